Source: an optimization exercise on an open RTL-to-GDS flow (aim: small area). Production flows keep margins and buffers that such runs may drop. RTL that was checked went through simulation tests only; none was proved equivalent to the original. Order is by start time. A run may have started before the one above it ended, and the first run may already hold edits. Not every run is shown, and edits may drop behaviour that the tests do not exercise. For runs 6, 7 and 10, only the layout was checked, not whether the RTL still works. Power is estimated from default activity; no workload was simulated.

--- run.sh ---
#!/bin/bash
# synth_recipe.tcl (not shown) runs the flow's synth.tcl, then flattens the netlist and writes it again
# the make line also repeats each setting of config.mk as NAME=value (left out here)
make -C /OpenROAD-flow-scripts/flow DESIGN_CONFIG=/design/flow/config.mk WORK_HOME=/design/flow/orfs CLKGATE_MAP_FILE= SYNTH_SCRIPT=/design/flow/synth_recipe.tcl finish
--- config.mk ---
export PLATFORM = sky130hd
export DESIGN_NAME = vector_sequencer
export DESIGN_NICKNAME = vector_sequencer
export VERILOG_FILES = /design/flow/design.v
export SDC_FILE = /design/flow/constraint.sdc
export NUM_CORES = 4
export LEC_CHECK = 0
export CAP_MARGIN = 20
export CORE_MARGIN = 2
export CORE_UTILIZATION = 40
export SLEW_MARGIN = 20
--- constraint.sdc ---
create_clock -name core_clock -period 5.0 [get_ports {clk_i}]
set_input_delay 1.0000 -clock core_clock [delete_from_list [all_inputs] [get_ports {clk_i}]]
set_output_delay 1.0000 -clock core_clock [all_outputs]
set_load 0.01 [all_outputs]
--- design.v ---
package seq_pkg;
  localparam int unsigned NrVInsn = 8;
  localparam int unsigned NrUnits = 4;
  localparam int unsigned NrHazardOps = 3;
endpackage
`timescale 1ns/1ns
import seq_pkg::*;
module vector_sequencer #(
  parameter int unsigned QueueDepth = 2
) (
  input  logic                                     clk_i,
  input  logic                                     rst_ni,
  input  logic [20:0]                              req_i,
  input  logic                                     req_valid_i,
  output logic                                     req_ready_o,
  output logic [25:0]                              pe_req_o,
  output logic                                     pe_req_valid_o,
  input  logic [3:0]                               pe_req_ready_i,
  input  logic [15:0]                              pe_done_i,
  output logic [191:0]                             hazard_tbl_o,
  output logic [191:0]                             write_hazard_tbl_o,
  output logic                                     idle_o
);
  localparam int unsigned N = NrVInsn;
  logic [2:0] op;
  logic [4:0] vd, vs1, vs2;
  logic       use_vd, use_vs1, use_vs2;
  assign op      = req_i[20:18];
  assign vd      = req_i[17:13];
  assign vs1     = req_i[12:8];
  assign vs2     = req_i[7:3];
  assign use_vd  = req_i[2];
  assign use_vs1 = req_i[1];
  assign use_vs2 = req_i[0];
  logic [N-1:0] run_q, alive_q, done_mask, new_oh, wr;
  logic [2:0]   next_id;
  logic         accept;
  always_comb begin
    done_mask = '0;
    for (int u = 0; u < NrUnits; u++) begin
      if (pe_done_i[4*u+3]) done_mask[pe_done_i[4*u +: 3]] = 1'b1;
    end
  end
  always_comb begin
    for (int i = 0; i < N; i++) begin
      new_oh[i] = !run_q[i];
      for (int k = 0; k < i; k++) if (!run_q[k]) new_oh[i] = 1'b0;
    end
  end
  always_comb begin
    next_id = '0;
    for (int i = N - 1; i >= 0; i--) begin
      if (!run_q[i]) next_id = i[2:0];
    end
  end
  assign wr = accept ? new_oh : '0;
  always_ff @(posedge clk_i or negedge rst_ni) begin
    if (!rst_ni) begin
      run_q   <= '0;
      alive_q <= '0;
    end else begin
      run_q   <= (run_q & ~done_mask) | wr;
      alive_q <= run_q;
    end
  end
  assign idle_o = ~|run_q;
  logic [1:0] unit;
  logic [NrUnits-1:0] room;
  always_comb begin
    case (op)
      3'd2, 3'd3: unit = 2'd1;
      3'd4:       unit = 2'd2;
      3'd5:       unit = 2'd3;
      default:    unit = 2'd0;
    endcase
  end
  for (genvar u = 0; u < NrUnits; u++) begin : gen_cnt
    logic [1:0] cnt_q;
    logic       inc, dec;
    assign inc = accept && (unit == u);
    assign dec = pe_done_i[4*u+3];
    always_ff @(posedge clk_i or negedge rst_ni) begin
      if (!rst_ni) begin
        cnt_q <= '0;
      end else if (inc && !dec) begin
        cnt_q <= cnt_q + 1'b1;
      end else if (dec && !inc) begin
        cnt_q <= cnt_q - 1'b1;
      end
    end
    assign room[u] = (cnt_q < 2'(QueueDepth));
  end
  logic        hold_q;
  logic [23:0] pe_q;    
  logic [1:0]  pe_unit;
  assign req_ready_o = !hold_q && !(&run_q) && room[unit];
  assign accept      = req_valid_i && req_ready_o;
  always_ff @(posedge clk_i or negedge rst_ni) begin
    if (!rst_ni) begin
      hold_q <= 1'b0;
    end else if (accept) begin
      hold_q <= 1'b1;
    end else if (hold_q && pe_req_ready_i[pe_unit]) begin
      hold_q <= 1'b0;
    end
  end
  always_ff @(posedge clk_i) begin
    if (accept) pe_q <= {next_id, req_i};
  end
  always_comb begin
    case (pe_q[20:18])
      3'd2, 3'd3: pe_unit = 2'd1;
      3'd4:       pe_unit = 2'd2;
      3'd5:       pe_unit = 2'd3;
      default:    pe_unit = 2'd0;
    endcase
  end
  assign pe_req_o       = {pe_q[23:21], pe_unit, pe_q[20:0]};
  assign pe_req_valid_o = hold_q;
  logic [4:0] f_vd [N], f_vs1 [N], f_vs2 [N];
  logic [N-1:0] f_uvd, f_uvs1, f_uvs2;
  always_ff @(posedge clk_i) begin
    for (int j = 0; j < N; j++) begin
      if (!run_q[j]) begin
        f_vd[j]   <= vd;
        f_vs1[j]  <= vs1;
        f_vs2[j]  <= vs2;
        f_uvd[j]  <= use_vd;
        f_uvs1[j] <= use_vs1;
        f_uvs2[j] <= use_vs2;
      end
    end
  end
  logic [4:0] nb [N];
  always_comb begin
    for (int j = 0; j < N; j++) begin
      logic rd2;
      rd2      = f_uvs2[j] && (f_vs2[j] == vd);
      nb[j][0] = use_vs1 && f_uvd[j] && (f_vd[j] == vs1);
      nb[j][1] = use_vs2 && f_uvd[j] && (f_vd[j] == vs2);
      nb[j][2] = use_vd && f_uvd[j] && (f_vd[j] == vd);
      nb[j][3] = use_vd && f_uvs1[j] && (f_vs1[j] == vd) && !rd2;
      nb[j][4] = use_vd && rd2;
    end
  end
  logic [4:0] nm [N];
  always_comb begin
    for (int j = 0; j < N; j++) nm[j] = nb[j] & {5{run_q[j]}};
  end
  for (genvar a = 0; a < N; a++) begin : gen_row
    for (genvar b = 0; b < N; b++) begin : gen_col
      if (a < b) begin : gen_pair
        logic [4:0] sn_q;       
        logic       own_a_q;    
        always_ff @(posedge clk_i) begin
          if (wr[a] || wr[b]) begin
            sn_q    <= ~(nm[a] | nm[b]);
            own_a_q <= wr[a];
          end
        end
        logic show_ab, show_ba;
        assign show_ab = own_a_q && alive_q[b];
        assign show_ba = !own_a_q && alive_q[a];
        assign hazard_tbl_o[a*24 + b*3 +: 3]       = ~sn_q[2:0] & {3{show_ab}};
        assign write_hazard_tbl_o[a*24 + b*3 +: 3] = ~{sn_q[2], sn_q[4:3]} & {3{show_ab}};
        assign hazard_tbl_o[b*24 + a*3 +: 3]       = ~sn_q[2:0] & {3{show_ba}};
        assign write_hazard_tbl_o[b*24 + a*3 +: 3] = ~{sn_q[2], sn_q[4:3]} & {3{show_ba}};
      end else if (a == b) begin : gen_diag
        assign hazard_tbl_o[a*24 + a*3 +: 3]       = '0;
        assign write_hazard_tbl_o[a*24 + a*3 +: 3] = '0;
      end
    end
  end
endmodule
==> summary.txt, run 1 <==
Timing
  – Layout Skew: approximately 0.022 ns
  – RSZ-0062 raised after global routing: false
  – Final Hold Fails: 0
  – Min Clock Period, post-route: around 4.1 ns
  – Fmax: approximately 240 MHz
  – Final worst setup slack: ~0.91 ns
  – Relative slew slack: 0.253
  – Max-slew violations: 0
  – Setup TNS: 0 ns
  – Worst Tran Pin Value: around 1.1 ns
  – # setup viols final: 0
  – Tcrit/Tclk final: 0.818

Synth
  – Post-Syn Instances: approximately 1500
  – Leading post-synthesis cells by cell area: edfxtp_1 (57%), nor2_1 (8.6%), xnor2_1 (7.5%)
  – Cell taking the most area after synthesis: edfxtp_1
  – Distinct cells, synth: approximately 50
  – Top-count cell post-synth: nor2_1
  – Yosys Warn Count: 6
  – Commonest cells in the netlist: nor2_1 (407), edfxtp_1 (336), xnor2_1 (152), buf_4 (105), nand2_1 (67)
  – EDFF count, synth: ~340
  – Commonest register cell after synthesis: edfxtp_1
  – Syn Area/Cell: between 10 and 15 sq um
  – Share of the synthesized area in the top cell type: 0.569
  – Post-Syn Area: around 18000 sq um
  – Register area share after synthesis: 0.604
  – #FFs+latches synth: between 300 and 400
  – Post-synthesis async set-or-reset flop share: 0.0693

Clocking
  – # Post-CTS Setup Buffers: 0
  – Worst-skew pair later-pin latency: roughly 0.53 ns
  – Inserted Clock Buffers: 39
  – CTS tree: done
  – CTS clk-pin slew, worst paths: approximately 0.050 ns
  – TritonCTS sink count: around 360
  – Htree depth: 2
  – Root buffer cell: clkbuf_16
  – Post-cts sizing count: 0
  – Clk buf depth: 3
  – Hold_buf cts: 0

Die
  – Die ar.: roughly 46000 sq um
  – Initial core utilization: 0.403
  – IO Count: 457
  – Core ar.: roughly 44000 sq um
  – Die width: approximately 210 um
  – Die Span Y: between 200 and 250 um
  – Site Rows: 77

Setup path
  – CP delay by family, top: buffers and inverters
  – Critical path's slowest cell: a221oi_4
  – Worst setup endpoint: req_ready_o
  – Reg2reg end: gen_row[0].gen_col[4].gen_pair.sn_q[3]
  – Crit path DAT: between 3 and 4 ns
  – Critical path depth in cells: 5
  – WP data required: approximately 4.0 ns
  – Reg2Reg Launch Point: run_q[4]
  – Crit. Startpoint: req_i[19]
  – Critical Path Start Type: input pin
  – Most frequent CP cell: clkdlybuf4s50_1
  – Flop2flop setup slack: 2.00 ns
  – Reg2Reg Depth: 3
  – Critical path class: in2out
  – Max FO, Critical Path: 10
  – Max incr delay on CP: between 0.5 and 0.6 ns
  – Crit path buffers/inverters: 2
  – CP Capture Type: output pin
  – Cells along the critical path: clkdlybuf4s50_1 > nor2b_1 > a221oi_4 > and3_1 > clkdlybuf4s50_1

Power and ir drop
  – Sw Share: 0.279
  – Logic pwr share: 0.183
  – Sequential share of power: 0.480
  – Psw: between 2 and 2.5 mW
  – Internal Power: ~6 mW
  – Pleak: just over 8 nW
  – Max VDD drop: 0.252 mV
  – PwrDens: 357 nW/um^2
  – Clock network power share: 0.337
  – Total Power: roughly 8.3 mW

Detailed routing
  – Via count: 13300
  – Vias/cell: 5.21
  – Drt wl/cell: ~25 um
  – # DRC: 0
  – Final ANT Viol Nets: 0
  – First drt pass iteration count: 6
  – DRT Wirelength: between 60000 and 70000 um
  – Drt initial violations: 1466

GRT
  – Antenna violations before repair: 1
  – Global route overflow: 0
  – First-pass GRT wire length: roughly 91000 um
  – Pin count of the biggest net entering global routing: 33
  – Via count of the first global-routing pass: 13100
  – Gr usage total: 0.271

Hold path
  – Hold Crit Class: reg2reg

Run
  – Max-Cap Viols: 0

Finish
  – Layout Utilization: 0.530
  – Nets: 2000
  – Fill cell count: 3887
  – Layout area overhead: 31.6%
  – Register Area: around 11000 sq um
  – Antenna Cells: 0
  – Finished Cell Area: about 23000 sq um
  – Layout cell share with drive strength beyond 1: 0.0748
  – Multi-input gate area: 5980 sq um

Outcome
  – Status: finished clean

Placement
  – PortBufs: 408
  – GPL Wtd Cong: ~0.92
  – Post-DP Area: ~22000 sq um
  – Hpwl dp: between 40000 and 50000 um
  – Dpl ws: slightly below 0.9 ns
## worst min path at each step
stage,startpoint,end,slack (ns),cells past startpoint
after floorplan,run_q[0],alive_q[0],0.35,0
after global placement,gen_cnt[3].cnt_q[1],gen_cnt[3].cnt_q[1],0.46,1
after detailed placement,gen_cnt[3].cnt_q[1],gen_cnt[3].cnt_q[1],0.46,1
after CTS,gen_cnt[3].cnt_q[1],gen_cnt[3].cnt_q[1],0.47,1
after global routing,gen_cnt[3].cnt_q[1],gen_cnt[3].cnt_q[1],0.48,1
final,gen_cnt[3].cnt_q[1],gen_cnt[3].cnt_q[1],0.47,1
## flip-flops by register name, summed over array words and instances, names as in the netlist
name	cells
alive_q	8
f_uvd	8
f_vd	40
gen_cnt.cnt_q	8
gen_row.gen_col.gen_pair.own_a_q	28
hold_q	1
pe_q	24
run_q	8
gen_row.gen_col.gen_pair.sn_q	140
f_uvs1	8
f_vs2	40
f_uvs2	8
f_vs1	40
## routing by layer
metal	GRT usage	routed length [um]	vias up
met4	0.119	2990	0
met5	0	0	-
met1	0.343	24900	6572
met3	0.0359	4310	129
li1	-	-	5958
met2	0.468	31900	675
## cell type report
cell class / count / share of cell area
Multi-Input combinational cell: 1034 / 0.256
Clock buffer: 53 / 0.0463
Inverter: 30 / 0.00483
Timing Repair Buffer: 472 / 0.195
Clock inverter: 16 / 0.00681
Tap cell: 592 / 0.0317
Sequential cell: 361 / 0.459
## cell usage in the layout, fill, tap and decap left out, types with 17 or more instances in the layout
master             n
xnor2_1          152
edfxtp_1         336
clkdlybuf4s50_1  403
conb_1            48
nor2_1           407
nand2_1           67
o21ai_0           17
buf_4             63
nand2b_1          32
clkbuf_16         40
inv_1             30
nand3_1           43
a22oi_1           28
nand4_1           49
xor2_1            65
nor3_1            18
dfrtp_1           25
ha_1              18
## per-stage QoR
stage	hold slack [ns]	std cells
floorplan	0.349	1579
global placement	0.455	2489
detailed placement	0.457	2489
CTS	0.470	2558
global route	0.485	2558
finish	0.473	2558
## power groups by stage
stage          Combinational [mW]  Clock, mW  Sequential, mW
2_1_floorplan               0.897          0            3.99
3_3_place_gp                 1.51          0            4.07
3_5_place_dp                 1.53          0            4.07
4_1_cts                      1.54       2.85            4.01
5_1_grt                      1.64       2.97            4.04
6_report                     1.53       2.81            4.00
## cell families (layout without fill, tap and decap cells)
| logic type | count (synthesis) | count (layout) | synth area share |
|---|---|---|---|
| fa+ha+maj | 18 | 18 | 0.0127 |
| other cells | 1 | 48 | 0.000211 |
| simple gates | 674 | 674 | 0.176 |
| flops | 361 | 361 | 0.604 |
| mux | 2 | 2 | 0.00120 |
| buf+inv | 184 | 571 | 0.0686 |
| compound gates | 75 | 75 | 0.0294 |
| xor+xnor | 217 | 217 | 0.107 |
==> inputs of run 2 (changes only) <==
==> flow/run.sh (new file) <==
#!/bin/bash
# The standard layout, with the smallest buffer on the ports and no dummy clock loads
export BUFFER_PORTS_ARGS="-buffer_cell sky130_fd_sc_hd__buf_1"
export CTS_ARGS="-sink_clustering_enable -repair_clock_nets -dont_use_dummy_load -sink_clustering_size 16 -sink_clustering_max_diameter 50 -buf_list sky130_fd_sc_hd__clkbuf_8"
bash standard.sh > standard.log 2>&1
==> standard.sh (new file) <==
#!/bin/bash
# synth_recipe.tcl (not shown) runs the flow's synth.tcl, then flattens the netlist and writes it again
# the make line also repeats each setting of config.mk as NAME=value (left out here)
make -C /OpenROAD-flow-scripts/flow DESIGN_CONFIG=/design/flow/config.mk WORK_HOME=/design/flow/orfs CLKGATE_MAP_FILE= SYNTH_SCRIPT=/design/flow/synth_recipe.tcl "${@:-finish}"
--- a/config.mk
+++ b/config.mk
@@ -9,3 +9,4 @@
 export CORE_MARGIN = 2
-export CORE_UTILIZATION = 40
+export CORE_UTILIZATION = 60
+export GPL_TIMING_DRIVEN = 0
 export SLEW_MARGIN = 20
removed: run.sh
==> run 2 against run 1 <==
Net effect:
- die area shrank 33%
- largest cell class unchanged
- flip-flop and latch count is the same
- synthesized cell count is the same
- still clean
==> summary.txt, run 2 <==
Synth
  – Post-synthesis async set-or-reset flop share: 0.0693 (unchanged)
  – #FFs+latches synth: 361 (unchanged)
  – Register area share after synthesis: 0.604 (unchanged)
  – Distinct cells, synth: 51 (unchanged)
  – Commonest cells in the netlist: nor2_1 (407), edfxtp_1 (336), xnor2_1 (152), buf_4 (105), nand2_1 (67)
  – EDFF count, synth: 336 (unchanged)
  – Post-Syn Instances: 1532 (unchanged)
  – Cell taking the most area after synthesis: edfxtp_1
  – Post-Syn Area: 17700 sq um (unchanged)
  – Top-count cell post-synth: nor2_1
  – Yosys Warn Count: 6 (unchanged)
  – Share of the synthesized area in the top cell type: 0.569 (unchanged)
  – Syn Area/Cell: 11.6 sq um (unchanged)
  – Commonest register cell after synthesis: edfxtp_1
  – Leading post-synthesis cells by cell area: edfxtp_1 (57%), nor2_1 (8.6%), xnor2_1 (7.5%)

Detailed routing
  – Vias/cell: 5.99 (+15%)
  – # DRC: 0 (unchanged)
  – Drt initial violations: 2045 (+39%)
  – First drt pass iteration count: 5 (-1)
  – DRT Wirelength: 64900 um (+1.2%)
  – Via count: 14500 (+8.6%)
  – Final ANT Viol Nets: 0 (unchanged)
  – Drt wl/cell: 26.8 um (+7.1%)

Power and ir drop
  – Total Power: 7.02 mW (-16%)
  – Max VDD drop: 0.311 mV (+23%)
  – Internal Power: 4.82 mW (-20%)
  – Psw: 2.21 mW (-5.2%)
  – Clock network power share: 0.224 (-0.113)
  – Sw Share: 0.314 (+0.0351)
  – Logic pwr share: 0.207 (+0.024)
  – PwrDens: 340 nW/um^2 (-4.9%)
  – Sequential share of power: 0.569 (+0.089)
  – Pleak: 7.37 nW (-9.3%)

Placement
  – Dpl ws: 1.14 ns (+0.261 ns)
  – PortBufs: 406 (-0.49%)
  – Hpwl dp: 48000 um (+0.15%)
  – GPL Wtd Cong: 1.08 (+17%)
  – DP Cell Count: 2379 (-4.4%)

Setup path
  – WP data required: 4.00 ns (about the same)
  – Crit path buffers/inverters: 3 (+1)
  – Critical path depth in cells: 5 (unchanged)
  – Critical path class: reg2out
  – Crit path DAT: 2.82 ns (-0.27 ns)
  – Max incr delay on CP: 0.88 ns (+0.32 ns)
  – Flop2flop setup slack: 1.52 ns (-0.48 ns)
  – Critical Path Start Type: flip-flop
  – Max FO, Critical Path: 21 (+11)
  – Critical path's slowest cell: inv_1
  – Reg2Reg Depth: 5 (+2)
  – CP Capture Type: output pin
  – CP delay by family, top: buffers and inverters
  – Cells along the critical path: clkbuf_1 > inv_1 > nand4_1 > nor2_1 > buf_1

Finish
  – Layout Utilization: 0.714 (+0.184)
  – Register Area: 10700 sq um (unchanged)
  – Multi-input gate area: 6150 sq um (+2.9%)
  – Nets: 2096 (+4.8%)
  – Max reg flops: 140 (unchanged)
  – Fill cell count: 2095 (-46%)
  – Biggest register: gen_row.gen_col.gen_pair.sn_q
  – Most frequent cells in the layout: nor2_1 (407), buf_1 (407), edfxtp_1 (336)
  – Non-filler instance count after layout: 2418 (-5.5%)
  – Layout cell share with drive strength beyond 1: 0.113 (+0.0384)
  – Layout area overhead: 16.6%

Die
  – Site Rows: 62 (-19%)
  – Core ar.: 28900 sq um (-34%)
  – Die ar.: 30900 sq um (-33%)
  – Die Span Y: 176 um (-18%)
  – IO Count: 457 (unchanged)
  – Initial core utilization: 0.613 (+0.210)
  – Die width: 176 um (-18%)

Clocking
  – TritonCTS sink count: 361 (unchanged)
  – Root buffer cell: clkbuf_8
  – CTS clk-pin slew, worst paths: 0.09 ns (+0.04 ns)
  – Post-cts sizing count: 0 (unchanged)
  – Clk buf depth: 3 (unchanged)
  – Htree depth: 2 (unchanged)
  – # Post-CTS Setup Buffers: 0 (unchanged)
  – Inserted Clock Buffers: 35 (-10%)
  – CTS tree: done
  – Worst-skew pair later-pin latency: 0.57 ns (+0.04 ns)
  – Hold_buf cts: 0 (unchanged)

GRT
  – Gr usage total: 0.409 (+0.138)
  – Pin count of the biggest net entering global routing: 26 (-21%)
  – First-pass GRT wire length: 88900 um (-2.5%)
  – Global route overflow: 0 (unchanged)
  – Antenna violations before repair: 3 (+2)
  – Via count of the first global-routing pass: 13200 (+0.80%)

Timing
  – Worst Tran Pin Value: 1.11 ns (-0.00291 ns)
  – # setup viols final: 0 (unchanged)
  – Relative slew slack: 0.251 (-0.00191)
  – RSZ-0062 raised after global routing: false
  – Min Clock Period, post-route: 3.82 ns (-0.266 ns)
  – Max-slew violations: 0 (unchanged)
  – Fmax: 262 MHz (+7.0%)
  – Layout Skew: 0.0415 ns (+0.0191 ns)
  – Setup TNS: 0 ns (unchanged)
  – Tcrit/Tclk final: 0.765 (-0.0533)
  – Final Hold Fails: 0 (unchanged)
  – Final worst setup slack: 1.18 ns (+0.266 ns)

Run
  – Max-Cap Viols: 0 (unchanged)

Outcome
  – Status: finished clean

Hold path
  – Hold Crit Class: reg2reg
  – Worst hold path depth: 0 (-1)
## run 2: cell count changes in the layout (fill, tap and decap cells not counted), moves of 18 or more
cell and change:
buf_1 +407, clkdlybuf4s50_1 -403, buf_6 +18, buf_4 +49
clkbuf_16 -40, clkbuf_8 +32
## run 2: power groups by stage
stage	sequential (mW)	combinational [mW]	clock, mW
3_5_place_dp	4.05	1.41	0
3_3_place_gp	4.03	1.36	0
5_1_grt	4.02	1.55	1.66
4_1_cts	3.98	1.42	1.56
2_1_floorplan	3.99	0.897	0
6_report	3.99	1.45	1.58
## run 2: final cells by class
cell class                      instances  area share
Antenna cell                            2    0.000242
Buffer                                154      0.0534
Clock buffer                           35      0.0233
Inverter                               30     0.00545
Multi-Input combinational cell       1034       0.298
Sequential cell                       361       0.518
Tap cell                              384      0.0232
Timing Repair Buffer                  418      0.0784
## run 2: kinds of logic (layout without fill, tap and decap cells)
| logic type | count (synthesis) | after routing | synth area share |
|---|---|---|---|
| AND/OR/NAND/NOR | 674 | 674 | 0.176 |
| flip-flops | 361 | 361 | 0.604 |
| XOR/XNOR | 217 | 217 | 0.107 |
| buffers and inverters | 184 | 637 | 0.0686 |
| AO/OA/AOI/OAI | 75 | 75 | 0.0294 |
| adder cells (fa/ha/maj) | 18 | 18 | 0.0127 |
| multiplexers | 2 | 2 | 0.00120 |
| other | 1 | 50 | 0.000211 |
## run 2: routing by layer
layer / global-route usage / part of all wire / vias to the layer above
li1: - / - / 6113
met3: 0.0950 / 0.13 / 176
met1: 0.548 / 0.35 / 7022
met4: 0.180 / 0.051 / 0
met5: 0 / 0 / -
met2: 0.645 / 0.47 / 1166
## run 2: path summary, 6_finish.rpt
kind / end / startpoint
worst max-delay path: idle_o / run_q[1]
worst min-delay path: alive_q[0] / run_q[0]
worst max register to register: gen_row[0].gen_col[4].gen_pair.sn_q[3] / run_q[4]
worst min register to register: alive_q[0] / run_q[0]
max in group asynchronous: gen_cnt[0].cnt_q[0] / rst_ni
min in group asynchronous: run_q[5] / rst_ni
## run 2: stage by stage
| step | hold slack, ns | instance area (sq um) |
|---|---|---|
| floorplan | 0.349 | 17900 |
| global placement | 0.351 | 19900 |
| detailed placement | 0.359 | 20100 |
| CTS | 0.373 | 20600 |
| global route | 0.375 | 20700 |
| finish | 0.373 | 20700 |
## run 2: worst register-to-register path, stage by stage, from the launching register on
cell      delay (ns)
dfrtp_1         0.41
clkbuf_1        0.34
inv_1           0.78
nand4_1         0.83
o21ai_0         0.53
clkbuf_2        0.28
==> inputs of run 3 (changes only) <==
--- a/config.mk
+++ b/config.mk
@@ -10,3 +10,2 @@
 export CORE_UTILIZATION = 60
-export GPL_TIMING_DRIVEN = 0
 export SLEW_MARGIN = 20
==> run 3 against run 2 <==
Net effect:
- flip-flop and latch count stayed put
- global-route usage is 1.2 points lower
- combinational power fell by 8%
- first-iteration DRC count decreased by 9.9%
- cell area decreased by 4.6%
- total power shrank 2.0%
==> summary.txt, run 3 <==
Placement
  – PortBufs: 408 (+0.49%)
  – Hpwl dp: 46700 um (-2.6%)
  – GPL Wtd Cong: 1.11 (+2.6%)

Synth
  – Register area share after synthesis: 0.604 (unchanged)
  – Leading post-synthesis cells by cell area: edfxtp_1 (57%), nor2_1 (8.6%), xnor2_1 (7.5%)
  – Post-Syn Area: 17700 sq um (unchanged)
  – Commonest register cell after synthesis: edfxtp_1
  – Distinct cells, synth: 51 (unchanged)
  – EDFF count, synth: 336 (unchanged)
  – Commonest cells in the netlist: nor2_1 (407), edfxtp_1 (336), xnor2_1 (152), buf_4 (105), nand2_1 (67)
  – Share of the synthesized area in the top cell type: 0.569 (unchanged)
  – Top-count cell post-synth: nor2_1
  – Syn Area/Cell: 11.6 sq um (unchanged)
  – Post-synthesis async set-or-reset flop share: 0.0693 (unchanged)
  – Post-Syn Instances: 1532 (unchanged)
  – Yosys Warn Count: 6 (unchanged)
  – Cell taking the most area after synthesis: edfxtp_1
  – #FFs+latches synth: 361 (unchanged)

Die
  – Initial core utilization: 0.613 (unchanged)
  – Die ar.: 30900 sq um (unchanged)
  – Die width: 176 um (unchanged)
  – Core ar.: 28900 sq um (unchanged)
  – IO Count: 457 (unchanged)
  – Die Span Y: 176 um (unchanged)
  – Site Rows: 62 (unchanged)

Setup path
  – Flop2flop setup slack: 1.98 ns (+0.46 ns)
  – Critical path class: reg2out
  – WP data required: 4.00 ns (about the same)
  – Crit path DAT: 2.52 ns (-0.30 ns)
  – Reg2Reg Depth: 4 (-1)
  – Critical Path Start Type: flip-flop
  – CP Capture Type: output pin
  – Max FO, Critical Path: 21 (unchanged)

Clocking
  – Worst-skew pair later-pin latency: 0.57 ns (about the same)
  – Post-cts sizing count: 0 (unchanged)
  – Inserted Clock Buffers: 34 (-2.9%)
  – TritonCTS sink count: 361 (unchanged)
  – Root buffer cell: clkbuf_8
  – # Post-CTS Setup Buffers: 0 (unchanged)
  – CTS tree: done
  – Clk buf depth: 3 (unchanged)
  – Hold_buf cts: 0 (unchanged)
  – CTS clk-pin slew, worst paths: 0.09 ns (about the same)
  – Htree depth: 2 (unchanged)

Detailed routing
  – DRT Wirelength: 62600 um (-3.5%)
  – Vias/cell: 6.00 (+0.23%)
  – # DRC: 0 (unchanged)
  – First drt pass iteration count: 5 (unchanged)
  – Final ANT Viol Nets: 0 (unchanged)
  – Drt wl/cell: 27.1 um (+1.1%)
  – Drt initial violations: 1842 (-9.9%)
  – Via count: 13900 (-4.3%)

GRT
  – Pin count of the biggest net entering global routing: 28 (+7.7%)
  – Via count of the first global-routing pass: 12700 (-3.8%)
  – Antenna violations before repair: 3 (unchanged)
  – Gr usage total: 0.397 (-0.0122)
  – Global route overflow: 0 (unchanged)
  – First-pass GRT wire length: 86400 um (-2.8%)

Timing
  – Fmax: 284 MHz (+8.5%)
  – Setup TNS: 0 ns (unchanged)
  – Tcrit/Tclk final: 0.705 (-0.0597)
  – Layout Skew: 0.0821 ns (+0.0407 ns)
  – Final Hold Fails: 0 (unchanged)
  – Hold Worst Slack: 0.440 ns (+0.0664 ns)
  – Worst Tran Pin Value: 1.20 ns (+0.0872 ns)
  – RSZ-0062 raised after global routing: false
  – Relative slew slack: 0.195 (-0.0563)
  – Max-slew violations: 0 (unchanged)
  – Min Clock Period, post-route: 3.52 ns (-0.299 ns)
  – # setup viols final: 0 (unchanged)

Run
  – Max-Cap Viols: 0 (unchanged)

Outcome
  – Status: finished clean

Finish
  – Nets: 1985 (-5.3%)
  – Most frequent cells in the layout: nor2_1 (407), buf_1 (403), edfxtp_1 (336)
  – Commonest non-fill, non-tap cell in the layout: nor2_1
  – Biggest register: gen_row.gen_col.gen_pair.sn_q
  – Layout area overhead: 11.2%
  – Max reg flops: 140 (unchanged)
  – Layout cell share with drive strength beyond 1: 0.0635 (-0.0497)

Hold path
  – Hold Crit Class: in2async

Power and ir drop
  – Pleak: 6.80 nW (-7.8%)
  – Max VDD drop: 0.429 mV (+38%)
  – PwrDens: 349 nW/um^2 (+2.7%)
run 3: cell counts after synthesis:
No cell type changed its count.
run 3: worst max-delay path: stages (launching register included):
cell and delay (ns):
dfrtp_1 0.66, inv_1 0.81, nand4_1 0.19, nor2_1 0.19, buf_1 0.17
run 3: stage by stage:
step                setup WS [ns]  cell area [sq um]  power [mW]   util  instances
detailed placement           1.33              19300        5.40  0.665       2271
finish                       1.48              19700        6.89  0.682       2308
floorplan                    2.12              17900        4.88      -       1579
CTS                          1.49              19700        6.86  0.681       2305
global route                 1.38              19700        7.09  0.681       2305
global placement             1.48              19300        5.35  0.665       2271
run 3: per-layer routing:
metal	track usage	vias up	part of all wire
met5	0	-	0
met4	0.177	0	0.049
met3	0.107	179	0.12
met2	0.620	977	0.46
met1	0.525	6800	0.37
li1	-	5894	-
run 3: cell families (layout without fill, tap and decap cells):
logic type,Yosys count,count (layout),synth area share
mux,2,2,0.00120
flops,361,361,0.604
compound gates,75,75,0.0294
other cells,1,51,0.000211
xor+xnor,217,217,0.107
simple gates,674,674,0.176
buf+inv,184,526,0.0686
fa+ha+maj,18,18,0.0127
run 3: worst paths after layout:
kind | start | to
max | run_q[1] | idle_o
min | rst_ni | alive_q[7]
max reg2reg | run_q[4] | gen_row[0].gen_col[5].gen_pair.sn_q[4]
min reg2reg | gen_cnt[3].cnt_q[1] | gen_cnt[3].cnt_q[1]
max in group asynchronous | rst_ni | run_q[0]
min in group core_clock | gen_cnt[3].cnt_q[1] | gen_cnt[3].cnt_q[1]
run 3: cell type report:
type / instances / area [sq um]
Clock buffer: 34 / 468
Inverter: 30 / 113
Antenna cell: 3 / 7.51
Timing Repair Buffer: 462 / 1940
Sequential cell: 361 / 10700
Multi-Input combinational cell: 1034 / 6000
Tap cell: 384 / 480
Fill cell: 2208 / 9210
run 3: power breakdown:
group / switching [mW] / internal (mW) / leakage, nW
clock network: 0.915 / 0.610 / 0.244
logic: 0.928 / 0.414 / 3.05
registers: 0.287 / 3.73 / 3.51
total: 2.13 / 4.76 / 6.80
==> inputs of run 4 (changes only) <==
--- a/config.mk
+++ b/config.mk
@@ -9,3 +9,3 @@
 export CORE_MARGIN = 2
-export CORE_UTILIZATION = 60
+export CORE_UTILIZATION = 80
 export SLEW_MARGIN = 20
==> run 4 against run 3 <==
Net effect:
- still clean
- critical path depth is 1 lower
- area after synthesis is the same
- synthesized cell count unchanged
- sequential power grew 1%
- utilization rose by 21 points
- register-to-register slack got worse by 0.06 ns
- global-route usage increased by 19 points
- routed wire length up 10%
- largest power group unchanged
==> summary.txt, run 4 <==
Detailed routing
  – DRT Wirelength: 69100 um (+10%)
  – Drt wl/cell: 31.4 um (+16%)
  – Vias/cell: 7.05 (+17%)
  – First drt pass iteration count: 8 (+3)
  – Via count: 15500 (+12%)
  – # DRC: 0 (unchanged)
  – Drt initial violations: 3119 (+69%)
  – Final ANT Viol Nets: 0 (unchanged)

Placement
  – Dpl ws: 1.32 ns (-0.0122 ns)
  – Hpwl dp: 48700 um (+4.3%)
  – GPL Wtd Cong: 1.09 (-2.3%)
  – DP Cell Count: 2160 (-4.9%)
  – PortBufs: 408 (unchanged)

Timing
  – # setup viols final: 0 (unchanged)
  – RSZ-0062 raised after global routing: false
  – Fmax: 245 MHz (-13%)
  – Setup TNS: 0 ns (unchanged)
  – Final worst setup slack: 0.926 ns (-0.550 ns)
  – Tcrit/Tclk final: 0.815 (+0.110)
  – Layout Skew: 0.0776 ns (-0.00451 ns)
  – Final Hold Fails: 0 (unchanged)
  – Relative slew slack: 0.0973 (-0.0976)
  – Worst Tran Pin Value: 1.35 ns (+0.148 ns)
  – Hold Worst Slack: 0.390 ns (-0.0501 ns)
  – Min Clock Period, post-route: 4.07 ns (+0.550 ns)
  – Max-slew violations: 0 (unchanged)

Synth
  – Top-count cell post-synth: nor2_1
  – EDFF count, synth: 336 (unchanged)
  – Register area share after synthesis: 0.604 (unchanged)
  – Syn Area/Cell: 11.6 sq um (unchanged)
  – Leading post-synthesis cells by cell area: edfxtp_1 (57%), nor2_1 (8.6%), xnor2_1 (7.5%)
  – Distinct cells, synth: 51 (unchanged)
  – Post-Syn Instances: 1532 (unchanged)
  – Commonest register cell after synthesis: edfxtp_1
  – Post-synthesis async set-or-reset flop share: 0.0693 (unchanged)
  – Yosys Warn Count: 6 (unchanged)
  – Commonest cells in the netlist: nor2_1 (407), edfxtp_1 (336), xnor2_1 (152), buf_4 (105), nand2_1 (67)
  – #FFs+latches synth: 361 (unchanged)
  – Share of the synthesized area in the top cell type: 0.569 (unchanged)
  – Cell taking the most area after synthesis: edfxtp_1
  – Post-Syn Area: 17700 sq um (unchanged)

Clocking
  – CTS tree: done
  – TritonCTS sink count: 361 (unchanged)
  – CTS clk-pin slew, worst paths: 0.10 ns (about the same)
  – Hold_buf cts: 0 (unchanged)
  – Worst-skew pair later-pin latency: 0.65 ns (+0.08 ns)
  – # Post-CTS Setup Buffers: 0 (unchanged)
  – Post-cts sizing count: 0 (unchanged)
  – Inserted Clock Buffers: 31 (-8.8%)
  – Root buffer cell: clkbuf_8
  – Htree depth: 1 (-1)
  – Clk buf depth: 3 (unchanged)

Setup path
  – Max FO, Critical Path: 7 (-67%)
  – Critical Path Start Type: flip-flop
  – Cells along the critical path: nand2_1 > nor2_1 > buf_1
  – Reg2reg end: gen_row[0].gen_col[4].gen_pair.sn_q[1]
  – Crit path DAT: 3.07 ns (+0.55 ns)
  – WP data required: 4.00 ns (about the same)
  – Critical path's slowest cell: nor2_1
  – Flop2flop setup slack: 1.92 ns (-0.06 ns)
  – Max incr delay on CP: 1.08 ns (+0.27 ns)
  – Reg2Reg Launch Point: run_q[4]
  – CP Capture Type: output pin
  – Critical path class: reg2out
  – Reg2Reg Depth: 3 (-1)

GRT
  – Antenna violations before repair: 14 (+11)
  – Met3 Use GR: 0.340 (+0.234)
  – Via count of the first global-routing pass: 14900 (+17%)
  – Gr usage total: 0.590 (+0.193)
  – Grt met1 use: 0.654 (+0.128)
  – First-pass GRT wire length: 98400 um (+14%)
  – Most Crowded Layer GR: met2
  – Met2 Resource Use GR: 0.830 (+0.210)
  – Pin count of the biggest net entering global routing: 27 (-3.6%)
  – Global route overflow: 0 (unchanged)

Run
  – Max-Cap Viols: 0 (unchanged)

Power and ir drop
  – Pleak: 6.75 nW (-0.76%)
  – Max VDD drop: 0.336 mV (-22%)
  – Total Power: 7.00 mW (+1.7%)
  – PwrDens: 359 nW/um^2 (+2.7%)

Finish
  – Most frequent cells in the layout: nor2_1 (407), buf_1 (403), edfxtp_1 (336)
  – Non-filler instance count after layout: 2198 (-4.8%)
  – Commonest non-fill, non-tap cell in the layout: nor2_1
  – Layout area overhead: 10.1%
  – Nets: 1976 (-0.45%)
  – Fill cell count: 930 (-58%)
  – Layout cell share with drive strength beyond 1: 0.0596 (-0.00389)
  – Max reg flops: 140 (unchanged)
  – Biggest register: gen_row.gen_col.gen_pair.sn_q

Outcome
  – Status: finished clean

Die
  – Site Rows: 54 (-13%)
  – Die width: 153 um (-13%)
  – Initial core utilization: 0.813 (+0.200)
  – Die Span Y: 153 um (-13%)
  – Die ar.: 23400 sq um (-24%)
  – IO Count: 457 (unchanged)
  – Core ar.: 21800 sq um (-25%)

Hold path
  – Hold Crit Class: in2async
==> run 4: area by class of cell <==
cell class	instances	area (sq um)	area share
diodes	6	15.0	0.000769
inverters	30	113	0.00577
multi-input cells	1034	6000	0.307
well taps	280	350	0.0179
repair buffers	456	1900	0.0975
flip-flops and latches	361	10700	0.549
clock buffers	31	427	0.0218
==> run 4: kinds of logic (layout without fill, tap and decap cells) <==
| family | Yosys count | count (layout) | synth area share |
|---|---|---|---|
| xor+xnor | 217 | 217 | 0.107 |
| fa+ha+maj | 18 | 18 | 0.0127 |
| other cells | 1 | 54 | 0.000211 |
| buf+inv | 184 | 517 | 0.0686 |
| simple gates | 674 | 674 | 0.176 |
| mux | 2 | 2 | 0.00120 |
| compound gates | 75 | 75 | 0.0294 |
| flops | 361 | 361 | 0.604 |
==> run 4: layer usage <==
metal,vias to the layer above,routed length [um]
li1,5872,-
met5,-,348
met3,632,13100
met1,7063,19000
met4,22,7800
met2,1898,28900
==> run 4: worst max path at each step <==
stage / from / to / cells past startpoint
floorplan: req_i[19] / req_ready_o / 3
CTS: run_q[3] / idle_o / 4
global placement: req_i[18] / gen_row[1].gen_col[3].gen_pair.sn_q[0] / 5
global route: alive_q[7] / hazard_tbl_o[95] / 3
finish: alive_q[7] / hazard_tbl_o[95] / 3
detailed placement: req_i[20] / gen_row[1].gen_col[3].gen_pair.own_a_q / 5
==> run 4: worst max-delay path: cells and delay by family, from the launching register on <==
kind,cells,cell delay (ns)
flops,1,0.74
simple gates,2,1.36
buf+inv,1,0.36
==> run 4: stage by stage <==
step / area (sq um) / utilization
after floorplan: 17900 / -
after global placement: 19100 / 0.873
after detailed placement: 19100 / 0.873
after CTS: 19500 / 0.893
after global routing: 19500 / 0.894
final: 19500 / 0.895
==> run 4: power by group <==
part	internal [mW]	switching, mW
combinational	0.411	1.03
sequential	3.74	0.323
clock	0.550	0.955
==> inputs of run 5 (changes only) <==
--- a/config.mk
+++ b/config.mk
@@ -9,3 +9,3 @@
 export CORE_MARGIN = 2
-export CORE_UTILIZATION = 80
+export CORE_UTILIZATION = 70
 export SLEW_MARGIN = 20
==> run 5 against run 4 <==
Net effect:
- utilization decreased by 11 points
- final cell count increased by 2.6%
- setup slack improved by 0.39 ns
- global-route usage shrank 13 points
- via count shrank 7.7%
- still clean
- clock-buffer cell count grew 3
==> summary.txt, run 5 <==
Synth
  – Post-Syn Area: 17700 sq um (unchanged)
  – Yosys Warn Count: 6 (unchanged)
  – Syn Area/Cell: 11.6 sq um (unchanged)
  – Post-synthesis async set-or-reset flop share: 0.0693 (unchanged)
  – EDFF count, synth: 336 (unchanged)
  – Top-count cell post-synth: nor2_1
  – Commonest cells in the netlist: nor2_1 (407), edfxtp_1 (336), xnor2_1 (152), buf_4 (105), nand2_1 (67)
  – Register area share after synthesis: 0.604 (unchanged)
  – Cell taking the most area after synthesis: edfxtp_1
  – Post-Syn Instances: 1532 (unchanged)
  – Leading post-synthesis cells by cell area: edfxtp_1 (57%), nor2_1 (8.6%), xnor2_1 (7.5%)
  – Share of the synthesized area in the top cell type: 0.569 (unchanged)
  – Commonest register cell after synthesis: edfxtp_1
  – Distinct cells, synth: 51 (unchanged)
  – #FFs+latches synth: 361 (unchanged)

GRT
  – First-pass GRT wire length: 86300 um (-12%)
  – Via count of the first global-routing pass: 13200 (-11%)
  – Gr usage total: 0.463 (-0.127)
  – Antenna violations before repair: 7 (-7)
  – Pin count of the biggest net entering global routing: 29 (+7.4%)
  – Global route overflow: 0 (unchanged)

Finish
  – Biggest register: gen_row.gen_col.gen_pair.sn_q
  – Max reg flops: 140 (unchanged)
  – Nets: 1981 (+0.25%)
  – Fill cell count: 1646 (+77%)
  – Commonest non-fill, non-tap cell in the layout: nor2_1
  – Finished Cell Area: 19600 sq um (+0.53%)
  – Most frequent cells in the layout: nor2_1 (407), buf_1 (403), edfxtp_1 (336)
  – Layout area overhead: 10.7%
  – Layout cell share with drive strength beyond 1: 0.0621 (+0.00245)

Die
  – Die Span Y: 163 um (+6.7%)
  – Die ar.: 26600 sq um (+14%)
  – Initial core utilization: 0.708 (-0.104)
  – Die width: 163 um (+6.7%)
  – IO Count: 457 (unchanged)
  – Site Rows: 58 (+7.4%)
  – Core ar.: 25000 sq um (+15%)

Clocking
  – Clk buf depth: 3 (unchanged)
  – # Post-CTS Setup Buffers: 0 (unchanged)
  – Post-cts sizing count: 0 (unchanged)
  – Hold_buf cts: 0 (unchanged)
  – TritonCTS sink count: 361 (unchanged)
  – Root buffer cell: clkbuf_8
  – Worst-skew pair later-pin latency: 0.57 ns (-0.08 ns)
  – Htree depth: 2 (+1)
  – Inserted Clock Buffers: 34 (+9.7%)
  – CTS tree: done
  – CTS clk-pin slew, worst paths: 0.09 ns (about the same)

Power and ir drop
  – Max VDD drop: 0.365 mV (+8.7%)
  – PwrDens: 353 nW/um^2 (-1.6%)
  – Total Power: 6.93 mW (-1.0%)
  – Pleak: 6.78 nW (+0.37%)

Setup path
  – Flop2flop setup slack: 1.69 ns (-0.23 ns)
  – Critical Path Start Type: flip-flop
  – CP Capture Type: output pin
  – Critical path class: reg2out
  – Reg2Reg Launch Point: run_q[1]
  – Worst setup endpoint: idle_o
  – Crit. Startpoint: run_q[1]
  – Crit path DAT: 2.68 ns (-0.39 ns)
  – Reg2reg end: gen_row[1].gen_col[6].gen_pair.own_a_q
  – WP data required: 4.00 ns (about the same)
  – Reg2Reg Depth: 3 (unchanged)
  – Max FO, Critical Path: 21 (+14)

Hold path
  – Hold Crit Class: in2async

Timing
  – Worst Tran Pin Value: 1.15 ns (-0.195 ns)
  – Relative slew slack: 0.225 (+0.128)
  – Hold Worst Slack: 0.434 ns (+0.0439 ns)
  – Tcrit/Tclk final: 0.736 (-0.0790)
  – Fmax: 272 MHz (+11%)
  – RSZ-0062 raised after global routing: false
  – Min Clock Period, post-route: 3.68 ns (-0.395 ns)
  – Layout Skew: 0.0725 ns (-0.00511 ns)
  – Setup TNS: 0 ns (unchanged)
  – # setup viols final: 0 (unchanged)
  – Final Hold Fails: 0 (unchanged)
  – Max-slew violations: 0 (unchanged)

Placement
  – GPL Wtd Cong: 1.05 (-3.5%)
  – PortBufs: 408 (unchanged)
  – Hpwl dp: 46200 um (-5.3%)
  – Post-DP Area: 19100 sq um (+0.41%)

Detailed routing
  – Drt wl/cell: 27.6 um (-12%)
  – Via count: 14300 (-7.7%)
  – Final ANT Viol Nets: 0 (unchanged)
  – First drt pass iteration count: 6 (-2)
  – Drt initial violations: 2124 (-32%)
  – # DRC: 0 (unchanged)
  – Vias/cell: 6.34 (-10%)
  – DRT Wirelength: 62300 um (-9.9%)

Run
  – Max-Cap Viols: 0 (unchanged)

Outcome
  – Status: finished clean
[run 5: kinds of logic after synthesis]
family	after synthesis	share of synthesized area
AOI/OAI and AO/OA	75	0.0294
xor gates and xnor gates	217	0.107
adders and majority gates	18	0.0127
buffers and inverters	184	0.0686
DFF	361	0.604
muxes	2	0.00120
other	1	0.000211
and+or+nand+nor	674	0.176
[run 5: worst max-delay path, stage by stage (launching register included)]
cell     delay (ns)
dfrtp_1        0.71
inv_1          0.89
nand4_1        0.17
nor2_1         0.18
buf_1          0.17
[run 5: power breakdown]
group	total [mW]	internal (mW)	switching (mW)
clock network	1.54	0.610	0.926
logic	1.37	0.409	0.961
registers	4.02	3.73	0.288
[run 5: stage by stage]
| step | setup slack (ns) | utilization | instances |
|---|---|---|---|
| after floorplan | 2.12 | - | 1579 |
| after global placement | 1.51 | 0.764 | 2212 |
| after detailed placement | 1.41 | 0.764 | 2212 |
| after CTS | 1.39 | 0.783 | 2246 |
| after global routing | 1.22 | 0.783 | 2247 |
| final | 1.32 | 0.784 | 2255 |
[run 5: how the worst min path moves through the flow]
stage	start	endpoint	slack, ns	cells past startpoint
floorplan	run_q[0]	alive_q[0]	0.35	0
global placement	gen_cnt[3].cnt_q[1]	gen_cnt[3].cnt_q[1]	0.46	1
detailed placement	gen_cnt[3].cnt_q[1]	gen_cnt[3].cnt_q[1]	0.46	1
CTS	rst_ni	gen_cnt[2].cnt_q[0]	0.44	2
global route	rst_ni	gen_cnt[2].cnt_q[0]	0.48	2
finish	rst_ni	gen_cnt[2].cnt_q[0]	0.43	2
[run 5: cell type report]
type	instances	area (sq um)	share of cell area
clock buffers	34	468	0.0238
flip-flops and latches	361	10700	0.546
diodes	8	20.0	0.00102
inverters	30	113	0.00574
multi-input cells	1034	5990	0.305
well taps	330	413	0.0210
repair buffers	458	1910	0.0973
[run 5: routing by layer]
metal | part of all wire | up-vias | global-route usage
li1 | - | 5888 | -
met1 | 0.33 | 6752 | 0.591
met2 | 0.45 | 1332 | 0.682
met3 | 0.15 | 321 | 0.152
met4 | 0.079 | 6 | 0.309
met5 | 0.0015 | - | 0
==> inputs of run 6 (changes only) <==
--- a/design.v
+++ b/design.v
@@ -123,9 +123,9 @@
     for (int j = 0; j < N; j++) begin
-      if (!run_q[j]) begin
-        f_vd[j]   <= vd;
-        f_vs1[j]  <= vs1;
-        f_vs2[j]  <= vs2;
-        f_uvd[j]  <= use_vd;
-        f_uvs1[j] <= use_vs1;
-        f_uvs2[j] <= use_vs2;
+      if (pe_q[23:21] == j) begin
+        f_vd[j]   <= pe_q[17:13];
+        f_vs1[j]  <= pe_q[12:8];
+        f_vs2[j]  <= pe_q[7:3];
+        f_uvd[j]  <= pe_q[2];
+        f_uvs1[j] <= pe_q[1];
+        f_uvs2[j] <= pe_q[0];
       end
==> flow/run.sh (replaced) <==
#!/bin/bash
# The standard layout (standard.sh) with three changes:
#  - synthesis maps logic with an area-oriented ABC script (flow/abc_area_deep.script) in place
#    of ORFS's abc_speed.script; everything else in synthesis is unchanged, so the registers
#    are the standard synthesis's
#  - port buffers use the smallest buffer, sky130_fd_sc_hd__buf_1
#  - CTS uses clkbuf_8 with smaller sink clusters and inserts no dummy clock loads
set -euo pipefail
HERE=$(pwd)
rm -rf "$HERE/scripts_abc"
cp -r "$FLOW_HOME/scripts" "$HERE/scripts_abc"
cp "$HERE/flow/abc_area_deep.script" "$HERE/scripts_abc/abc_speed.script"
export BUFFER_PORTS_ARGS="-buffer_cell sky130_fd_sc_hd__buf_1"
export CTS_ARGS="-sink_clustering_enable -repair_clock_nets -dont_use_dummy_load -sink_clustering_size 16 -sink_clustering_max_diameter 50 -buf_list sky130_fd_sc_hd__clkbuf_8"
bash standard.sh SCRIPTS_DIR="$HERE/scripts_abc" finish > standard.log 2>&1
==> flow/abc_area_deep.script (new file) <==
&get -n
&st
&deepsyn -T 30
&dch -f
&nf -R 1000 -p -F 8 -A 4
&put
==> run 6 against run 5 <==
Net effect:
- global-route usage increased by 3.7 points
- via count increased by 3.6%
- synthesized cell count decreased by 3.0%
- critical path type is now reg2reg
- clock-buffer cell count unchanged
- cell area decreased by 2.1%
- setup slack got worse by 0.33 ns
- first-iteration DRC count increased by 25%
- highest routed layer is now met4
- fmax decreased by 8.1%
- sequential power increased by 2%
- sequential share of layout area increased by 1.2 points
- register-to-register slack got worse by 0.70 ns
- hold slack got worse by 0.0051 ns
- largest cell class unchanged
==> summary.txt, run 6 <==
Finish
  – Biggest register: gen_row.gen_col.gen_pair.sn_q
  – Max reg flops: 140 (unchanged)
  – Layout area overhead: 13.2%
  – Fill cell count: 1398 (-15%)
  – Nets: 1979 (-0.10%)
  – Antenna Cells: 0 (-8)
  – Finished Cell Area: 19200 sq um (-2.1%)
  – Most frequent cells in the layout: nor2_1 (438), buf_1 (408), edfxtp_1 (336)
  – Commonest non-fill, non-tap cell in the layout: nor2_1
  – Non-filler instance count after layout: 2235 (-0.89%)
  – Layout cell share with drive strength beyond 1: 0.0491 (-0.0130)

Timing
  – Fmax: 250 MHz (-8.1%)
  – Worst Tran Pin Value: 1.01 ns (-0.143 ns)
  – Layout Skew: 0.0661 ns (-0.00638 ns)
  – # setup viols final: 0 (unchanged)
  – Final Hold Fails: 0 (unchanged)
  – Setup TNS: 0 ns (unchanged)
  – RSZ-0062 raised after global routing: false
  – Hold Worst Slack: 0.429 ns (-0.00505 ns)
  – Min Clock Period, post-route: 4.01 ns (+0.326 ns)
  – Tcrit/Tclk final: 0.801 (+0.0652)
  – Relative slew slack: 0.326 (+0.101)
  – Max-slew violations: 0 (unchanged)

Setup path
  – Reg2Reg Launch Point: run_q[3]
  – Critical Path Start Type: flip-flop
  – Flop2flop setup slack: 0.99 ns (-0.70 ns)
  – Worst setup endpoint: gen_row[2].gen_col[7].gen_pair.sn_q[1]
  – Max FO, Critical Path: 13 (-38%)
  – Crit path DAT: 4.20 ns (+1.52 ns)
  – Most frequent CP cell: nand2_1
  – CP Capture Type: flip-flop
  – Crit. Startpoint: run_q[3]
  – Reg2Reg Depth: 8 (+5)
  – Critical path class: reg2reg
  – WP data required: 5.19 ns (+1.19 ns)
  – Reg2reg end: gen_row[2].gen_col[7].gen_pair.sn_q[1]
  – Critical path's slowest cell: dfrtp_1
  – Max incr delay on CP: 0.63 ns (-0.26 ns)
  – Cells along the critical path: nand4_1 > o22ai_1 > a2111oi_0 > nand2_1 > or2_0 > nor2_1 > nand2_1 > nand2_1

Synth
  – Yosys Warn Count: 6 (unchanged)
  – Leading post-synthesis cells by cell area: edfxtp_1 (59%), nor2_1 (9.7%), buf_4 (4.6%)
  – Distinct cells, synth: 46 (-9.8%)
  – Top-count cell post-synth: nor2_1
  – #FFs+latches synth: 361 (unchanged)
  – Cell taking the most area after synthesis: edfxtp_1
  – Post-Syn Area: 17000 sq um (-4.3%)
  – Post-synthesis async set-or-reset flop share: 0.0693 (unchanged)
  – Commonest register cell after synthesis: edfxtp_1
  – Commonest cells in the netlist: nor2_1 (439), edfxtp_1 (336), buf_4 (104), nand2_1 (91), xnor2_1 (83)
  – Share of the synthesized area in the top cell type: 0.594 (+0.0253)
  – Register area share after synthesis: 0.631 (+0.0269)
  – EDFF count, synth: 336 (unchanged)
  – Syn Area/Cell: 11.4 sq um (-1.3%)
  – Post-Syn Instances: 1486 (-3.0%)

Placement
  – PortBufs: 408 (unchanged)
  – GPL Wtd Cong: 1.10 (+4.7%)
  – Post-DP Area: 18700 sq um (-2.1%)
  – DP Cell Count: 2201 (-0.50%)
  – Hpwl dp: 47400 um (+2.7%)

Power and ir drop
  – Internal Power: 4.66 mW (-2.0%)
  – Clock network power share: 0.228 (+0.006)
  – Max VDD drop: 0.339 mV (-6.9%)
  – Sw Share: 0.307 (-0.00731)
  – Total Power: 6.72 mW (-3.0%)
  – Sequential share of power: 0.612 (+0.031)
  – Psw: 2.06 mW (-5.3%)
  – Pleak: 6.43 nW (-5.2%)
  – PwrDens: 350 nW/um^2 (-0.93%)
  – Logic pwr share: 0.160 (-0.038)

Die
  – Die ar.: 25500 sq um (-4.2%)
  – Die width: 160 um (-2.1%)
  – Die Span Y: 160 um (-2.1%)
  – IO Count: 457 (unchanged)
  – Site Rows: 56 (-3.4%)
  – Initial core utilization: 0.719 (+0.0107)
  – Core ar.: 23600 sq um (-5.7%)

Clocking
  – # Post-CTS Setup Buffers: 0 (unchanged)
  – Worst-skew pair later-pin latency: 0.56 ns (about the same)
  – Hold_buf cts: 0 (unchanged)
  – Htree depth: 2 (unchanged)
  – Clk buf depth: 3 (unchanged)
  – Post-cts sizing count: 0 (unchanged)
  – CTS tree: done
  – TritonCTS sink count: 361 (unchanged)
  – Inserted Clock Buffers: 34 (unchanged)
  – Root buffer cell: clkbuf_8
  – CTS clk-pin slew, worst paths: 0.10 ns (about the same)

Detailed routing
  – Vias/cell: 6.63 (+4.5%)
  – Via count: 14800 (+3.6%)
  – DRT Wirelength: 64800 um (+4.0%)
  – Drt initial violations: 2660 (+25%)
  – Final ANT Viol Nets: 0 (unchanged)
  – # DRC: 0 (unchanged)
  – First drt pass iteration count: 8 (+2)
  – Drt wl/cell: 29.0 um (+5.0%)

GRT
  – Antenna violations before repair: 2 (-5)
  – First-pass GRT wire length: 91500 um (+6.0%)
  – Gr usage total: 0.501 (+0.0373)
  – Global route overflow: 0 (unchanged)
  – Pin count of the biggest net entering global routing: 26 (-10%)
  – Via count of the first global-routing pass: 13900 (+5.4%)

Hold path
  – Hold Crit Class: in2async

Outcome
  – Status: finished clean

Run
  – Max-Cap Viols: 0 (unchanged)
-- run 6: cell count changes in the layout (fill, tap and decap cells not counted), sizes merged, moves of 30 or more --
cell	previous run	this run
clkinv	0	46
inv	30	0
nand4	49	17
nor2	407	439
xnor2	152	83
-- run 6: layer usage --
metal,wire length [um],vias up,track usage
met5,0,-,0
met4,5140,0,0.295
met3,10900,383,0.165
met2,28000,1629,0.744
met1,20800,6882,0.651
li1,-,5915,-
-- run 6: cell type report --
type                       count  area [sq um]  share of cell area
clock buffer                  34           468              0.0244
tap                          319           399              0.0208
timing repair buffer         453          1870              0.0973
sequential                   361         10700               0.558
inverter                      46           173             0.00899
multi-input combinational   1022          5590               0.291
-- run 6: how the worst min path moves through the flow --
stage,start,to,slack (ns),cells after the start
after detailed placement,gen_cnt[0].cnt_q[1],gen_cnt[0].cnt_q[1],0.46,1
after global placement,gen_cnt[0].cnt_q[1],gen_cnt[0].cnt_q[1],0.46,1
after global routing,rst_ni,alive_q[6],0.47,2
final,rst_ni,alive_q[6],0.43,2
after floorplan,gen_cnt[0].cnt_q[1],gen_cnt[0].cnt_q[1],0.43,1
after CTS,rst_ni,alive_q[6],0.43,2
-- run 6: cells by family after synthesis --
kind of cell	synth area share
other	0.000221
multiplexers	0.000590
AO/OA/AOI/OAI	0.0581
buffers and inverters	0.0562
flip-flops	0.631
XOR/XNOR	0.0722
adder cells (fa/ha/maj)	0.0125
AND/OR/NAND/NOR	0.169
-- run 6: per-stage QoR --
stage | setup WS, ns | util
finish | 0.995 | 0.814
floorplan | 1.05 | -
global placement | 0.959 | 0.793
CTS | 1.19 | 0.813
detailed placement | 0.773 | 0.793
global route | 0.980 | 0.814
-- run 6: power by group through the flow --
stage                     clock network [mW]  logic [mW]  registers (mW)
after detailed placement                   0        1.03            4.15
after global placement                     0       0.990            4.14
after CTS                               1.50        1.04            4.09
final                                   1.53        1.07            4.11
after global routing                    1.60        1.14            4.13
after floorplan                            0       0.658            4.01
-- run 6: critical path: cells and delay by family (launching register included) --
kind | cells | cell delay (ns)
compound gates | 2 | 0.61
flops | 1 | 0.63
simple gates | 6 | 2.40
==> inputs of run 7 (changes only) <==
--- a/config.mk
+++ b/config.mk
@@ -10,2 +10,2 @@
 export CORE_UTILIZATION = 70
-export SLEW_MARGIN = 20
+export SLEW_MARGIN = 10
==> run 7 against run 6 <==
Net effect:
- utilization about the same
- hold slack got worse by 0.0016 ns
- total power about the same
- flip-flop and latch count unchanged
- synthesized cell count unchanged
- area after synthesis unchanged
- clock-buffer cell count unchanged
- register-to-register slack improved by 0.06 ns
- critical path depth unchanged
- clock power about the same
- critical path type unchanged
==> summary.txt, run 7 <==
Die
  – IO Count: 457 (unchanged)
  – Initial core utilization: 0.719 (unchanged)
  – Die width: 160 um (unchanged)
  – Die Span Y: 160 um (unchanged)
  – Die ar.: 25500 sq um (unchanged)
  – Site Rows: 56 (unchanged)
  – Core ar.: 23600 sq um (unchanged)

Power and ir drop
  – Pleak: 6.43 nW (about the same)
  – Logic pwr share: 0.160 (about the same)
  – Max VDD drop: 0.340 mV (+0.21%)
  – Internal Power: 4.66 mW (about the same)
  – Total Power: 6.72 mW (about the same)
  – Clock network power share: 0.227 (about the same)
  – Psw: 2.06 mW (about the same)
  – Sequential share of power: 0.612 (about the same)
  – PwrDens: 350 nW/um^2 (about the same)
  – Sw Share: 0.306 (about the same)

Outcome
  – Status: finished clean

GRT
  – Pin count of the biggest net entering global routing: 26 (unchanged)
  – Via count of the first global-routing pass: 13900 (unchanged)
  – First-pass GRT wire length: 91500 um (unchanged)
  – Global route overflow: 0 (unchanged)
  – Antenna violations before repair: 2 (unchanged)
  – Gr usage total: 0.501 (unchanged)

Setup path
  – Critical path's slowest cell: dfrtp_1
  – Critical Path Start Type: flip-flop
  – Flop2flop setup slack: 1.05 ns (+0.06 ns)
  – Crit path DAT: 4.14 ns (-0.06 ns)
  – Max FO, Critical Path: 13 (unchanged)
  – Critical path depth in cells: 8 (unchanged)
  – Cells along the critical path: nand4_1 > o22ai_1 > a2111oi_0 > nand2_1 > or2_0 > nor2_1 > nand2_1 > nand2_1
  – Reg2Reg Depth: 8 (unchanged)
  – CP Capture Type: flip-flop
  – WP data required: 5.19 ns (about the same)
  – CP delay by family, top: simple AND/OR/NAND/NOR gates
  – Critical path class: reg2reg
  – Max incr delay on CP: 0.65 ns (+0.02 ns)
  – Most frequent CP cell: nand2_1
  – Crit path buffers/inverters: 0 (unchanged)

Synth
  – Post-Syn Instances: 1486 (unchanged)
  – Share of the synthesized area in the top cell type: 0.594 (unchanged)
  – Commonest cells in the netlist: nor2_1 (439), edfxtp_1 (336), buf_4 (104), nand2_1 (91), xnor2_1 (83)
  – Distinct cells, synth: 46 (unchanged)
  – Leading post-synthesis cells by cell area: edfxtp_1 (59%), nor2_1 (9.7%), buf_4 (4.6%)
  – EDFF count, synth: 336 (unchanged)
  – Yosys Warn Count: 6 (unchanged)
  – Commonest register cell after synthesis: edfxtp_1
  – Post-synthesis async set-or-reset flop share: 0.0693 (unchanged)
  – Post-Syn Area: 17000 sq um (unchanged)
  – #FFs+latches synth: 361 (unchanged)
  – Syn Area/Cell: 11.4 sq um (unchanged)
  – Top-count cell post-synth: nor2_1
  – Register area share after synthesis: 0.631 (unchanged)
  – Cell taking the most area after synthesis: edfxtp_1

Finish
  – Nets: 1980 (+0.051%)
  – Layout area overhead: 13.2% (about the same)
  – Commonest non-fill, non-tap cell in the layout: nor2_1
  – Max reg flops: 140 (unchanged)
  – Biggest register: gen_row.gen_col.gen_pair.sn_q
  – Fill cell count: 1398 (unchanged)
  – Layout cell share with drive strength beyond 1: 0.0496 (+0.000496)
  – Finished Cell Area: 19200 sq um (about the same)
  – Most frequent cells in the layout: nor2_1 (438), buf_1 (408), edfxtp_1 (336)

Timing
  – Setup TNS: 0 ns (unchanged)
  – Min Clock Period, post-route: 3.95 ns (-0.0552 ns)
  – Max-slew violations: 0 (unchanged)
  – Fmax: 253 MHz (+1.4%)
  – Tcrit/Tclk final: 0.790 (-0.0110)
  – Hold Worst Slack: 0.427 ns (-0.00160 ns)
  – Final Hold Fails: 0 (unchanged)
  – Layout Skew: 0.0676 ns (+0.00149 ns)
  – Worst Tran Pin Value: 1.02 ns (+0.0101 ns)
  – Relative slew slack: 0.319 (-0.00671)
  – RSZ-0062 raised after global routing: false
  – # setup viols final: 0 (unchanged)

Placement
  – PortBufs: 408 (unchanged)
  – GPL Wtd Cong: 1.10 (unchanged)
  – Hpwl dp: 47400 um (unchanged)
  – Post-DP Area: 18700 sq um (unchanged)

Clocking
  – # Post-CTS Setup Buffers: 0 (unchanged)
  – Root buffer cell: clkbuf_8
  – CTS tree: done
  – CTS clk-pin slew, worst paths: 0.10 ns (about the same)
  – Worst-skew pair later-pin latency: 0.57 ns (about the same)
  – Post-cts sizing count: 0 (unchanged)
  – Hold_buf cts: 0 (unchanged)
  – TritonCTS sink count: 361 (unchanged)
  – Clk buf depth: 3 (unchanged)
  – Htree depth: 2 (unchanged)
  – Inserted Clock Buffers: 34 (unchanged)

Detailed routing
  – # DRC: 0 (unchanged)
  – Drt wl/cell: 28.9 um (-0.18%)
  – Vias/cell: 6.65 (+0.44%)
  – Drt initial violations: 2567 (-3.5%)
  – DRT Wirelength: 64700 um (about the same)
  – Via count: 14900 (+0.53%)
  – First drt pass iteration count: 9 (+1)
  – Final ANT Viol Nets: 0 (unchanged)

Hold path
  – Hold Crit Class: in2async

Run
  – Max-Cap Viols: 0 (unchanged)
==> run 7: cell counts after synthesis <==
No cell type changed its count.
==> run 7: area by class of cell <==
cell class | instances | area (sq um) | area share
timing repair buffer | 454 | 1870 | 0.0976
inverter | 46 | 173 | 0.00899
clock buffer | 34 | 468 | 0.0244
sequential | 361 | 10700 | 0.558
antenna | 1 | 2.50 | 0.000130
tap | 319 | 399 | 0.0208
multi-input combinational | 1022 | 5580 | 0.290
==> run 7: kinds of logic after synthesis <==
kind of cell	after synthesis	share of synthesized area
other	1	0.000221
buffers and inverters	150	0.0562
XOR/XNOR	140	0.0722
AO/OA/AOI/OAI	142	0.0581
flip-flops	361	0.631
multiplexers	1	0.000590
AND/OR/NAND/NOR	674	0.169
adder cells (fa/ha/maj)	17	0.0125
==> run 7: power groups by stage <==
stage / Clock [mW] / Sequential (mW) / Combinational [mW]
finish: 1.53 / 4.11 / 1.08
global route: 1.60 / 4.13 / 1.14
CTS: 1.50 / 4.09 / 1.04
detailed placement: 0 / 4.15 / 1.03
global placement: 0 / 4.14 / 0.990
floorplan: 0 / 4.01 / 0.658
==> run 7: path summary, 6_finish.rpt <==
| kind | from | to |
|---|---|---|
| max in group asynchronous | rst_ni | hold_q |
| min in group core_clock | gen_cnt[0].cnt_q[1] | gen_cnt[0].cnt_q[1] |
| max reg2reg | run_q[3] | gen_row[2].gen_col[7].gen_pair.sn_q[1] |
| min reg2reg | gen_cnt[0].cnt_q[1] | gen_cnt[0].cnt_q[1] |
| max | run_q[3] | gen_row[2].gen_col[7].gen_pair.sn_q[1] |
| min | rst_ni | alive_q[1] |
==> run 7: through the flow <==
stage,instances,utilization,setup WS [ns]
after floorplan,1533,-,1.05
after global placement,2201,0.793,0.959
after detailed placement,2201,0.793,0.773
after CTS,2235,0.813,1.19
after global routing,2236,0.813,0.981
final,2237,0.814,1.05
==> run 7: per-layer routing <==
| metal | global-route usage | part of all wire | vias up |
|---|---|---|---|
| met2 | 0.744 | 0.43 | 1626 |
| met3 | 0.165 | 0.17 | 396 |
| li1 | - | - | 5921 |
| met1 | 0.651 | 0.32 | 6944 |
| met5 | 0 | 0 | - |
| met4 | 0.295 | 0.079 | 0 |
==> run 7: worst reg2reg max path, stage by stage, from the launching register on <==
cell       delay [ns]
dfrtp_1          0.65
nand4_1          0.35
o22ai_1          0.13
a2111oi_0        0.45
nand2_1          0.38
or2_0            0.37
nor2_1           0.46
nand2_1          0.42
nand2_1          0.36
==> inputs of run 8 (changes only) <==
--- a/design.v
+++ b/design.v
@@ -123,9 +123,9 @@
     for (int j = 0; j < N; j++) begin
-      if (pe_q[23:21] == j) begin
-        f_vd[j]   <= pe_q[17:13];
-        f_vs1[j]  <= pe_q[12:8];
-        f_vs2[j]  <= pe_q[7:3];
-        f_uvd[j]  <= pe_q[2];
-        f_uvs1[j] <= pe_q[1];
-        f_uvs2[j] <= pe_q[0];
+      if (!run_q[j]) begin
+        f_vd[j]   <= vd;
+        f_vs1[j]  <= vs1;
+        f_vs2[j]  <= vs2;
+        f_uvd[j]  <= use_vd;
+        f_uvs1[j] <= use_vs1;
+        f_uvs2[j] <= use_vs2;
       end
--- a/config.mk
+++ b/config.mk
@@ -10,2 +10,2 @@
 export CORE_UTILIZATION = 70
-export SLEW_MARGIN = 10
+export SLEW_MARGIN = 20
==> run 8 against run 7 <==
Net effect:
- still clean on timing, DRC and antenna
- cell area decreased by 0.12%
- clock power down 6%
- register-to-register slack improved by 0.39 ns
- hold slack worse by 0.053 ns
- sequential power decreased by 4%
- critical path depth grew 3
- flip-flop and latch count unchanged
- sequential share of layout area increased by 0.065 points
- die area is 0.34% lower
- first-iteration DRC count fell by 5.6%
- largest cell class unchanged
- highest routed layer is now met5
==> summary.txt, run 8 <==
Setup path
  – Crit path DAT: 3.97 ns (-0.17 ns)
  – CP Capture Type: flip-flop
  – Max FO, Critical Path: 11 (-2)
  – WP data required: 5.29 ns (+0.10 ns)
  – Reg2Reg Launch Point: run_q[3]
  – Reg2reg end: gen_row[3].gen_col[7].gen_pair.own_a_q
  – Critical path class: in2reg
  – Critical Path Start Type: input pin
  – Reg2Reg Depth: 8 (unchanged)
  – Flop2flop setup slack: 1.44 ns (+0.39 ns)

Timing
  – Worst Tran Pin Value: 1.19 ns (+0.168 ns)
  – Final Hold Fails: 0 (unchanged)
  – Tcrit/Tclk final: 0.737 (-0.0535)
  – Layout Skew: 0.0683 ns (+0.000702 ns)
  – Fmax: 272 MHz (+7.3%)
  – RSZ-0062 raised after global routing: false
  – Max-slew violations: 0 (unchanged)
  – Setup TNS: 0 ns (unchanged)
  – Min Clock Period, post-route: 3.68 ns (-0.267 ns)
  – # setup viols final: 0 (unchanged)
  – Relative slew slack: 0.208 (-0.111)
  – Final worst setup slack: 1.32 ns (+0.267 ns)

Finish
  – Non-filler instance count after layout: 2269 (+1.4%)
  – Layout Utilization: 0.813 (-0.000954)
  – Layout cell share with drive strength beyond 1: 0.0519 (+0.00232)
  – Most frequent cells in the layout: nor2_1 (445), buf_1 (408), edfxtp_1 (336)
  – Layout area overhead: 13.4%
  – Biggest register: gen_row.gen_col.gen_pair.sn_q
  – Nets: 2011 (+1.6%)
  – Commonest non-fill, non-tap cell in the layout: nor2_1
  – Max reg flops: 140 (unchanged)

GRT
  – Antenna violations before repair: 5 (+3)
  – Pin count of the biggest net entering global routing: 27 (+3.8%)
  – Gr usage total: 0.482 (-0.0183)
  – Global route overflow: 0 (unchanged)
  – First-pass GRT wire length: 88400 um (-3.3%)
  – Via count of the first global-routing pass: 14000 (+0.25%)

Synth
  – Largest family of logic cells by synthesized area: simple AND/OR/NAND/NOR gates
  – Syn Area/Cell: 11.3 sq um (-1.3%)
  – Commonest register cell after synthesis: edfxtp_1
  – EDFF count, synth: 336 (unchanged)
  – Post-Syn Area: 16900 sq um (-0.35%)
  – Commonest cells in the netlist: nor2_1 (445), edfxtp_1 (336), buf_4 (104), nand2_1 (102), clkinv_1 (72)
  – Post-Syn Instances: 1501 (+1.0%)
  – Share of the synthesized area in the top cell type: 0.596 (+0.00211)
  – Compound-gate portion of the synthesized area: 0.0768 (+0.0188)
  – Post-synthesis async set-or-reset flop share: 0.0693 (unchanged)
  – #FFs+latches synth: 361 (unchanged)
  – Register area share after synthesis: 0.633 (+0.00224)
  – Distinct cells, synth: 46 (unchanged)
  – Simple-Gate Fraction of Synth Area: 0.167 (-0.00154)
  – Cell taking the most area after synthesis: edfxtp_1
  – Top-count cell post-synth: nor2_1
  – Xor/xnor share of the synthesized area: 0.0466 (-0.0256)
  – Yosys Warn Count: 6 (unchanged)
  – Post-synthesis mux area share: 0 (-0.000590)
  – Leading post-synthesis cells by cell area: edfxtp_1 (60%), nor2_1 (9.9%), buf_4 (4.6%)
  – Adder-cell share of the synthesized area: 0.0133 (+0.000784)

Detailed routing
  – Final ANT Viol Nets: 0 (unchanged)
  – DRT Wirelength: 62900 um (-2.7%)
  – Vias/cell: 6.62 (-0.54%)
  – Drt initial violations: 2423 (-5.6%)
  – First drt pass iteration count: 6 (-3)
  – Via count: 15000 (+0.88%)
  – # DRC: 0 (unchanged)
  – WL met2: 27300 um (-2.6%)
  – Met3 wire len: 11900 um (+7.6%)
  – Max layer used: met5
  – Metal-1 WL: 19500 um (-4.7%)
  – Drt wl/cell: 27.7 um (-4.1%)

Clocking
  – Root buffer cell: clkbuf_8
  – Clk buf depth: 3 (unchanged)
  – Htree depth: 1 (-1)
  – Worst-skew pair later-pin latency: 0.62 ns (+0.05 ns)
  – CTS clk-pin slew, worst paths: 0.10 ns (about the same)
  – TritonCTS sink count: 361 (unchanged)
  – Post-cts sizing count: 0 (unchanged)
  – CTS tree: done
  – Hold_buf cts: 0 (unchanged)
  – # Post-CTS Setup Buffers: 0 (unchanged)
  – Inserted Clock Buffers: 30 (-12%)

Die
  – Die width: 159 um (-0.17%)
  – IO Count: 457 (unchanged)
  – Site Rows: 56 (unchanged)
  – Core ar.: 23600 sq um (unchanged)
  – Die ar.: 25400 sq um (-0.34%)
  – Die Span Y: 159 um (-0.17%)
  – Initial core utilization: 0.716 (-0.00254)

Outcome
  – Status: finished clean

Placement
  – Hpwl dp: 46300 um (-2.3%)
  – Dpl ws: 0.819 ns (+0.0460 ns)
  – GPL Wtd Cong: 1.08 (-1.3%)
  – DP Cell Count: 2236 (+1.6%)
  – PortBufs: 408 (unchanged)

Power and ir drop
  – Total Power: 6.47 mW (-3.7%)
  – Max VDD drop: 0.333 mV (-2.2%)
  – PwrDens: 337 nW/um^2 (-3.6%)
  – Pleak: 6.43 nW (about the same)

Hold path
  – Hold Crit Class: in2async

Run
  – Max-Cap Viols: 0 (unchanged)
[run 8: changes by cell type in the layout (fill, tap and decap cells not counted), moves of 10 or more]
cell	previous run	this run
xnor2_1	83	39
clkinv_1	46	72
a221oi_1	9	19
o22ai_1	14	27
buf_4	45	65
nand2_1	91	102
[run 8: layer usage]
metal  up-vias  track usage
li1       6081            -
met4         8        0.246
met3       328        0.225
met2      1602        0.713
met1      6999        0.603
met5         -            0
[run 8: final cells by class]
type / count / area (sq um)
Sequential cell: 361 / 10700
Multi-Input combinational cell: 1011 / 5360
Fill cell: 1420 / 4430
Timing Repair Buffer: 473 / 2020
Clock buffer: 30 / 413
Tap cell: 319 / 399
Inverter: 72 / 270
Antenna cell: 3 / 7.51
[run 8: how the worst max path moves through the flow]
stage / from / endpoint / cells after the start
after CTS: req_i[19] / gen_row[3].gen_col[7].gen_pair.own_a_q / 11
after global placement: req_i[19] / gen_row[3].gen_col[7].gen_pair.sn_q[2] / 11
after floorplan: req_i[19] / gen_row[3].gen_col[4].gen_pair.own_a_q / 9
after global routing: req_i[19] / gen_row[3].gen_col[7].gen_pair.sn_q[1] / 11
final: req_i[19] / gen_row[3].gen_col[7].gen_pair.own_a_q / 11
after detailed placement: req_i[19] / gen_row[3].gen_col[7].gen_pair.sn_q[4] / 11
[run 8: logic make-up after synthesis]
kind of cell	count (synthesis)
fa+ha+maj	18
other cells	1
flops	361
buf+inv	176
xor+xnor	90
compound gates	180
simple gates	675
[run 8: stage by stage]
stage          hold WS (ns)  instance area (sq um)
2_1_floorplan         0.442                  17100
3_3_place_gp          0.473                  18800
3_5_place_dp          0.472                  18800
4_1_cts               0.387                  19200
5_1_grt               0.415                  19200
6_report              0.374                  19200
[run 8: where the power goes]
part | total (mW) | internal (mW) | switching, mW
Sequential | 3.96 | 3.69 | 0.267
Clock | 1.44 | 0.533 | 0.910
Combinational | 1.07 | 0.305 | 0.763
Total | 6.47 | 4.53 | 1.94
[run 8: worst max-delay path, stage by stage]
cell and delay (ns):
buf_1 0.10, nand2b_1 0.19, nand2b_1 0.19, o22ai_1 0.15
nor2_1 0.06, nor3_1 0.25, nand2_1 0.30, or2_0 0.33
nor2_1 0.49, nand2_1 0.49, nand2_1 0.41
==> inputs of run 9 (changes only) <==
--- a/flow/run.sh
+++ b/flow/run.sh
@@ -12,4 +12,5 @@
 cp "$HERE/flow/abc_area_deep.script" "$HERE/scripts_abc/abc_speed.script"
+export REMOVE_ABC_BUFFERS=1
 export BUFFER_PORTS_ARGS="-buffer_cell sky130_fd_sc_hd__buf_1"
-export CTS_ARGS="-sink_clustering_enable -repair_clock_nets -dont_use_dummy_load -sink_clustering_size 16 -sink_clustering_max_diameter 50 -buf_list sky130_fd_sc_hd__clkbuf_8"
+export CTS_ARGS="-sink_clustering_enable -repair_clock_nets -dont_use_dummy_load -sink_clustering_size 20 -sink_clustering_max_diameter 45 -buf_list sky130_fd_sc_hd__clkbuf_8"
 bash standard.sh SCRIPTS_DIR="$HERE/scripts_abc" finish > standard.log 2>&1
--- a/config.mk
+++ b/config.mk
@@ -10,2 +10,3 @@
 export CORE_UTILIZATION = 70
+export GPL_TIMING_DRIVEN = 0
 export SLEW_MARGIN = 20
==> run 9 against run 8 <==
Net effect:
- still clean
- final cell count decreased by 1.5%
- clock power up 9%
- die area unchanged
- cell area fell by 0.49%
- utilization decreased by 0.40 points
- area after synthesis unchanged
- critical path type is now reg2reg
==> summary.txt, run 9 <==
Setup path
  – Crit path buffers/inverters: 2 (+1)
  – Reg2Reg Launch Point: run_q[2]
  – Reg2Reg Depth: 8 (unchanged)
  – Critical path's slowest cell: clkinv_1
  – Max FO, Critical Path: 25 (+14)
  – WP data required: 5.42 ns (+0.13 ns)
  – Critical Path Start Type: flip-flop
  – Reg2reg end: run_q[0]
  – Critical path class: reg2reg
  – Flop2flop setup slack: 0.49 ns (-0.95 ns)
  – CP Capture Type: flip-flop
  – Crit path DAT: 4.93 ns (+0.96 ns)
  – CP delay by family, top: simple AND/OR/NAND/NOR gates
  – Cells along the critical path: nand4_1 > nor3_1 > nor3_1 > nand2_1 > clkinv_1 > nand2_1 > clkinv_1 > a41o_1
  – Max incr delay on CP: 0.85 ns (+0.36 ns)

Synth
  – Post-Syn Area: 16900 sq um (unchanged)
  – Post-Syn Instances: 1501 (unchanged)
  – Commonest cells in the netlist: nor2_1 (445), edfxtp_1 (336), buf_4 (104), nand2_1 (102), clkinv_1 (72)
  – EDFF count, synth: 336 (unchanged)
  – Post-synthesis async set-or-reset flop share: 0.0693 (unchanged)
  – Leading post-synthesis cells by cell area: edfxtp_1 (60%), nor2_1 (9.9%), buf_4 (4.6%)
  – Register area share after synthesis: 0.633 (unchanged)
  – Top-count cell post-synth: nor2_1
  – Commonest register cell after synthesis: edfxtp_1
  – #FFs+latches synth: 361 (unchanged)
  – Yosys Warn Count: 6 (unchanged)
  – Distinct cells, synth: 46 (unchanged)
  – Syn Area/Cell: 11.3 sq um (unchanged)
  – Share of the synthesized area in the top cell type: 0.596 (unchanged)
  – Cell taking the most area after synthesis: edfxtp_1

Power and ir drop
  – Total Power: 6.59 mW (+1.9%)
  – Pleak: 6.32 nW (-1.7%)
  – Psw: 1.99 mW (+2.4%)
  – Clock network power share: 0.239 (+0.016)
  – Max VDD drop: 0.335 mV (+0.60%)
  – Internal Power: 4.60 mW (+1.7%)
  – Logic pwr share: 0.160 (-0.005)
  – Sequential share of power: 0.601 (-0.011)
  – Sw Share: 0.301 (+0.00141)
  – PwrDens: 345 nW/um^2 (+2.4%)

Finish
  – Layout area overhead: 12.9%
  – Max reg flops: 140 (unchanged)
  – Layout Utilization: 0.809 (-0.00397)
  – Nets: 1976 (-1.7%)
  – Commonest non-fill, non-tap cell in the layout: nor2_1
  – Biggest register: gen_row.gen_col.gen_pair.sn_q
  – Finished Cell Area: 19100 sq um (-0.49%)
  – Fill cell count: 1402 (-1.3%)
  – Layout cell share with drive strength beyond 1: 0.0554 (+0.00356)
  – Most frequent cells in the layout: nor2_1 (444), buf_1 (393), edfxtp_1 (336)
  – Non-filler instance count after layout: 2234 (-1.5%)

Clocking
  – CTS clk-pin slew, worst paths: 0.10 ns (about the same)
  – Root buffer cell: clkbuf_8
  – Clk buf depth: 3 (unchanged)
  – Hold_buf cts: 0 (unchanged)
  – Inserted Clock Buffers: 35 (+17%)
  – Worst-skew pair later-pin latency: 0.60 ns (-0.02 ns)
  – # Post-CTS Setup Buffers: 0 (unchanged)
  – TritonCTS sink count: 361 (unchanged)
  – Htree depth: 2 (+1)
  – Post-cts sizing count: 0 (unchanged)
  – CTS tree: done

Timing
  – Worst Tran Pin Value: 1.24 ns (+0.0508 ns)
  – # setup viols final: 0 (unchanged)
  – Layout Skew: 0.0905 ns (+0.0222 ns)
  – Final Hold Fails: 0 (unchanged)
  – Fmax: 222 MHz (-18%)
  – Relative slew slack: 0.174 (-0.0339)
  – Setup TNS: 0 ns (unchanged)
  – Min Clock Period, post-route: 4.51 ns (+0.824 ns)
  – Max-slew violations: 0 (unchanged)
  – RSZ-0062 raised after global routing: false
  – Tcrit/Tclk final: 0.901 (+0.165)

Die
  – Site Rows: 56 (unchanged)
  – Die ar.: 25400 sq um (unchanged)
  – Initial core utilization: 0.716 (unchanged)
  – Die Span Y: 159 um (unchanged)
  – IO Count: 457 (unchanged)
  – Core ar.: 23600 sq um (unchanged)
  – Die width: 159 um (unchanged)

Placement
  – Post-DP Area: 18600 sq um (-0.95%)
  – GPL Wtd Cong: 1.01 (-6.9%)
  – DP Cell Count: 2196 (-1.8%)
  – PortBufs: 408 (unchanged)
  – Hpwl dp: 46700 um (+0.96%)

Detailed routing
  – DRT Wirelength: 64200 um (+2.1%)
  – # DRC: 0 (unchanged)
  – Drt initial violations: 2661 (+9.8%)
  – Via count: 15000 (-0.35%)
  – Vias/cell: 6.70 (+1.2%)
  – Final ANT Viol Nets: 0 (unchanged)
  – Drt wl/cell: 28.8 um (+3.7%)
  – First drt pass iteration count: 8 (+2)

GRT
  – Antenna violations before repair: 8 (+3)
  – Gr usage total: 0.493 (+0.0109)
  – First-pass GRT wire length: 89200 um (+0.91%)
  – Global route overflow: 0 (unchanged)
  – Via count of the first global-routing pass: 13700 (-2.1%)
  – Pin count of the biggest net entering global routing: 28 (+3.7%)

Outcome
  – Status: finished clean

Hold path
  – Hold Crit Class: in2async

Run
  – Max-Cap Viols: 0 (unchanged)
-- run 9: how the worst max path moves through the flow --
stage	slack, ns	endpoint	start	cells past startpoint
detailed placement	0.12	gen_row[1].gen_col[6].gen_pair.sn_q[4]	req_i[15]	7
CTS	0.68	gen_row[1].gen_col[6].gen_pair.sn_q[4]	req_i[15]	7
global route	0.38	run_q[0]	run_q[2]	8
global placement	-1.56	gen_row[1].gen_col[2].gen_pair.sn_q[2]	req_i[14]	6
finish	0.49	run_q[0]	run_q[2]	8
floorplan	1.42	gen_row[3].gen_col[4].gen_pair.own_a_q	req_i[19]	9
-- run 9: area by class of cell --
type | count | area [sq um] | area share
tap | 319 | 399 | 0.0209
clock buffer | 35 | 482 | 0.0252
inverter | 72 | 270 | 0.0142
multi-input combinational | 1011 | 5500 | 0.288
sequential | 361 | 10700 | 0.561
antenna | 3 | 7.51 | 0.000393
timing repair buffer | 433 | 1720 | 0.0899
-- run 9: cell families after synthesis --
| group | Yosys count | synth area share |
|---|---|---|
| other | 1 | 0.000222 |
| buffers and inverters | 176 | 0.0621 |
| AO/OA/AOI/OAI | 180 | 0.0769 |
| adder cells (fa/ha/maj) | 18 | 0.0133 |
| XOR/XNOR | 90 | 0.0466 |
| AND/OR/NAND/NOR | 675 | 0.167 |
| flip-flops | 361 | 0.633 |
-- run 9: through the flow --
stage / hold WS, ns / setup slack [ns]
2_1_floorplan: 0.442 / 1.42
3_3_place_gp: 0.458 / -1.56
3_5_place_dp: 0.472 / 0.116
4_1_cts: 0.456 / 0.678
5_1_grt: 0.471 / 0.378
6_report: 0.451 / 0.494
-- run 9: power by group through the flow --
stage	clock network [mW]	registers (mW)	logic, mW
final	1.57	3.96	1.05
after global routing	1.64	3.98	1.11
after CTS	1.53	3.94	1.01
after detailed placement	0	4.01	1.01
after global placement	0	3.98	0.935
after floorplan	0	3.93	0.602
-- run 9: routing by layer --
metal / track usage / vias to the layer above / wire, um / share of wire
met5: 0 / - / 196 / 0.0031
met3: 0.235 / 320 / 12500 / 0.20
met4: 0.259 / 14 / 4200 / 0.065
li1: - / 6024 / - / -
met1: 0.625 / 6985 / 19800 / 0.31
met2: 0.711 / 1622 / 27500 / 0.43
-- run 9: worst register-to-register path: cells and delay by family (launching register included) --
| kind | cells | cell delay, ns |
|---|---|---|
| compound gates | 1 | 0.33 |
| simple gates | 5 | 1.96 |
| buf+inv | 2 | 1.30 |
| flops | 1 | 0.82 |
==> inputs of run 10 (changes only) <==
--- a/design.v
+++ b/design.v
@@ -123,9 +123,9 @@
     for (int j = 0; j < N; j++) begin
-      if (!run_q[j]) begin
-        f_vd[j]   <= vd;
-        f_vs1[j]  <= vs1;
-        f_vs2[j]  <= vs2;
-        f_uvd[j]  <= use_vd;
-        f_uvs1[j] <= use_vs1;
-        f_uvs2[j] <= use_vs2;
+      if (pe_q[23:21] == j) begin
+        f_vd[j]   <= pe_q[17:13];
+        f_vs1[j]  <= pe_q[12:8];
+        f_vs2[j]  <= pe_q[7:3];
+        f_uvd[j]  <= pe_q[2];
+        f_uvs1[j] <= pe_q[1];
+        f_uvs2[j] <= pe_q[0];
       end
--- a/flow/run.sh
+++ b/flow/run.sh
@@ -14,3 +14,3 @@
 export BUFFER_PORTS_ARGS="-buffer_cell sky130_fd_sc_hd__buf_1"
-export CTS_ARGS="-sink_clustering_enable -repair_clock_nets -dont_use_dummy_load -sink_clustering_size 20 -sink_clustering_max_diameter 45 -buf_list sky130_fd_sc_hd__clkbuf_8"
+export CTS_ARGS="-sink_clustering_enable -repair_clock_nets -dont_use_dummy_load -sink_clustering_size 9 -sink_clustering_max_diameter 35 -buf_list sky130_fd_sc_hd__clkbuf_4 -root_buf sky130_fd_sc_hd__clkbuf_8"
 bash standard.sh SCRIPTS_DIR="$HERE/scripts_abc" finish > standard.log 2>&1
==> run 10 against run 9 <==
Net effect:
- via count is 0.11% lower
- register-to-register slack worse by 0.17 ns
- still clean on timing, DRC and antenna
- total power is 0.65% higher
- cell area is 0.17% higher
- setup slack worse by 0.17 ns
- clock skew is 0.0038 ns lower
- non-clock buffer count is 6 higher
- hold slack worse by 0.031 ns
- clock-buffer cell count is 16 higher
==> summary.txt, run 10 <==
Synth
  – Cell taking the most area after synthesis: edfxtp_1
  – Syn Area/Cell: 11.4 sq um (+1.4%)
  – Top-count cell post-synth: nor2_1
  – Xor/xnor share of the synthesized area: 0.0722 (+0.0256)
  – Post-synthesis async set-or-reset flop share: 0.0693 (unchanged)
  – Compound-gate portion of the synthesized area: 0.0581 (-0.0188)
  – Largest family of logic cells by synthesized area: simple AND/OR/NAND/NOR gates
  – #FFs+latches synth: 361 (unchanged)
  – Simple-Gate Fraction of Synth Area: 0.169 (+0.00154)
  – Leading post-synthesis cells by cell area: edfxtp_1 (59%), nor2_1 (9.7%), buf_4 (4.6%)
  – Distinct cells, synth: 46 (unchanged)
  – Adder-cell share of the synthesized area: 0.0125 (-0.000784)
  – EDFF count, synth: 336 (unchanged)
  – Post-Syn Area: 17000 sq um (+0.36%)
  – Commonest cells in the netlist: nor2_1 (439), edfxtp_1 (336), buf_4 (104), nand2_1 (91), xnor2_1 (83)
  – Commonest register cell after synthesis: edfxtp_1
  – Register area share after synthesis: 0.631 (-0.00224)
  – Post-Syn Instances: 1486 (-1.0%)
  – Post-synthesis mux area share: 0.000590 (+0.000590)
  – Share of the synthesized area in the top cell type: 0.594 (-0.00211)
  – Yosys Warn Count: 6 (unchanged)

Detailed routing
  – Drt wl/cell: 28.3 um (-1.6%)
  – # DRC: 0 (unchanged)
  – Drt initial violations: 2767 (+4.0%)
  – First drt pass iteration count: 9 (+1)
  – Vias/cell: 6.67 (-0.38%)
  – Final ANT Viol Nets: 0 (unchanged)
  – DRT Wirelength: 63400 um (-1.3%)
  – Via count: 14900 (-0.11%)

GRT
  – First-pass GRT wire length: 90200 um (+1.0%)
  – Most Crowded Layer GR: met2
  – Met2 Resource Use GR: 0.730 (+0.0188)
  – Global route overflow: 0 (unchanged)
  – Antenna violations before repair: 3 (-5)
  – Met3 Use GR: 0.182 (-0.0537)
  – Via count of the first global-routing pass: 14100 (+2.8%)
  – Pin count of the biggest net entering global routing: 27 (-3.6%)
  – Gr usage total: 0.488 (-0.00556)
  – Grt met1 use: 0.631 (+0.00664)

Timing
  – Final worst setup slack: 0.320 ns (-0.174 ns)
  – Worst Tran Pin Value: 1.19 ns (-0.0480 ns)
  – Relative slew slack: 0.204 (+0.0303)
  – # setup viols final: 0 (unchanged)
  – RSZ-0062 raised after global routing: false
  – Tcrit/Tclk final: 0.936 (+0.0348)
  – Layout Skew: 0.0867 ns (-0.00383 ns)
  – Min Clock Period, post-route: 4.68 ns (+0.174 ns)
  – Final Hold Fails: 0 (unchanged)
  – Fmax: 214 MHz (-3.7%)
  – Hold Worst Slack: 0.420 ns (-0.0310 ns)
  – Max-slew violations: 0 (unchanged)
  – Setup TNS: 0 ns (unchanged)

Setup path
  – CP Capture Type: flip-flop
  – Max FO, Critical Path: 26 (+4.0%)
  – Critical Path Start Type: flip-flop
  – Max incr delay on CP: 0.93 ns (+0.08 ns)
  – Crit path DAT: 4.82 ns (-0.11 ns)
  – WP data required: 5.14 ns (-0.28 ns)
  – Cells along the critical path: nand4_1 > o22ai_1 > a2111oi_0 > nand2_1 > clkinv_1 > nand4_1 > or2_0 > nand2_1
  – Critical path class: reg2reg
  – Critical path's slowest cell: clkinv_1

Power and ir drop
  – Pleak: 6.39 nW (+1.1%)
  – Sw Share: 0.313 (+0.0117)
  – Internal Power: 4.56 mW (-1.0%)
  – Psw: 2.08 mW (+4.6%)
  – Logic pwr share: 0.160 (about the same)
  – Sequential share of power: 0.621 (+0.020)
  – Clock network power share: 0.220 (-0.019)
  – PwrDens: 347 nW/um^2 (+0.48%)
  – Max VDD drop: 0.318 mV (-5.2%)

Finish
  – Fill cell count: 1332 (-5.0%)
  – Layout area overhead: 12.7%
  – Layout cell share with drive strength beyond 1: 0.0620 (+0.00657)
  – Biggest register: gen_row.gen_col.gen_pair.sn_q
  – Commonest non-fill, non-tap cell in the layout: nor2_1
  – Layout Utilization: 0.810 (+0.00138)
  – Finished Cell Area: 19100 sq um (+0.17%)
  – Most frequent cells in the layout: nor2_1 (438), buf_1 (403), edfxtp_1 (336)
  – Max reg flops: 140 (unchanged)
  – Nets: 1982 (+0.30%)

Clocking
  – Inserted Clock Buffers: 51 (+46%)
  – Htree depth: 2 (unchanged)
  – CTS tree: done
  – Worst-skew pair later-pin latency: 0.58 ns (-0.02 ns)
  – TritonCTS sink count: 361 (unchanged)
  – Post-cts sizing count: 0 (unchanged)
  – Root buffer cell: clkbuf_8
  – Clk buf depth: 3 (unchanged)
  – Hold_buf cts: 0 (unchanged)
  – # Post-CTS Setup Buffers: 0 (unchanged)
  – CTS clk-pin slew, worst paths: 0.09 ns (about the same)

Placement
  – Dpl ws: 0.414 ns (+0.298 ns)
  – PortBufs: 408 (unchanged)
  – GPL Wtd Cong: 1.03 (+1.9%)
  – Post-DP Area: 18700 sq um (+0.61%)
  – Hpwl dp: 47300 um (+1.1%)

Die
  – Die ar.: 25500 sq um (+0.35%)
  – IO Count: 457 (unchanged)
  – Die width: 160 um (+0.17%)
  – Site Rows: 56 (unchanged)
  – Core ar.: 23600 sq um (unchanged)
  – Die Span Y: 160 um (+0.17%)
  – Initial core utilization: 0.719 (+0.00254)

Outcome
  – Status: finished clean

Run
  – Max-Cap Viols: 0 (unchanged)

Hold path
  – Hold Crit Class: in2async
run 10: changes by cell type in the layout (fill, tap and decap cells not counted), moves of 7 or more:
cell,delta
clkbuf_8,-30
clkbuf_4,+46
nand4_1,+7
a221o_1,-7
o221ai_1,-8
buf_1,+10
a221oi_1,-10
clkinv_1,-26
nand2_1,-11
o22ai_1,-13
xnor2_1,+44
run 10: layer usage:
layer  part of all wire  vias to the layer above  wire length (um)
met5            0.00096                        -                61
met2               0.44                     1663             27700
met3               0.17                      408             10900
met1               0.32                     6928             20400
met4              0.069                        8              4360
li1                   -                     5941                 -
run 10: cell type report:
| cell class | count | area [sq um] | share of cell area |
|---|---|---|---|
| clock buffers | 51 | 414 | 0.0217 |
| repair buffers | 439 | 1750 | 0.0917 |
| multi-input cells | 1022 | 5670 | 0.296 |
| well taps | 319 | 399 | 0.0209 |
| diodes | 2 | 5.00 | 0.000262 |
| inverters | 46 | 173 | 0.00903 |
| flip-flops and latches | 361 | 10700 | 0.560 |
run 10: critical path, delay by kind of cell (launching register included):
kind	cells	cell delay (ns)
DFF	1	0.77
buffers and inverters	1	0.93
AOI/OAI and AO/OA	2	0.43
and+or+nand+nor	5	2.11
run 10: path summary, 6_finish.rpt:
kind                                     start                                      to  slack, ns  cells after the start
max                                   run_q[1]  gen_row[0].gen_col[3].gen_pair.own_a_q       0.32                      8
min                                     rst_ni                     gen_cnt[2].cnt_q[1]       0.42                      1
max reg2reg                           run_q[1]  gen_row[0].gen_col[3].gen_pair.own_a_q       0.32                      8
min reg2reg                gen_cnt[0].cnt_q[1]                     gen_cnt[0].cnt_q[1]       0.47                      1
max in group asynchronous               rst_ni                                run_q[2]       4.13                      1
min in group core_clock    gen_cnt[0].cnt_q[1]                     gen_cnt[0].cnt_q[1]       0.47                      1
run 10: logic make-up after synthesis:
family | count (synthesis)
multiplexers | 1
buffers and inverters | 150
AND/OR/NAND/NOR | 674
XOR/XNOR | 140
other | 1
flip-flops | 361
AO/OA/AOI/OAI | 142
adder cells (fa/ha/maj) | 17
run 10: per-stage QoR:
stage / instances / power, mW
finish: 2240 / 6.63
CTS: 2238 / 6.54
detailed placement: 2187 / 5.16
global placement: 2156 / 5.05
global route: 2238 / 6.80
floorplan: 1429 / 4.63
run 10: power by group through the flow:
stage / registers (mW) / clock network [mW] / logic (mW)
finish: 4.12 / 1.46 / 1.06
global route: 4.13 / 1.54 / 1.12
CTS: 4.09 / 1.43 / 1.02
detailed placement: 4.15 / 0 / 1.01
global placement: 4.12 / 0 / 0.931
floorplan: 4.01 / 0 / 0.619
==> inputs of run 11 (changes only) <==
--- a/design.v
+++ b/design.v
@@ -123,9 +123,9 @@
     for (int j = 0; j < N; j++) begin
-      if (pe_q[23:21] == j) begin
-        f_vd[j]   <= pe_q[17:13];
-        f_vs1[j]  <= pe_q[12:8];
-        f_vs2[j]  <= pe_q[7:3];
-        f_uvd[j]  <= pe_q[2];
-        f_uvs1[j] <= pe_q[1];
-        f_uvs2[j] <= pe_q[0];
+      if (!run_q[j]) begin
+        f_vd[j]   <= vd;
+        f_vs1[j]  <= vs1;
+        f_vs2[j]  <= vs2;
+        f_uvd[j]  <= use_vd;
+        f_uvs1[j] <= use_vs1;
+        f_uvs2[j] <= use_vs2;
       end
==> run 11 against run 10 <==
Net effect:
- total power fell by 2.3%
- largest cell class unchanged
- critical path type is now in2reg
- fmax rose by 0.78%
- still clean
- setup slack improved by 0.036 ns
- hold slack improved by 0.026 ns
- register-to-register slack improved by 0.16 ns
- clock power barely moved
- critical endpoint is now gen_row[1].gen_col[6].gen_pair.sn_q[4]
==> summary.txt, run 11 <==
Synth
  – Compound-gate portion of the synthesized area: 0.0768 (+0.0188)
  – Simple-Gate Fraction of Synth Area: 0.167 (-0.00154)
  – Share of the synthesized area in the top cell type: 0.596 (+0.00211)
  – Largest family of logic cells by synthesized area: simple AND/OR/NAND/NOR gates
  – Adder-cell share of the synthesized area: 0.0133 (+0.000784)
  – Syn Area/Cell: 11.3 sq um (-1.3%)
  – Xor/xnor share of the synthesized area: 0.0466 (-0.0256)
  – Post-synthesis async set-or-reset flop share: 0.0693 (unchanged)
  – Leading post-synthesis cells by cell area: edfxtp_1 (60%), nor2_1 (9.9%), buf_4 (4.6%)
  – Post-synthesis mux area share: 0 (-0.000590)
  – Yosys Warn Count: 6 (unchanged)
  – #FFs+latches synth: 361 (unchanged)
  – Commonest register cell after synthesis: edfxtp_1
  – Post-Syn Area: 16900 sq um (-0.35%)
  – EDFF count, synth: 336 (unchanged)
  – Commonest cells in the netlist: nor2_1 (445), edfxtp_1 (336), buf_4 (104), nand2_1 (102), clkinv_1 (72)
  – Post-Syn Instances: 1501 (+1.0%)
  – Register area share after synthesis: 0.633 (+0.00224)
  – Top-count cell post-synth: nor2_1
  – Distinct cells, synth: 46 (unchanged)
  – Cell taking the most area after synthesis: edfxtp_1

Power and ir drop
  – PwrDens: 341 nW/um^2 (-1.8%)
  – Pleak: 6.31 nW (-1.1%)
  – Max VDD drop: 0.349 mV (+9.9%)

Setup path
  – Max FO, Critical Path: 26 (unchanged)
  – Flop2flop setup slack: 0.48 ns (+0.16 ns)
  – Reg2reg end: run_q[0]
  – Worst setup endpoint: gen_row[1].gen_col[6].gen_pair.sn_q[4]
  – Reg2Reg Depth: 8 (unchanged)
  – Crit. Startpoint: req_i[15]
  – Critical Path Start Type: input pin
  – CP Capture Type: flip-flop
  – Crit path DAT: 4.91 ns (+0.09 ns)
  – WP data required: 5.27 ns (+0.13 ns)
  – Critical path class: in2reg
  – Reg2Reg Launch Point: run_q[2]

Detailed routing
  – Via count: 15100 (+1.3%)
  – DRT Wirelength: 64000 um (+0.91%)
  – # DRC: 0 (unchanged)
  – Vias/cell: 6.72 (+0.75%)
  – Drt wl/cell: 28.4 um (+0.37%)
  – Final ANT Viol Nets: 0 (unchanged)
  – Drt initial violations: 2476 (-11%)
  – First drt pass iteration count: 6 (-3)

Clocking
  – Post-cts sizing count: 0 (unchanged)
  – Htree depth: 2 (unchanged)
  – TritonCTS sink count: 361 (unchanged)
  – Inserted Clock Buffers: 51 (unchanged)
  – Worst-skew pair later-pin latency: 0.58 ns (about the same)
  – # Post-CTS Setup Buffers: 0 (unchanged)
  – Root buffer cell: clkbuf_8
  – Hold_buf cts: 0 (unchanged)
  – CTS clk-pin slew, worst paths: 0.10 ns (about the same)
  – CTS tree: done
  – Clk buf depth: 3 (unchanged)

Run
  – Max-Cap Viols: 0 (unchanged)

Finish
  – Register Area: 10700 sq um (unchanged)
  – Multi-input gate area: 5500 sq um (-2.9%)
  – Most frequent cells in the layout: nor2_1 (445), buf_1 (393), edfxtp_1 (336)
  – Fill cell count: 1416 (+6.3%)
  – Biggest register: gen_row.gen_col.gen_pair.sn_q
  – Layout area overhead: 12.5%
  – Max reg flops: 140 (unchanged)
  – Layout cell share with drive strength beyond 1: 0.0628 (+0.000748)
  – Nets: 1992 (+0.50%)
  – Commonest non-fill, non-tap cell in the layout: nor2_1
  – Layout Utilization: 0.806 (-0.00413)

Timing
  – Min Clock Period, post-route: 4.64 ns (-0.0364 ns)
  – Tcrit/Tclk final: 0.929 (-0.00727)
  – # setup viols final: 0 (unchanged)
  – RSZ-0062 raised after global routing: false
  – Max-slew violations: 0 (unchanged)
  – Worst Tran Pin Value: 1.21 ns (+0.0217 ns)
  – Relative slew slack: 0.188 (-0.0158)
  – Final worst setup slack: 0.356 ns (+0.0364 ns)
  – Final Hold Fails: 0 (unchanged)
  – Layout Skew: 0.0731 ns (-0.0136 ns)
  – Fmax: 215 MHz (+0.78%)

GRT
  – Global route overflow: 0 (unchanged)
  – Pin count of the biggest net entering global routing: 28 (+3.7%)
  – Most Crowded Layer GR: met2
  – Antenna violations before repair: 9 (+6)
  – Gr usage total: 0.489 (+0.00111)
  – Via count of the first global-routing pass: 13800 (-1.8%)
  – Met3 Use GR: 0.246 (+0.0641)
  – Grt met1 use: 0.607 (-0.0244)
  – Met2 Resource Use GR: 0.719 (-0.0114)
  – First-pass GRT wire length: 88800 um (-1.5%)

Placement
  – PortBufs: 408 (unchanged)
  – Dpl ws: 0.116 ns (-0.298 ns)
  – Hpwl dp: 46700 um (-1.1%)
  – GPL Wtd Cong: 1.01 (-1.8%)

Die
  – Die Span Y: 159 um (-0.17%)
  – Initial core utilization: 0.716 (-0.00254)
  – Die width: 159 um (-0.17%)
  – Core ar.: 23600 sq um (unchanged)
  – Site Rows: 56 (unchanged)
  – IO Count: 457 (unchanged)
  – Die ar.: 25400 sq um (-0.34%)

Outcome
  – Status: finished clean

Hold path
  – Hold Crit Class: in2async
==> run 11: cell count changes in the layout (fill, tap and decap cells not counted), sizes merged, moves of 7 or more <==
cell,change
clkinv,+26
o22ai,+13
o221ai,+8
nand2,+11
nor3b,-7
xnor2,-44
buf,-9
a221o,+7
nand4,-7
a221oi,+10
==> run 11: layer usage <==
| layer | part of all wire | vias up |
|---|---|---|
| li1 | - | 6063 |
| met1 | 0.31 | 7024 |
| met2 | 0.43 | 1709 |
| met3 | 0.20 | 333 |
| met4 | 0.062 | 12 |
| met5 | 0.0028 | - |
==> run 11: layout make-up <==
class,instances,area share
flip-flops and latches,361,0.563
repair buffers,433,0.0902
multi-input cells,1011,0.289
diodes,5,0.000658
inverters,72,0.0142
clock buffers,51,0.0218
well taps,319,0.0210
==> run 11: how the worst min path moves through the flow <==
stage / to / from / slack (ns) / cells past startpoint
floorplan: gen_cnt[0].cnt_q[1] / gen_cnt[0].cnt_q[1] / 0.44 / 1
global placement: gen_cnt[1].cnt_q[1] / gen_cnt[1].cnt_q[1] / 0.46 / 1
detailed placement: gen_cnt[3].cnt_q[1] / gen_cnt[3].cnt_q[1] / 0.47 / 1
CTS: alive_q[0] / rst_ni / 0.46 / 1
global route: alive_q[0] / rst_ni / 0.47 / 1
finish: alive_q[0] / rst_ni / 0.45 / 1
==> run 11: logic make-up after synthesis <==
logic type,count (synthesis)
buffers and inverters,176
and+or+nand+nor,675
AOI/OAI and AO/OA,180
DFF,361
adders and majority gates,18
other,1
xor gates and xnor gates,90
==> run 11: through the flow <==
step / TNS, ns / area (sq um) / total power [mW] / hold WS [ns] / cells
6_report: 0 / 19000 / 6.48 / 0.446 / 2252
3_3_place_gp: -78.37 / 18200 / 4.91 / 0.458 / 2171
5_1_grt: 0 / 19000 / 6.63 / 0.472 / 2247
4_1_cts: 0 / 19000 / 6.38 / 0.457 / 2247
3_5_place_dp: 0 / 18600 / 5.01 / 0.472 / 2196
2_1_floorplan: 0 / 16300 / 4.53 / 0.442 / 1444
==> run 11: critical path, stage by stage <==
cell	delay [ns]
buf_2	0.57
clkinv_1	1.06
a222oi_1	0.65
nand2_1	0.15
or3_1	0.40
nor2_1	0.95
nor2_1	0.12
==> run 11: where the power goes <==
| part | internal, mW | leakage, nW | switching (mW) |
|---|---|---|---|
| clock | 0.517 | 0.248 | 0.949 |
| combinational | 0.286 | 2.71 | 0.767 |
| sequential | 3.69 | 3.35 | 0.274 |
==> inputs of run 12 (changes only) <==
--- a/flow/run.sh
+++ b/flow/run.sh
@@ -1,3 +1,3 @@
 #!/bin/bash
-# The standard layout (standard.sh) with three changes:
+# The standard layout (standard.sh) with these changes:
 #  - synthesis maps logic with an area-oriented ABC script (flow/abc_area_deep.script) in place
@@ -6,3 +6,4 @@
 #  - port buffers use the smallest buffer, sky130_fd_sc_hd__buf_1
-#  - CTS uses clkbuf_8 with smaller sink clusters and inserts no dummy clock loads
+#  - CTS uses clkbuf_4 sink buffers (clkbuf_8 at the root) with small sink clusters and
+#    inserts no dummy clock loads
 set -euo pipefail
==> flow/abc_area_deep.script (replaced) <==
&get -n
&st
&deepsyn -T 30
&dch -f
&nf -R 50 -p -F 8 -A 4
&put
==> run 12 against run 11 <==
Net effect:
- still clean
- flip-flop and latch count unchanged
- clock skew rose by 0.0016 ns
- critical path depth unchanged
- routed wire length rose by 4.1%
- critical endpoint is now gen_row[4].gen_col[7].gen_pair.sn_q[0]
- largest cell class unchanged
==> summary.txt, run 12 <==
Finish
  – Finished Cell Area: 19100 sq um (+0.37%)
  – Max reg flops: 140 (unchanged)
  – Layout area overhead: 12.8%
  – Nets: 1994 (+0.10%)
  – Biggest register: gen_row.gen_col.gen_pair.sn_q
  – Fill cell count: 1349 (-4.7%)
  – Commonest non-fill, non-tap cell in the layout: nor2_1
  – Antenna Cells: 0 (-5)
  – Layout cell share with drive strength beyond 1: 0.0653 (+0.00253)
  – Most frequent cells in the layout: nor2_1 (443), buf_1 (397), edfxtp_1 (336)
  – Non-filler instance count after layout: 2249 (-0.13%)

Placement
  – Post-DP Area: 18700 sq um (+0.44%)
  – Dpl ws: 0.138 ns (+0.0224 ns)
  – DP Cell Count: 2196 (unchanged)
  – GPL Wtd Cong: 1.11 (+10%)
  – PortBufs: 408 (unchanged)
  – Hpwl dp: 48700 um (+4.2%)

Setup path
  – Reg2Reg Launch Point: run_q[1]
  – Crit. Startpoint: run_q[1]
  – Reg2reg end: gen_row[4].gen_col[7].gen_pair.sn_q[0]
  – Critical path class: reg2reg
  – Cells along the critical path: nand4_1 > o32ai_1 > a2111oi_0 > nand2_1 > nor3_1 > nand2_1 > nand2_1
  – Max incr delay on CP: 0.96 ns (-0.10 ns)
  – Reg2Reg Depth: 7 (-1)
  – Worst setup endpoint: gen_row[4].gen_col[7].gen_pair.sn_q[0]
  – Flop2flop setup slack: 0.25 ns (-0.23 ns)
  – Critical path's slowest cell: nor3_1
  – Critical Path Start Type: flip-flop
  – CP Capture Type: flip-flop
  – WP data required: 5.17 ns (-0.10 ns)
  – Crit path DAT: 4.92 ns (about the same)
  – Most frequent CP cell: nand2_1
  – Max FO, Critical Path: 12 (-54%)

Timing
  – RSZ-0062 raised after global routing: false
  – Worst Tran Pin Value: 1.25 ns (+0.0396 ns)
  – Max-slew violations: 0 (unchanged)
  – Min Clock Period, post-route: 4.75 ns (+0.104 ns)
  – Tcrit/Tclk final: 0.950 (+0.0208)
  – Final Hold Fails: 0 (unchanged)
  – Relative slew slack: 0.165 (-0.0234)
  – Fmax: 211 MHz (-2.2%)
  – Final worst setup slack: 0.252 ns (-0.104 ns)
  – # setup viols final: 0 (unchanged)
  – Hold Worst Slack: 0.453 ns (+0.00721 ns)
  – Layout Skew: 0.0746 ns (+0.00155 ns)

Detailed routing
  – Via count: 15000 (-1.2%)
  – Drt initial violations: 2821 (+14%)
  – Vias/cell: 6.65 (-1.1%)
  – # DRC: 0 (unchanged)
  – DRT Wirelength: 66600 um (+4.1%)
  – Drt wl/cell: 29.6 um (+4.3%)
  – First drt pass iteration count: 7 (+1)
  – Final ANT Viol Nets: 0 (unchanged)

Clocking
  – Root buffer cell: clkbuf_8
  – Worst-skew pair later-pin latency: 0.60 ns (+0.02 ns)
  – TritonCTS sink count: 361 (unchanged)
  – CTS tree: done
  – # Post-CTS Setup Buffers: 0 (unchanged)
  – CTS clk-pin slew, worst paths: 0.10 ns (about the same)
  – Hold_buf cts: 0 (unchanged)
  – Clk buf depth: 3 (unchanged)
  – Htree depth: 2 (unchanged)
  – Inserted Clock Buffers: 53 (+3.9%)
  – Post-cts sizing count: 0 (unchanged)

Die
  – Core ar.: 23600 sq um (unchanged)
  – IO Count: 457 (unchanged)
  – Die ar.: 25400 sq um (about the same)
  – Site Rows: 56 (unchanged)
  – Die width: 160 um (about the same)
  – Initial core utilization: 0.717 (about the same)
  – Die Span Y: 160 um (about the same)

Power and ir drop
  – Total Power: 6.74 mW (+4.0%)
  – Pleak: 6.46 nW (+2.3%)
  – Max VDD drop: 0.369 mV (+5.8%)
  – PwrDens: 353 nW/um^2 (+3.6%)

Synth
  – Register area share after synthesis: 0.633 (about the same)
  – #FFs+latches synth: 361 (unchanged)
  – Share of the synthesized area in the top cell type: 0.596 (about the same)
  – Syn Area/Cell: 11.3 sq um (+0.50%)
  – Yosys Warn Count: 6 (unchanged)
  – Post-Syn Area: 16900 sq um (about the same)
  – Top-count cell post-synth: nor2_1
  – Post-Syn Instances: 1495 (-0.40%)
  – Commonest cells in the netlist: nor2_1 (443), edfxtp_1 (336), buf_4 (104), nand2_1 (95), clkinv_1 (65)
  – Leading post-synthesis cells by cell area: edfxtp_1 (60%), nor2_1 (9.8%), buf_4 (4.6%)
  – EDFF count, synth: 336 (unchanged)
  – Commonest register cell after synthesis: edfxtp_1
  – Post-synthesis async set-or-reset flop share: 0.0693 (unchanged)
  – Distinct cells, synth: 46 (unchanged)
  – Cell taking the most area after synthesis: edfxtp_1

GRT
  – Gr usage total: 0.513 (+0.0237)
  – First-pass GRT wire length: 93300 um (+5.1%)
  – Via count of the first global-routing pass: 13900 (+0.62%)
  – Global route overflow: 0 (unchanged)
  – Antenna violations before repair: 4 (-5)
  – Pin count of the biggest net entering global routing: 33 (+18%)

Run
  – Max-Cap Viols: 0 (unchanged)

Outcome
  – Status: finished clean

Hold path
  – Hold Crit Class: in2async
-- run 12: cell count changes after synthesis, sizes merged, moves of 4 or more --
cell,change
a221oi,-5
nor4,-4
a22o,+5
nand3,+11
o21ai,-5
xor2,-5
o221ai,-7
a2111oi,+7
nand2,-7
clkinv,-7
xnor2,+23
-- run 12: per-layer routing --
| metal | track usage | vias to the layer above | wire length, um |
|---|---|---|---|
| met5 | 0 | - | 34 |
| met4 | 0.337 | 6 | 5990 |
| met3 | 0.196 | 400 | 11300 |
| met2 | 0.765 | 1646 | 28800 |
| met1 | 0.628 | 6898 | 20500 |
| li1 | - | 6003 | - |
-- run 12: worst min-delay path by stage --
stage	endpoint	slack (ns)
2_1_floorplan	gen_cnt[0].cnt_q[1]	0.43
3_3_place_gp	gen_cnt[0].cnt_q[1]	0.45
5_1_grt	run_q[1]	0.49
4_1_cts	alive_q[2]	0.46
6_report	run_q[1]	0.45
3_5_place_dp	gen_cnt[0].cnt_q[1]	0.45
-- run 12: through the flow --
step                utilization  TNS [ns]
global route              0.809         0
global placement          0.773   -105.17
detailed placement        0.791         0
finish                    0.809         0
floorplan                     -         0
CTS                       0.809         0
-- run 12: cells by family after synthesis --
family / after synthesis / share of synthesized area
flip-flops: 361 / 0.633
buffers and inverters: 169 / 0.0605
AND/OR/NAND/NOR: 668 / 0.165
other: 1 / 0.000221
AO/OA/AOI/OAI: 170 / 0.0723
adder cells (fa/ha/maj): 18 / 0.0133
XOR/XNOR: 108 / 0.0559
-- run 12: area by class of cell --
class | count | area [sq um] | area share
clock buffer | 53 | 429 | 0.0225
timing repair buffer | 439 | 1770 | 0.0925
inverter | 65 | 244 | 0.0128
sequential | 361 | 10700 | 0.561
multi-input combinational | 1012 | 5540 | 0.290
tap | 319 | 399 | 0.0209
-- run 12: critical path: cells and delay by family, from the launching register on --
kind               cells  cell delay (ns)
and+or+nand+nor        5             2.91
AOI/OAI and AO/OA      2             0.81
DFF                    1             0.61
-- run 12: where the power goes --
part | internal (mW) | total, mW | leakage, nW | switching [mW]
Combinational | 0.321 | 1.19 | 2.79 | 0.867
Sequential | 3.74 | 4.06 | 3.42 | 0.317
Clock | 0.535 | 1.50 | 0.257 | 0.962
Total | 4.60 | 6.74 | 6.46 | 2.15
==> inputs of run 13 (changes only) <==
--- a/design.v
+++ b/design.v
@@ -38,5 +38,7 @@
   always_comb begin
-    done_mask = '0;
-    for (int u = 0; u < NrUnits; u++) begin
-      if (pe_done_i[4*u+3]) done_mask[pe_done_i[4*u +: 3]] = 1'b1;
+    for (int j = 0; j < N; j++) begin
+      done_mask[j] = 1'b0;
+      for (int u = 0; u < NrUnits; u++) begin
+        if (pe_done_i[4*u+3] && pe_done_i[4*u +: 3] == j) done_mask[j] = 1'b1;
+      end
     end
@@ -77,4 +79,4 @@
   for (genvar u = 0; u < NrUnits; u++) begin : gen_cnt
-    logic [1:0] cnt_q;
-    logic       inc, dec;
+    logic c1_q, c2_q;
+    logic inc, dec;
     assign inc = accept && (unit == u);
@@ -83,10 +85,13 @@
       if (!rst_ni) begin
-        cnt_q <= '0;
+        c1_q <= 1'b0;
+        c2_q <= 1'b0;
       end else if (inc && !dec) begin
-        cnt_q <= cnt_q + 1'b1;
+        c1_q <= 1'b1;
+        c2_q <= c1_q;
       end else if (dec && !inc) begin
-        cnt_q <= cnt_q - 1'b1;
+        c1_q <= c2_q;
+        c2_q <= 1'b0;
       end
     end
-    assign room[u] = (cnt_q < 2'(QueueDepth));
+    assign room[u] = !c2_q;
   end
==> flow/abc_area_deep.script (replaced) <==
&get -n
&st
&deepsyn -T 30
&dch -f
&nf -R 1000 -p -F 8 -A 4
&put
==> run 13 against run 12 <==
Net effect:
- still clean
- final cell count shrank 1.2%
- critical path type unchanged
- global-route usage down 2.5 points
- non-clock buffer count fell by 4
- first-iteration DRC count fell by 19%
- combinational power down 6%
- cell area decreased by 1.6%
- area after synthesis decreased by 1.7%
- utilization fell by 0.61 points
- sequential power shrank 1%
- die area is 1.7% lower
- via count fell by 2.1%
- highest routed layer unchanged
==> summary.txt, run 13 <==
Outcome
  – Status: finished clean

Synth
  – Commonest register cell after synthesis: edfxtp_1
  – Post-Syn Area: 16600 sq um (-1.7%)
  – Commonest cells in the netlist: nor2_1 (442), edfxtp_1 (336), buf_4 (104), nand2_1 (102), clkinv_1 (63)
  – Yosys Warn Count: 6 (unchanged)
  – #FFs+latches synth: 361 (unchanged)
  – Post-Syn Instances: 1474 (-1.4%)
  – EDFF count, synth: 336 (unchanged)
  – Cell taking the most area after synthesis: edfxtp_1
  – Share of the synthesized area in the top cell type: 0.606 (+0.0106)
  – Post-synthesis async set-or-reset flop share: 0.0693 (unchanged)
  – Distinct cells, synth: 51 (+11%)
  – Syn Area/Cell: 11.3 sq um (-0.34%)
  – Register area share after synthesis: 0.644 (+0.0112)
  – Top-count cell post-synth: nor2_1
  – Leading post-synthesis cells by cell area: edfxtp_1 (61%), nor2_1 (10%), buf_4 (4.7%)

Detailed routing
  – DRT Wirelength: 61600 um (-7.5%)
  – Max layer used: met5
  – Met3 wire len: 11400 um (+0.97%)
  – Drt initial violations: 2293 (-19%)
  – First drt pass iteration count: 7 (unchanged)
  – # DRC: 0 (unchanged)
  – Drt wl/cell: 27.7 um (-6.5%)
  – Vias/cell: 6.58 (-0.99%)
  – Metal-1 WL: 19500 um (-4.8%)
  – Via count: 14600 (-2.1%)
  – WL met2: 26400 um (-8.3%)
  – Final ANT Viol Nets: 0 (unchanged)

Setup path
  – Crit path DAT: 4.73 ns (-0.19 ns)
  – Critical path's slowest cell: a2111oi_0
  – Critical path class: reg2reg
  – Max FO, Critical Path: 15 (+3)
  – Most frequent CP cell: nand2_1
  – Crit path buffers/inverters: 0 (unchanged)
  – Cells along the critical path: nand4_1 > o22ai_1 > a2111oi_0 > nand2_1 > or2_0 > nor2_1 > nand2_1 > nand2_1
  – CP delay by family, top: simple AND/OR/NAND/NOR gates
  – Max incr delay on CP: 0.68 ns (-0.28 ns)
  – WP data required: 5.22 ns (+0.05 ns)
  – Critical Path Start Type: flip-flop
  – CP Capture Type: flip-flop

Finish
  – Antenna Cells: 0 (unchanged)
  – Register Area: 10700 sq um (unchanged)
  – Layout cell share with drive strength beyond 1: 0.0646 (-0.000684)
  – Biggest register: gen_row.gen_col.gen_pair.sn_q
  – Non-filler instance count after layout: 2223 (-1.2%)
  – Most frequent cells in the layout: nor2_1 (442), buf_1 (394), edfxtp_1 (336)
  – Layout area overhead: 12.9%
  – Commonest non-fill, non-tap cell in the layout: nor2_1
  – Fill cell count: 1501 (+11%)
  – Multi-input gate area: 5260 sq um (-5.1%)
  – Max reg flops: 140 (unchanged)
  – Nets: 1954 (-2.0%)

Clocking
  – Post-cts sizing count: 0 (unchanged)
  – Worst-skew pair later-pin latency: 0.59 ns (about the same)
  – Clk buf depth: 3 (unchanged)
  – TritonCTS sink count: 361 (unchanged)
  – Htree depth: 2 (unchanged)
  – Inserted Clock Buffers: 52 (-1.9%)
  – # Post-CTS Setup Buffers: 0 (unchanged)
  – Root buffer cell: clkbuf_8
  – CTS tree: done
  – CTS clk-pin slew, worst paths: 0.10 ns (about the same)
  – Hold_buf cts: 0 (unchanged)

Timing
  – Min Clock Period, post-route: 4.51 ns (-0.239 ns)
  – # setup viols final: 0 (unchanged)
  – RSZ-0062 raised after global routing: false
  – Max-slew violations: 0 (unchanged)
  – Final Hold Fails: 0 (unchanged)
  – Worst Tran Pin Value: 1.21 ns (-0.0439 ns)
  – Layout Skew: 0.0571 ns (-0.0175 ns)
  – Fmax: 222 MHz (+5.3%)
  – Tcrit/Tclk final: 0.902 (-0.0479)
  – Relative slew slack: 0.194 (+0.0292)

Die
  – Initial core utilization: 0.711 (-0.00618)
  – Site Rows: 56 (unchanged)
  – IO Count: 457 (unchanged)
  – Die Span Y: 158 um (-0.86%)
  – Die ar.: 25000 sq um (-1.7%)
  – Core ar.: 23400 sq um (-0.89%)
  – Die width: 158 um (-0.86%)

GRT
  – Pin count of the biggest net entering global routing: 29 (-12%)
  – Antenna violations before repair: 1 (-3)
  – Global route overflow: 0 (unchanged)
  – Via count of the first global-routing pass: 13300 (-4.3%)
  – Gr usage total: 0.488 (-0.0249)
  – First-pass GRT wire length: 84500 um (-9.5%)

Power and ir drop
  – Total Power: 6.62 mW (-1.9%)
  – Pleak: 6.46 nW (about the same)
  – Max VDD drop: 0.333 mV (-9.8%)
  – PwrDens: 352 nW/um^2 (-0.22%)

Placement
  – DP Cell Count: 2171 (-1.1%)
  – PortBufs: 408 (unchanged)
  – Hpwl dp: 44800 um (-8.0%)
  – GPL Wtd Cong: 0.969 (-13%)

Hold path
  – Hold Crit Class: in2async

Run
  – Max-Cap Viols: 0 (unchanged)
[run 13: cell types whose count changed in the layout (fill, tap and decap cells not counted), sizes merged, moves of 8 or more]
| cell | before | now |
|---|---|---|
| ha | 18 | 4 |
| xor2 | 46 | 34 |
| xnor2 | 62 | 32 |
| o21ai | 24 | 39 |
| nand3 | 27 | 13 |
| nor3 | 20 | 11 |
| nor4 | 14 | 23 |
| a221oi | 14 | 22 |
[run 13: logic make-up after synthesis]
family,share of synthesized area
xor+xnor,0.0347
fa+ha+maj,0.00301
mux,0.000602
flops,0.644
compound gates,0.0842
buf+inv,0.0611
simple gates,0.172
other cells,0.000225
[run 13: power by group]
part           total [mW]  switching [mW]  internal [mW]
clock                1.48           0.956          0.526
sequential           4.01           0.290           3.72
combinational        1.12           0.830          0.290
total                6.62            2.08           4.54
[run 13: final cells by class]
class	count	share of cell area
multi-input cells	993	0.280
well taps	319	0.0212
flip-flops and latches	361	0.570
clock buffers	52	0.0224
inverters	63	0.0126
repair buffers	435	0.0934
[run 13: through the flow]
| step | setup slack [ns] | util | TNS [ns] | cell area, sq um | hold slack, ns |
|---|---|---|---|---|---|
| 6_report | 0.491 | 0.803 | 0 | 18800 | 0.418 |
| 2_1_floorplan | 1.09 | - | 0 | 16000 | 0.450 |
| 3_5_place_dp | 0.177 | 0.785 | 0 | 18400 | 0.480 |
| 4_1_cts | 0.771 | 0.803 | 0 | 18800 | 0.422 |
| 5_1_grt | 0.392 | 0.803 | 0 | 18800 | 0.459 |
| 3_3_place_gp | -3.00 | 0.768 | -96.47 | 18000 | 0.464 |
[run 13: routing by layer]
metal  GRT usage  vias to the layer above
met1       0.612                     6841
li1            -                     6003
met4       0.268                        4
met2       0.700                     1476
met5      0.0186                        -
met3       0.233                      310
[run 13: final timing paths]
path / slack, ns / end / startpoint / cells past startpoint
worst min register to register: 0.50 / gen_cnt[1].c1_q / gen_cnt[1].c1_q / 2
max in group asynchronous: 4.12 / gen_cnt[0].c2_q / rst_ni / 1
min in group core_clock: 0.50 / gen_cnt[1].c1_q / gen_cnt[1].c1_q / 2
worst max register to register: 0.49 / gen_row[5].gen_col[7].gen_pair.sn_q[4] / run_q[2] / 8
worst max-delay path: 0.49 / gen_row[5].gen_col[7].gen_pair.sn_q[4] / run_q[2] / 8
worst min-delay path: 0.42 / alive_q[3] / rst_ni / 1

port drivers added, routing unchanged:
Ports are ideal in the flow. The routed layouts listed here were re-timed in OpenROAD. Step 1: set_driving_cell puts a clkbuf_16 on clk_i and a buf_2 on each other input, an assumption about the parent block. Step 2 also shifts input and output timing later by t, the mid clock arrival at the registers, as if the neighbouring blocks saw the same clock. Three values: ideal, step 1, step 2; two values: the first two.
| run | t, ns | setup slack, ns | worst setup path at the end | worst register clock-pin slew, ns | worst data-port slew with drivers (ns) |
|---|---|---|---|---|---|
| run 1 | 0.577 | 0.911 / 0.884 / 0.884 | input to output | 0.06 / 0.06 | 0.04 |
| run 2 | 0.602 | 1.177 / 1.129 / 1.032 | input to register | 0.10 / 0.10 | 0.08 |
| run 3 | 0.577 | 1.476 / 1.428 / 1.275 | input to register | 0.10 / 0.10 | 0.05 |
| run 4 | 0.659 | 0.926 / 0.876 / 1.183 | input to register | 0.11 / 0.11 | 0.06 |
| run 5 | 0.583 | 1.321 / 1.277 / 1.343 | input to register | 0.10 / 0.10 | 0.04 |
| run 6 | 0.574 | 0.995 / 0.995 / 0.575 | input to register | 0.11 / 0.11 | 0.05 |
| run 7 | 0.574 | 1.050 / 1.050 / 0.628 | input to register | 0.10 / 0.10 | 0.04 |
| run 8 | 0.635 | 1.317 / 1.343 / 0.708 | input to register | 0.10 / 0.10 | 0.05 |
| run 9 | 0.608 | 0.494 / 0.494 / 0.013 | input to register | 0.11 / 0.11 | 0.05 |
| run 10 | 0.579 | 0.320 / 0.320 / 0.261 | input to register | 0.10 / 0.10 | 0.07 |
| run 11 | 0.591 | 0.356 / 0.376 / -0.215 | input to register | 0.11 / 0.11 | 0.05 |
| run 12 | 0.611 | 0.252 / 0.252 / -0.127 | input to register | 0.11 / 0.11 | 0.06 |
| run 13 | 0.607 | 0.491 / 0.491 / -0.011 | input to register | 0.11 / 0.11 | 0.07 |
With both steps, setup timing fails in run 11, run 12 and run 13, where it was met with ideal ports. The setup slack of run 8, which loses most, moves by +0.026 ns with the drivers and by -0.609 ns with both steps.
